What follows belongs to an exercise in optimizing a design on an open flow for small area; a production flow would make more cautious choices. In this exercise RTL edits were held to simulation tests only and were not proved equivalent to the original. Order is by start time. A run may have started before the one above it ended, and the first run may already hold edits. Not every run is shown, and edits may drop behaviour that the tests do not exercise.

[flow/config.mk]
export PLATFORM = sky130hd
export DESIGN_NAME = sdReader
export DESIGN_NICKNAME = sdReader
export VERILOG_FILES = /design/flow/design.v
export SDC_FILE = /design/flow/constraint.sdc
export NUM_CORES = 4
export LEC_CHECK = 0
export CAP_MARGIN = 20
export CORE_MARGIN = 2
export CORE_UTILIZATION = 50
export PLACE_DENSITY = 0.6
export SLEW_MARGIN = 20
[flow/constraint.sdc]
create_clock -name core_clock -period 10.0 [get_ports {clk}]
set_input_delay 2.0000 -clock core_clock [delete_from_list [all_inputs] [get_ports {clk}]]
set_output_delay 2.0000 -clock core_clock [all_outputs]
set_load 0.01 [all_outputs]
[flow/run.sh]
#!/bin/bash
# synth_recipe.tcl (not shown) runs the flow's synth.tcl, then flattens the netlist and writes it again
# the make line also repeats each setting of config.mk as NAME=value (left out here)
make -C /OpenROAD-flow-scripts/flow DESIGN_CONFIG=/design/flow/config.mk WORK_HOME=/design/flow/orfs CLKGATE_MAP_FILE= SYNTH_SCRIPT=/design/flow/synth_recipe.tcl finish
[flow/design.v]
`timescale 1ns/1ps
package sdPkg;
    typedef enum logic [3:0] {
        SEQ_CMD0,
        SEQ_CMD8,
        SEQ_CMD55,
        SEQ_ACMD41,
        SEQ_CMD16,
        SEQ_CMD17,
        SEQ_TOKEN,       
        SEQ_WORD,
        SEQ_CRC,
        SEQ_READY,
        SEQ_ERROR
    } seqState_t;
    typedef enum logic [3:0] {
        PH_POWERUP,
        PH_PRE,
        PH_SEND,
        PH_WAIT,
        PH_RECV,
        PH_UPD,          
        PH_TMO,          
        PH_ISS,          
        PH_GO            
    } phase_t;
    localparam logic [47:0] CMD0_FRAME   = {8'h40, 32'h0000_0000, 8'h95};
    localparam logic [47:0] CMD8_FRAME   = {8'h48, 20'h00000, 4'b0001, 8'hAA, 8'h87};
    localparam logic [47:0] CMD55_FRAME  = {8'h77, 32'h0000_0000, 8'h01};
    localparam logic [47:0] ACMD41_FRAME = {8'h69, 32'h4000_0000, 8'h01};   
    localparam logic [47:0] CMD16_FRAME  = {8'h50, 32'h0000_0200, 8'h00};   
    localparam logic [47:0] CMD17_FRAME  = {8'h51, 32'h0000_0000, 8'h01};   
    localparam logic [7:0] R1_IDLE     = 8'h01;
    localparam logic [7:0] R1_READY    = 8'h00;
    localparam logic [7:0] START_TOKEN = 8'hFE;
endpackage
`timescale 1ns/1ps
`timescale 1ns/1ps
`timescale 1ns/1ps
module blockBuffer (
    input  logic       clk,
    input  logic       sh,       
    input  logic       shN,
    input  logic [7:0] din,      
    output logic [7:0] dout      
);
    logic [511:0] chain [8];
    for (genvar k = 0; k < 8; k++) begin : gChain
        always_ff @(posedge clk)
            chain[k] <= ~(({chain[k][510:0], din[k]} | {512{shN}}) & (chain[k] | {512{sh}}));
        assign dout[k] = chain[k][511];
    end
endmodule
`timescale 1ns/1ps
`timescale 1ns/1ps
module sdReader #(
    parameter int clkDiv    = 2,
    parameter int bitCycles = 2,
    parameter int dumpWords = 128
) (
    input  logic clk,
    input  logic rstN,
    output logic sdClk,
    output logic sdMosi,
    input  logic sdMiso,
    output logic sdCs,
    input  logic dump,
    output logic uartTx,
    output logic ready,
    output logic error
);
    sdPkg::seqState_t state;
    sdPkg::phase_t    phase;
    logic       div;         
    logic [7:0] cnt;         
    logic [7:0] rx;          
    logic [8:0] byteCnt;     
    logic       par;         
    logic       sh, shN;     
    logic       active;      
    logic       timer;
    logic [3:0] bitIdx;      
    logic [7:0] bufIn, bufOut;
    logic [7:0] cntDec;
    logic       frameBit;
    logic [7:0] rxBits;
    logic       wrByte, rotByte;
    logic       txBit;
    assign ready  = (state == sdPkg::SEQ_READY);
    assign error  = (state == sdPkg::SEQ_ERROR);
    assign cntDec = cnt - 8'd1;
    always_comb begin
        case (state)
            sdPkg::SEQ_CMD8: rxBits = 8'd40;
            sdPkg::SEQ_WORD: rxBits = 8'd32;
            sdPkg::SEQ_CRC:  rxBits = 8'd16;
            default:         rxBits = 8'd8;
        endcase
    end
    always_comb begin
        case (state)
            sdPkg::SEQ_CMD8:   frameBit = sdPkg::CMD8_FRAME[cntDec[5:0]];
            sdPkg::SEQ_CMD55:  frameBit = sdPkg::CMD55_FRAME[cntDec[5:0]];
            sdPkg::SEQ_ACMD41: frameBit = sdPkg::ACMD41_FRAME[cntDec[5:0]];
            sdPkg::SEQ_CMD16:  frameBit = sdPkg::CMD16_FRAME[cntDec[5:0]];
            sdPkg::SEQ_CMD17:  frameBit = sdPkg::CMD17_FRAME[cntDec[5:0]];
            default:           frameBit = sdPkg::CMD0_FRAME[cntDec[5:0]];
        endcase
    end
    assign wrByte  = (phase == sdPkg::PH_RECV) && div && !sdClk &&
                     (state == sdPkg::SEQ_WORD) && (cnt[2:0] == 3'd1);
    assign rotByte = active && timer && (bitIdx == 4'd8);
    always_ff @(posedge clk or negedge rstN) begin
        if (!rstN) begin
            state  <= sdPkg::SEQ_CMD0;
            phase  <= sdPkg::PH_POWERUP;
            div    <= 1'b0;
            cnt    <= 8'd159;
            sdClk  <= 1'b0;
            sdMosi <= 1'b1;
            sdCs   <= 1'b1;
        end else begin
            case (phase)
                sdPkg::PH_UPD: begin
                    phase <= sdPkg::PH_ISS;
                    case (state)
                        sdPkg::SEQ_CMD0:
                            if (rx == sdPkg::R1_IDLE) state <= sdPkg::SEQ_CMD8;
                        sdPkg::SEQ_CMD8:
                            state <= (rx == sdPkg::R1_IDLE) ? sdPkg::SEQ_CMD55 : sdPkg::SEQ_ERROR;
                        sdPkg::SEQ_CMD55:
                            state <= (rx == sdPkg::R1_IDLE || rx == sdPkg::R1_READY) ?
                                     sdPkg::SEQ_ACMD41 : sdPkg::SEQ_ERROR;
                        sdPkg::SEQ_ACMD41:
                            if (rx == sdPkg::R1_IDLE)       state <= sdPkg::SEQ_CMD55;
                            else if (rx == sdPkg::R1_READY) state <= sdPkg::SEQ_CMD16;
                            else                            state <= sdPkg::SEQ_ERROR;
                        sdPkg::SEQ_CMD16:
                            state <= (rx == sdPkg::R1_READY) ? sdPkg::SEQ_CMD17 : sdPkg::SEQ_ERROR;
                        sdPkg::SEQ_CMD17:
                            state <= (rx == sdPkg::R1_READY) ? sdPkg::SEQ_TOKEN : sdPkg::SEQ_ERROR;
                        sdPkg::SEQ_TOKEN:
                            if (rx == sdPkg::START_TOKEN) state <= sdPkg::SEQ_WORD;
                        sdPkg::SEQ_WORD:
                            if (byteCnt == 9'd0) state <= sdPkg::SEQ_CRC;
                        sdPkg::SEQ_CRC:
                            state <= sdPkg::SEQ_READY;
                        default: ;
                    endcase
                end
                sdPkg::PH_TMO: begin
                    phase <= sdPkg::PH_ISS;
                    state <= sdPkg::SEQ_ERROR;
                end
                sdPkg::PH_ISS: begin
                    if (state != sdPkg::SEQ_READY && state != sdPkg::SEQ_ERROR)
                        phase <= sdPkg::PH_GO;
                end
                sdPkg::PH_GO: begin
                    if (state == sdPkg::SEQ_TOKEN || state == sdPkg::SEQ_WORD ||
                        state == sdPkg::SEQ_CRC) begin
                        phase <= sdPkg::PH_RECV;    
                        cnt   <= rxBits;
                    end else begin
                        phase <= sdPkg::PH_PRE;
                        sdCs  <= 1'b1;
                        cnt   <= 8'd15;
                    end
                end
                default: begin
                    div <= ~div;
                    if (div) begin
                        case (phase)
                            sdPkg::PH_POWERUP: begin
                                sdClk <= ~sdClk;
                                cnt   <= cntDec;
                                if (cnt == 8'd0)
                                    phase <= sdPkg::PH_ISS;
                            end
                            sdPkg::PH_PRE: begin
                                sdClk <= ~sdClk;
                                cnt   <= cntDec;
                                if (cnt == 8'd0) begin
                                    sdCs   <= 1'b0;
                                    sdMosi <= 1'b0;    
                                    cnt    <= 8'd47;
                                    phase  <= sdPkg::PH_SEND;
                                end
                            end
                            sdPkg::PH_SEND: begin
                                sdClk <= ~sdClk;
                                if (sdClk) begin
                                    cnt <= cntDec;
                                    if (cnt == 8'd0) begin
                                        sdMosi <= 1'b1;
                                        cnt    <= 8'd63;
                                        phase  <= sdPkg::PH_WAIT;
                                    end else begin
                                        sdMosi <= frameBit;
                                    end
                                end
                            end
                            sdPkg::PH_WAIT: begin
                                if (!sdClk && !sdMiso) begin
                                    phase <= sdPkg::PH_RECV;    
                                    cnt   <= rxBits;
                                end else if (cnt == 8'd0) begin
                                    sdClk <= 1'b0;
                                    phase <= sdPkg::PH_TMO;
                                end else begin
                                    sdClk <= ~sdClk;
                                    cnt   <= cntDec;
                                end
                            end
                            sdPkg::PH_RECV: begin
                                sdClk <= ~sdClk;
                                if (!sdClk) begin
                                    cnt <= cntDec;
                                end else if (cnt == 8'd0) begin
                                    phase <= sdPkg::PH_UPD;
                                end
                            end
                            default: ;
                        endcase
                    end
                end
            endcase
        end
    end
    always_ff @(posedge clk) begin
        if (phase == sdPkg::PH_RECV && div && !sdClk &&
            !(state == sdPkg::SEQ_CMD8 && cnt <= 8'd32))
            rx <= {rx[6:0], sdMiso};
    end
    always_comb begin
        if (bitIdx == 4'd0)
            txBit = 1'b0;
        else if (bitIdx == 4'd9)
            txBit = 1'b1;
        else
            txBit = bufOut[3'(bitIdx - 4'd1)] ^ par;    
    end
    always_ff @(posedge clk or negedge rstN) begin
        if (!rstN) begin
            active  <= 1'b0;
            timer   <= 1'b0;
            bitIdx  <= 4'd0;
            byteCnt <= 9'd0;
            uartTx  <= 1'b1;
            par     <= 1'b0;
            sh      <= 1'b0;
            shN     <= 1'b1;
        end else begin
            par <= ~par;
            sh  <= wrByte | rotByte;
            shN <= ~(wrByte | rotByte);
            if (wrByte)
                byteCnt <= byteCnt + 9'd1;
            if (!active) begin
                uartTx <= 1'b1;
                if (dump && ready)
                    active <= 1'b1;    
            end else begin
                uartTx <= txBit;
                timer  <= ~timer;
                if (timer) begin
                    if (bitIdx == 4'd9) begin
                        bitIdx  <= 4'd0;
                        byteCnt <= byteCnt + 9'd1;
                        if (byteCnt == 9'(4 * dumpWords - 1))
                            active <= 1'b0;
                    end else begin
                        bitIdx <= bitIdx + 4'd1;
                    end
                end
            end
        end
    end
    assign bufIn = ready ? bufOut : (rx ^ {8{par}});
    blockBuffer uBuffer (
        .clk  (clk),
        .sh   (sh),
        .shN  (shN),
        .din  (bufIn),
        .dout (bufOut)
    );
endmodule
==> results of run 1 <==
-- layout by cell type, fill, tap and decap left out, drive strengths merged, types with 4 or more instances in the layout --
master,Yosys,layout
nor3b,6,6
buf,96,55
o22ai,4100,4100
a211oi,4,4
a31oi,5,5
nand4,7,7
dfrtp,29,29
nor3,14,14
dfstp,10,10
dfxtp,4096,4096
clkdlybuf4s50,0,8
o21ai,22,22
bufinv,0,32
o211ai,6,6
and2,5,5
xnor2,23,23
a21oi,19,19
and3,5,5
nor4,7,7
mux2i,4,4
nor2,32,32
nand3b,5,5
nand2,24,24
o311ai,5,5
inv,22,29
edfxtp,8,8
nor2b,8,8
nand3,8,8
a32oi,4,4
nand2b,11,11
clkbuf,842,580
clkinvlp,0,8
clkinv,0,90
ha,11,11
xor2,5,5
-- sequential cells by signal, indices dropped and copies added (netlist names) --
register       cells
byteCnt            9
uartTx             1
timer              1
sdCs               1
shN                1
active             1
phase              4
sh                 1
sdClk              1
sdMosi             1
rx                 8
div                1
cnt                8
state              4
uBuffer.chain   4096
bitIdx             4
par                1
-- metal layers --
metal,routed length (µm),track usage,vias to the layer above
met5,0,0,-
met1,89700,0.198,32900
met2,76700,0.235,631
li1,-,-,36200
met3,5200,0.0270,377
met4,4700,0.0533,0
-- final cells by class --
type,instances,area share
Antenna cell,1,0.0000194
Clock buffer,580,0.0912
Clock inverter,137,0.0125
Inverter,22,0.000640
Multi-Input combinational cell,4403,0.215
Sequential cell,4143,0.645
Tap cell,3009,0.0292
Timing Repair Buffer,63,0.00633
-- per-stage QoR --
stage / setup WS (ps) / util / instances / cell area, µm² / hold WS [ps]
after floorplan: 6750 / - / 9506 / 115000 / 413
after global placement: 5840 / 0.508 / 11600 / 116000 / 427
after detailed placement: 5810 / 0.508 / 11600 / 116000 / 431
after CTS: 4760 / 0.567 / 12400 / 129000 / 389
after global routing: 4580 / 0.567 / 12400 / 129000 / 402
final: 4830 / 0.567 / 12400 / 129000 / 390
-- logic make-up (layout without fill, tap and decap cells) --
logic type      count (synthesis)  count (layout)  share of synthesized area
flops                        4143            4143                      0.727
xor+xnor                       28              28                    0.00214
compound gates               4204            4204                      0.230
simple gates                  152             152                    0.00741
other cells                     0               1                          0
mux                             8               8                   0.000939
buf+inv                       960             802                     0.0315
fa+ha+maj                      11              11                    0.00120
-- worst min path at each step --
| stage | endpoint | startpoint | slack [ps] |
|---|---|---|---|
| floorplan | uBuffer.chain[0][508]$_DFF_P_ | uBuffer.chain[0][508]$_DFF_P_ | 410 |
| global placement | uBuffer.chain[0][508]$_DFF_P_ | uBuffer.chain[0][508]$_DFF_P_ | 430 |
| detailed placement | uBuffer.chain[0][508]$_DFF_P_ | uBuffer.chain[0][508]$_DFF_P_ | 430 |
| CTS | uBuffer.chain[4][215]$_DFF_P_ | uBuffer.chain[4][214]$_DFF_P_ | 390 |
| global route | uBuffer.chain[4][215]$_DFF_P_ | uBuffer.chain[4][214]$_DFF_P_ | 400 |
| finish | uBuffer.chain[4][215]$_DFF_P_ | uBuffer.chain[4][214]$_DFF_P_ | 390 |
==> metrics.md, run 1 <==
| Metric | Value |
|---|---|
| CTS tree | built |
| Commonest cells post-synth | o22ai_1 (4100), dfxtp_1 (4096), clkbuf_1 (842) |
| Yosys reg bits | 4143 |
| Area leader, netlist | dfxtp_1 |
| Status | timing/DRC/antenna clean |
| Latest clock arrival within the worst-skew pair | between 900 and 1000 ps |
| Clock skew | 54.0 ps |
| Synth Cell Area | 115000 µm² |
| WP data required | 8000 ps |
| Bufs on Longest Clock Path | 4 |
| Die width | approximately 480 µm |
| CP Depth | 4 |
| Fin crit period | slightly above 5000 ps |
| Multi-input logic area | 27700 µm² |
| Syn nets | 9521 |
| Post-synth top flop | dfxtp_1 |
| Starting DRT DRC Count | 3746 |
| Layout cell share with drive strength beyond 1 | 0.0766 |
| Initial antenna violation count | 1 |
| Final slew viol count | 0 |
| Worst path top cell family by delay | buffers and inverters |
| Hold crit path type | flip-flop to flip-flop |
| Crit Path Max Fanout | 18 |
| Synth cell types | 72 |
| CP arrival | 3170 ps |
| RSZ-0062 raised after global routing | no |
| Fill count | about 18000 |
| Critical R2R Launch | shN$_DFF_PN1_ |
| Die H | 483 µm |
| Async set-or-reset flop fraction in the synthesized netlist | 0.00941 |
| R2R Path End | uBuffer.chain[2][193]$_DFF_P_ |
| WP buf/inv | 2 |
| R2r setup slk | 6340 ps |
| DRT antenna net count | 0 |
| Starting Density | 0.504 |
| Max_slew headroom | 0.180 |
| Critical Path Start Type | flip-flop |
| Syn Inst Count | 9506 |
| GPL Wtd Cong | 0.740 |
| Period utilization | 0.517 |
| Largest net degree at the start of global routing | 280 |
| Post-synth EDFFs | 8 |
| First-pass GRT wire length | 308000 µm |
| Core box area | ~230000 µm² |
| Worst Reg2Reg Path Length in Cells | 3 |
| Synth top area share | 0.716 |
| Yosys warns | 3 |
| Vias | 70200 |
| Nets@finish | slightly above 9000 |
| Avg WL per Cell | 14.3 µm |
| # Post-CTS Setup Buffers | 0 |
| Global-route usage over all layers | 0.146 |
| Critical Path Sink Type | output port |
| Final hold vios | 0 |
| Slowest-stage cell, CP | dfrtp_1 |
| Area grow syn2layout | 12.6% |
| Area contributors post-synth | dfxtp_1 (72%), o22ai_1 (22%), clkbuf_1 (2.8%) |
| Most common cell in the netlist | o22ai_1 |
| Final setup viols | 0 |
| Crit-path max cell delay | 690 ps |
| Hpwl dp | slightly below 90000 µm |
| # hold bufs at CTS | 0 |
| Sequential cell area fraction in the yosys report | 0.727 |
| I/O Pins | 10 |
| Worst Setup EP | ready |
| Measured slew at the worst slew-check pin | 1230 ps |
| Post-CTS Resized | 0 |
| DRC viols | 0 |
| Critical-path cell list | nor2b_1 > nand3_1 > inv_1 > clkdlybuf4s50_1 |
| Via/cell ratio | 5.68 |
| Die Area | between 200000 and 250000 µm² |
| Number of global-route vias before repair | 67500 |
| Clock transition at path regs | 60 ps |
| Worst setup path startpoint | state[3]$_DFFE_PN0P_ |
| CP Class | flip-flop to output port |
| CTS H-tree lvls | 5 |
| Sequential Area | between 80000 and 90000 µm² |
| 1st-pass router iterations | 5 |
| Count of buffers from port buffering | 9 |
| Total wire length | between 150000 and 200000 µm |
| Setup TNS | 0 ps |
| CTS Buf Count | 402 |
| Global route overflow | 0 |
| Max_cap viols | 0 |
| CTS Sinks | between 4000 and 5000 |
| Root Buffer | clkbuf_16 |
| Syn Area/Cell | 12.1 µm² |
| Row count | 175 |
| Worst Hold Depth | 1 |
| Max Fclk | 0.193 GHz |
Power of run 1 is not shown: the default activity estimate is doubtful for this run.
==> inputs of run 2 (changes only) <==
--- a/flow/design.v
+++ b/flow/design.v
@@ -38,17 +38,16 @@
 `timescale 1ns/1ps
 `timescale 1ns/1ps
 module blockBuffer (
-    input  logic       clk,
-    input  logic       sh,       
-    input  logic       shN,
-    input  logic [7:0] din,      
-    output logic [7:0] dout      
+    input  logic        clk,
+    input  logic        ins,
+    input  logic [63:0] din,
+    output logic [63:0] tap
 );
-    logic [511:0] chain [8];
-    for (genvar k = 0; k < 8; k++) begin : gChain
+    logic [63:0] ring [64];
+    for (genvar r = 0; r < 64; r++) begin : gRing
         always_ff @(posedge clk)
-            chain[k] <= ~(({chain[k][510:0], din[k]} | {512{shN}}) & (chain[k] | {512{sh}}));
-        assign dout[k] = chain[k][511];
+            ring[r] <= {ring[r][62:0], ins ? din[r] : ring[r][63]};
+        assign tap[r] = ring[r][63];
     end
 endmodule
 `timescale 1ns/1ps
@@ -73,18 +72,24 @@
     sdPkg::phase_t    phase;
     logic       div;         
     logic [7:0] cnt;         
+    logic [63:0] rxs;        
     logic [7:0] rx;          
     logic [8:0] byteCnt;     
-    logic       par;         
-    logic       sh, shN;     
+    logic [5:0] label;       
+    logic [63:0] nextGrp;    
+    logic       nextOk;      
+    logic       ins1, ins2;  
+    logic       ins, cap, load, rxShift, dumpShift;
+    logic [5:0] capGrp, capGrp1, capSlot;
+    localparam logic [5:0] LABEL0 = 6'd61;    
     logic       active;      
     logic       timer;
     logic [3:0] bitIdx;      
-    logic [7:0] bufIn, bufOut;
+    logic [63:0] tap;
     logic [7:0] cntDec;
     logic       frameBit;
     logic [7:0] rxBits;
-    logic       wrByte, rotByte;
+    logic       wrByte;
     logic       txBit;
     assign ready  = (state == sdPkg::SEQ_READY);
     assign error  = (state == sdPkg::SEQ_ERROR);
@@ -109,7 +114,6 @@
     end
     assign wrByte  = (phase == sdPkg::PH_RECV) && div && !sdClk &&
                      (state == sdPkg::SEQ_WORD) && (cnt[2:0] == 3'd1);
-    assign rotByte = active && timer && (bitIdx == 4'd8);
     always_ff @(posedge clk or negedge rstN) begin
         if (!rstN) begin
             state  <= sdPkg::SEQ_CMD0;
@@ -227,10 +231,47 @@
             endcase
         end
     end
+    assign rxShift   = phase == sdPkg::PH_RECV && div && !sdClk &&
+                       !(state == sdPkg::SEQ_CMD8 && cnt <= 8'd32);
+    assign dumpShift = active && timer && bitIdx != 4'd0 && bitIdx != 4'd9;
+    assign load      = active && !timer && bitIdx == 4'd0 && byteCnt[2:0] == 3'd0;
+    assign rx        = rxs[7:0];
     always_ff @(posedge clk) begin
-        if (phase == sdPkg::PH_RECV && div && !sdClk &&
-            !(state == sdPkg::SEQ_CMD8 && cnt <= 8'd32))
-            rx <= {rx[6:0], sdMiso};
+        if (load)
+            rxs <= nextGrp;
+        else if (rxShift || dumpShift)
+            rxs <= {rxs[62:0], sdMiso};
+    end
+    always_ff @(posedge clk or negedge rstN) begin
+        if (!rstN) begin
+            label <= 6'd0;
+            ins1  <= 1'b0;
+            ins2  <= 1'b0;
+        end else begin
+            label <= label + 6'd1;
+            if (phase == sdPkg::PH_UPD && state == sdPkg::SEQ_TOKEN)
+                label <= LABEL0;
+            ins1 <= wrByte && byteCnt[2:0] == 3'd7;
+            ins2 <= ins1;
+        end
+    end
+    assign ins = byteCnt[8] ? ins2 : ins1;
+    assign capGrp  = (state == sdPkg::SEQ_CRC) ? 6'd0 : byteCnt[8:3] + 6'd1;
+    assign capSlot = 6'(capGrp * 6'd6) + {5'd0, capGrp1[5]};
+    assign capGrp1 = capGrp + 6'd1;
+    always_ff @(posedge clk or negedge rstN) begin
+        if (!rstN)
+            nextOk <= 1'b0;
+        else if (load)
+            nextOk <= 1'b0;
+        else if (cap)
+            nextOk <= 1'b1;
+    end
+    assign cap = !nextOk && (ready || state == sdPkg::SEQ_CRC) && label == capSlot;
+    always_ff @(posedge clk) begin
+        if (cap)
+            for (int i = 0; i < 64; i++)
+                nextGrp[i] <= tap[i ^ 7];
     end
     always_comb begin
         if (bitIdx == 4'd0)
@@ -238,7 +279,7 @@
         else if (bitIdx == 4'd9)
             txBit = 1'b1;
         else
-            txBit = bufOut[3'(bitIdx - 4'd1)] ^ par;    
+            txBit = rxs[63];    
     end
     always_ff @(posedge clk or negedge rstN) begin
         if (!rstN) begin
@@ -247,13 +288,7 @@
             bitIdx  <= 4'd0;
             byteCnt <= 9'd0;
             uartTx  <= 1'b1;
-            par     <= 1'b0;
-            sh      <= 1'b0;
-            shN     <= 1'b1;
         end else begin
-            par <= ~par;
-            sh  <= wrByte | rotByte;
-            shN <= ~(wrByte | rotByte);
             if (wrByte)
                 byteCnt <= byteCnt + 9'd1;
             if (!active) begin
@@ -276,12 +311,10 @@
             end
         end
     end
-    assign bufIn = ready ? bufOut : (rx ^ {8{par}});
     blockBuffer uBuffer (
-        .clk  (clk),
-        .sh   (sh),
-        .shN  (shN),
-        .din  (bufIn),
-        .dout (bufOut)
+        .clk (clk),
+        .ins (ins),
+        .din (rxs),
+        .tap (tap)
     );
 endmodule
==> metrics.md, run 2 <==
| Metric | Value |
|---|---|
| Vias | 31900 (-55%) |
| Global route overflow | 0 (unchanged) |
| CTS tree | built |
| Slowest-stage cell, CP | dfrtp_1 |
| Syn Inst Count | 4780 (-50%) |
| Clock transition at path regs | 60 ps (about the same) |
| Met1 usage in global routing | 0.169 (-0.0290) |
| CTS H-tree lvls | 5 (unchanged) |
| Global-route usage over all layers | 0.111 (-0.0356) |
| Status | timing/DRC/antenna clean |
| Biggest regs | uBuffer.ring (4096), nextGrp (64), rxs (64) |
| Hold crit path type | flip-flop to flip-flop |
| Critical Path Sink Type | output port |
| Crit Path Max Fanout | 24 (+6) |
| Largest net degree at the start of global routing | 65 (-77%) |
| Die width | 431 µm (-11%) |
| Max_slew headroom | 0.274 (+0.0932) |
| Max reg flops | 4096 (unchanged) |
| Bufs on Longest Clock Path | 4 (unchanged) |
| Measured slew at the worst slew-check pin | 1090 ps (-140 ps) |
| Hold path start | uBuffer.ring[60][5]$_DFF_P_ |
| DRT antenna net count | 0 (unchanged) |
| Final setup viols | 0 (unchanged) |
| Syn Area/Cell | 19.1 µm² (+58%) |
| Period utilization | 0.476 (-0.0404) |
| Initial antenna violation count | 4 (+3) |
| Max_cap viols | 0 (unchanged) |
| Syn nets | 4798 (-50%) |
| Critical R2R Launch | state[1]$_DFFE_PN0P_ |
| First-pass GRT wire length | 168000 µm (-45%) |
| GR peak layer | met1 |
| 1st-pass router iterations | 5 (unchanged) |
| Max Fclk | 0.210 GHz (+8.5%) |
| Yosys warns | 3 (unchanged) |
| Post-CTS Resized | 0 (unchanged) |
| Total wire length | 99800 µm (-43%) |
| Global-route met2 utilization | 0.144 (-0.0910) |
| Worst path top cell family by delay | flip-flops |
| # hold bufs at CTS | 0 (unchanged) |
| Area grow syn2layout | 17.8% |
| Critical-path cell list | nand2b_1 > nor2_1 > clkdlybuf4s50_1 |
| Clock skew | 36.3 ps (-17.7 ps) |
| Core box area | 181000 µm² (-20%) |
| Async set-or-reset flop fraction in the synthesized netlist | 0.0105 (+0.00113) |
| Final hold vios | 0 (unchanged) |
| CP arrival | 2760 ps (-410 ps) |
| GPL Wtd Cong | 0.697 (-5.7%) |
| Crit-path max cell delay | 910 ps (+220 ps) |
| Area leader, netlist | dfxtp_1 |
| Avg WL per Cell | 12.7 µm (-11%) |
| Area contributors post-synth | dfxtp_1 (90%), edfxtp_1 (4.2%), mux2_2 (1.0%) |
| Post-synth EDFFs | 128 (+120) |
| Sequential cell area fraction in the yosys report | 0.955 (+0.229) |
| CTS Sinks | 4269 (+3.0%) |
| R2R Path End | nextGrp[47]$_DFFE_PP_ |
| RSZ-0062 raised after global routing | no |
| Worst Reg2Reg Path Length in Cells | 9 (+6) |
| Top reg by flops | uBuffer.ring |
| Most common cell in the netlist | dfxtp_1 |
| Fill count | 13200 (-29%) |
| DRC viols | 0 (unchanged) |
| Most common cell after layout, fill and taps aside | dfxtp_1 |
| CTS Buf Count | 389 (-3.2%) |
| Starting Density | 0.503 (about the same) |
| Synth top area share | 0.900 (+0.185) |
| Hold EP | uBuffer.ring[60][6]$_DFF_P_ |
| Place WS | 5760 ps (-46.7 ps) |
| Die H | 431 µm (-11%) |
| Final Worst Setup Slack | 5240 ps (+404 ps) |
| Most frequent cells in the layout | dfxtp_1 (4096), clkbuf_16 (408), edfxtp_1 (128), mux2_2 (82) |
| Number of global-route vias before repair | 32600 (-52%) |
| Latest clock arrival within the worst-skew pair | 910 ps (-30 ps) |
| Row count | 156 (-11%) |
| Post-synth top flop | dfxtp_1 |
| Final slew viol count | 0 (unchanged) |
| Commonest cells post-synth | dfxtp_1 (4096), edfxtp_1 (128), mux2_2 (82) |
| Setup TNS | 0 ps (unchanged) |
| Layout cell share with drive strength beyond 1 | 0.145 (+0.0681) |
| WP buf/inv | 1 (-1) |
| Synth cell types | 68 (-5.6%) |
| Nets@finish | 5167 (-43%) |
| # Post-CTS Setup Buffers | 0 (unchanged) |
| Root Buffer | clkbuf_16 |
| Hpwl dp | 46700 µm (-46%) |
| Worst Hold Depth | 0 (-1) |
| Yosys reg bits | 4269 (+3.0%) |
| Fin crit period | 4760 ps (-404 ps) |
| R2r setup slk | 5820 ps (-520 ps) |
| Critical Path Start Type | flip-flop |
| CP Class | flip-flop to output port |
| Met3 usage | 0.0299 (+0.00289) |
| Die Area | 186000 µm² (-20%) |
| I/O Pins | 10 (unchanged) |
| WP data required | 8000 ps (about the same) |
| Synth Cell Area | 91100 µm² (-21%) |
| Count of buffers from port buffering | 9 (unchanged) |
| Starting DRT DRC Count | 1405 (-62%) |
| Via/cell ratio | 4.08 (-28%) |
## run 2: cell count changes in the layout (fill, tap and decap cells not counted), moves of 21 or more
| cell | previous run | this run |
|---|---|---|
| buf_12 | 23 | 1 |
| buf_4 | 25 | 4 |
| edfxtp_1 | 8 | 128 |
| mux2_2 | 1 | 82 |
| mux2_4 | 0 | 49 |
| o22ai_1 | 4100 | 3 |
## run 2: how the worst max path moves through the flow
stage	startpoint	to	slack, ps	depth (start not counted)
final	state[1]$_DFFE_PN0P_	error	5240	3
after global routing	state[1]$_DFFE_PN0P_	error	5020	3
after CTS	state[2]$_DFFE_PN0P_	ready	5100	3
after detailed placement	state[1]$_DFFE_PN0P_	nextGrp[19]$_DFFE_PP_	5760	9
after global placement	state[1]$_DFFE_PN0P_	nextGrp[19]$_DFFE_PP_	5660	8
after floorplan	cnt[0]$_DFFE_PN1P_	rxs[0]$_DFFE_PP_	3940	5
## run 2: cell families after synthesis
logic type / share of synthesized area
AO/OA/AOI/OAI: 0.00831
multiplexers: 0.0185
AND/OR/NAND/NOR: 0.0100
flip-flops: 0.955
buffers and inverters: 0.00302
XOR/XNOR: 0.00298
adder cells (fa/ha/maj): 0.00201
## run 2: cell type report
cell class	instances	area (µm²)	area share
clock inverter	146	1830	0.0170
antenna	6	15.0	0.000140
inverter	16	60.1	0.000560
timing repair buffer	14	135	0.00126
tap	2370	2970	0.0276
sequential	4269	87000	0.811
multi-input combinational	459	3860	0.0359
clock buffer	550	11500	0.107
## run 2: stage by stage
stage / hold WS [ps] / util / std cells / instance area [µm²]
final: 299 / 0.593 / 7830 / 107000
after global routing: 307 / 0.593 / 7824 / 107000
after CTS: 299 / 0.593 / 7824 / 107000
after detailed placement: 312 / 0.519 / 7128 / 94000
after global placement: 310 / 0.519 / 7127 / 94000
after floorplan: 310 / - / 4780 / 91100
## run 2: routing by layer
metal | share of wire | up-vias
li1 | - | 16000
met1 | 0.55 | 15100
met2 | 0.37 | 471
met3 | 0.043 | 328
met4 | 0.038 | 0
met5 | 0 | -
Power of run 2 is not shown: the default activity estimate is doubtful for this run.
==> inputs of run 3 (changes only) <==
--- a/flow/config.mk
+++ b/flow/config.mk
@@ -8,5 +8,8 @@
 export CAP_MARGIN = 20
 export CORE_MARGIN = 2
 export CORE_UTILIZATION = 50
+export CTS_BUF_LIST = sky130_fd_sc_hd__clkbuf_8
+export CTS_CLUSTER_DIAMETER = 50
+export CTS_CLUSTER_SIZE = 20
 export PLACE_DENSITY = 0.6
 export SLEW_MARGIN = 20
==> metrics.md, run 3 <==
| Metric | Value |
|---|---|
| Crit Path Max Fanout | 24 (unchanged) |
| Avg WL per Cell | 12.7 µm (-0.45%) |
| Final slew viol count | 0 (unchanged) |
| Worst Reg2Reg Path Length in Cells | 9 (unchanged) |
| Syn Inst Count | 4780 (unchanged) |
| R2R Path End | nextGrp[23]$_DFFE_PP_ |
| Core box area | 181000 µm² (unchanged) |
| GPL Wtd Cong | 0.697 (unchanged) |
| Synth top area share | 0.900 (unchanged) |
| Syn nets | 4798 (unchanged) |
| Sequential Area | 87000 µm² (unchanged) |
| Number of global-route vias before repair | 30700 (-5.8%) |
| Area grow syn2layout | 8.60% |
| Post-CTS Resized | 0 (unchanged) |
| Global route overflow | 0 (unchanged) |
| Clock skew | 48.0 ps (+11.8 ps) |
| Multi-input logic area | 3860 µm² (unchanged) |
| Fin crit period | 4880 ps (+111 ps) |
| Most frequent cells in the layout | dfxtp_1 (4096), clkbuf_8 (298), edfxtp_1 (128), mux2_2 (82), inv_1 (58) |
| Synth cell types | 68 (unchanged) |
| Most common cell after layout, fill and taps aside | dfxtp_1 |
| R2r setup slk | 5840 ps (+20 ps) |
| Vias | 30800 (-3.5%) |
| Global-route usage over all layers | 0.105 (-0.00551) |
| Sequential cell area fraction in the yosys report | 0.955 (unchanged) |
| Critical Path Sink Type | output port |
| Final hold vios | 0 (unchanged) |
| Fill count | 14000 (+6.4%) |
| Area contributors post-synth | dfxtp_1 (90%), edfxtp_1 (4.2%), mux2_2 (1.0%) |
| Area leader, netlist | dfxtp_1 |
| Commonest cells post-synth | dfxtp_1 (4096), edfxtp_1 (128), mux2_2 (82) |
| Die H | 431 µm (unchanged) |
| Starting Density | 0.503 (unchanged) |
| 1st-pass router iterations | 4 (-1) |
| Status | timing/DRC/antenna clean |
| Final Cell Area | 98900 µm² (-7.8%) |
| Post-synth top flop | dfxtp_1 |
| Layout cell share with drive strength beyond 1 | 0.0995 (-0.0452) |
| Max Fclk | 0.205 GHz (-2.3%) |
| Hpwl dp | 46700 µm (unchanged) |
| Critical Path Start Type | flip-flop |
| CTS Sinks | 4269 (unchanged) |
| Setup TNS | 0 ps (unchanged) |
| Nets@finish | 5060 (-2.1%) |
| Count of buffers from port buffering | 9 (unchanged) |
| Post-synth EDFFs | 128 (unchanged) |
| Hold Slack | 304 ps (+5.32 ps) |
| Period utilization | 0.488 (+0.0111) |
| Max_cap viols | 0 (unchanged) |
| # hold bufs at CTS | 0 (unchanged) |
| I/O Pins | 10 (unchanged) |
| Biggest regs | uBuffer.ring (4096), nextGrp (64), rxs (64) |
| Die width | 431 µm (unchanged) |
| Hold crit path type | flip-flop to flip-flop |
| Via/cell ratio | 4.10 (+0.45%) |
| Worst setup path startpoint | state[2]$_DFFE_PN0P_ |
| Placed cell area | 94000 µm² (unchanged) |
| Max_slew headroom | 0.264 (-0.00936) |
| CTS H-tree lvls | 5 (unchanged) |
| Yosys reg bits | 4269 (unchanged) |
| Top reg by flops | uBuffer.ring |
| CP arrival | 2880 ps (+120 ps) |
| Die Area | 186000 µm² (unchanged) |
| Final setup viols | 0 (unchanged) |
| # Post-CTS Setup Buffers | 0 (unchanged) |
| Bufs on Longest Clock Path | 4 (unchanged) |
| DRT antenna net count | 0 (unchanged) |
| Total wire length | 95500 µm (-4.3%) |
| Largest net degree at the start of global routing | 65 (unchanged) |
| Max reg flops | 4096 (unchanged) |
| Most common cell in the netlist | dfxtp_1 |
| Async set-or-reset flop fraction in the synthesized netlist | 0.0105 (unchanged) |
| Starting DRT DRC Count | 1371 (-2.4%) |
| Syn Area/Cell | 19.1 µm² (unchanged) |
| Worst Setup EP | ready |
| CTS Buf Count | 282 (-28%) |
| Latest clock arrival within the worst-skew pair | 1000 ps (+90 ps) |
| WP data required | 8000 ps (about the same) |
| Critical R2R Launch | state[1]$_DFFE_PN0P_ |
| Yosys warns | 3 (unchanged) |
| Clock transition at path regs | 110 ps (+50 ps) |
| Row count | 156 (unchanged) |
| Measured slew at the worst slew-check pin | 1100 ps (+14.0 ps) |
| First-pass GRT wire length | 159000 µm (-5.1%) |
| DRC viols | 0 (unchanged) |
| CP Class | flip-flop to output port |
| Synth Cell Area | 91100 µm² (unchanged) |
| Root Buffer | clkbuf_8 |
| CTS tree | built |
| Initial antenna violation count | 5 (+1) |
| RSZ-0062 raised after global routing | no |
[run 3: worst min path at each step]
stage                                startpoint                     endpoint  depth (start not counted)
floorplan            uBuffer.ring[0][9]$_DFF_P_  uBuffer.ring[0][10]$_DFF_P_                          0
global placement    uBuffer.ring[48][8]$_DFF_P_  uBuffer.ring[48][9]$_DFF_P_                          0
detailed placement  uBuffer.ring[11][4]$_DFF_P_  uBuffer.ring[11][5]$_DFF_P_                          0
CTS                 uBuffer.ring[2][33]$_DFF_P_  uBuffer.ring[2][34]$_DFF_P_                          0
global route        uBuffer.ring[2][39]$_DFF_P_  uBuffer.ring[2][40]$_DFF_P_                          0
finish              uBuffer.ring[2][39]$_DFF_P_  uBuffer.ring[2][40]$_DFF_P_                          0
[run 3: final cells by class]
class                      instances  share of cell area
sequential                      4269               0.879
tap                             2370              0.0300
inverter                          16            0.000607
clock buffer                     298              0.0415
timing repair buffer              14             0.00137
clock inverter                    90             0.00789
antenna                            8            0.000202
multi-input combinational        459              0.0390
[run 3: routing by layer]
layer / GRT usage / part of all wire / vias up
met1: 0.165 / 0.56 / 14600
met5: 0 / 0 / -
li1: - / - / 15500
met3: 0.0275 / 0.042 / 304
met2: 0.134 / 0.36 / 381
met4: 0.0486 / 0.038 / 0
[run 3: cell families after synthesis]
logic type / Yosys count / synth area share
mux: 134 / 0.0185
compound gates: 117 / 0.00831
fa+ha+maj: 14 / 0.00201
xor+xnor: 31 / 0.00298
buf+inv: 52 / 0.00302
simple gates: 163 / 0.0100
flops: 4269 / 0.955
[run 3: stage by stage]
stage	utilization	setup slack, ps	instances
3_5_place_dp	0.519	5760	7128
3_3_place_gp	0.519	5660	7127
6_report	0.547	5120	7524
4_1_cts	0.546	4930	7516
2_1_floorplan	-	3940	4780
5_1_grt	0.547	4860	7519
[run 3: worst max-delay path, stage by stage, from the launching register on]
cell and delay [ps]:
dfrtp_1 680, nand2b_1 330, nor2_1 300, clkdlybuf4s50_1 600
Power of run 3 is not shown: the default activity estimate is doubtful for this run.
==> inputs of run 4 (changes only) <==
--- a/flow/config.mk
+++ b/flow/config.mk
@@ -8,8 +8,8 @@
 export CAP_MARGIN = 20
 export CORE_MARGIN = 2
 export CORE_UTILIZATION = 50
-export CTS_BUF_LIST = sky130_fd_sc_hd__clkbuf_8
-export CTS_CLUSTER_DIAMETER = 50
-export CTS_CLUSTER_SIZE = 20
+export CTS_BUF_LIST = sky130_fd_sc_hd__clkbuf_16
+export CTS_CLUSTER_DIAMETER = 60
+export CTS_CLUSTER_SIZE = 28
 export PLACE_DENSITY = 0.6
 export SLEW_MARGIN = 20
==> metrics.md, run 4 <==
| Metric | Value |
|---|---|
| Hpwl dp | 46700 µm (unchanged) |
| Layout cell share with drive strength beyond 1 | 0.0859 (-0.0136) |
| DRC viols | 0 (unchanged) |
| Global route overflow | 0 (unchanged) |
| Final setup viols | 0 (unchanged) |
| Period utilization | 0.469 (-0.0183) |
| Post-synth EDFFs | 128 (unchanged) |
| CTS Sinks | 4269 (unchanged) |
| CTS H-tree lvls | 4 (-1) |
| Row count | 156 (unchanged) |
| Max_slew headroom | 0.270 (+0.00534) |
| Final slew viol count | 0 (unchanged) |
| WP data required | 8000 ps (about the same) |
| CP arrival | 2690 ps (-190 ps) |
| Hold path start | uBuffer.ring[5][33]$_DFF_P_ |
| I/O Pins | 10 (unchanged) |
| Post-synth top flop | dfxtp_1 |
| Most frequent cells in the layout | dfxtp_1 (4096), clkbuf_16 (200), edfxtp_1 (128), mux2_2 (82), mux2_4 (49) |
| GPL Wtd Cong | 0.697 (unchanged) |
| Global-route usage over all layers | 0.104 (-0.00169) |
| Die Area | 186000 µm² (unchanged) |
| Measured slew at the worst slew-check pin | 1100 ps (-8.01 ps) |
| Hold crit path type | flip-flop to flip-flop |
| Max_cap viols | 0 (unchanged) |
| Die width | 431 µm (unchanged) |
| Number of global-route vias before repair | 29900 (-2.4%) |
| Fill count | 13900 (-0.99%) |
| Initial antenna violation count | 4 (-1) |
| Final Worst Setup Slack | 5310 ps (+183 ps) |
| Finished Core Util | 0.553 (+0.00655) |
| Multi-input logic area | 3860 µm² (unchanged) |
| Critical R2R Launch | state[1]$_DFFE_PN0P_ |
| Synth cell types | 68 (unchanged) |
| 1st-pass router iterations | 5 (+1) |
| # Post-CTS Setup Buffers | 0 (unchanged) |
| Fin crit period | 4690 ps (-183 ps) |
| Die H | 431 µm (unchanged) |
| Crit Path Max Fanout | 24 (unchanged) |
| Syn Area/Cell | 19.1 µm² (unchanged) |
| Clock transition at path regs | 90 ps (-20 ps) |
| Area grow syn2layout | 9.90% |
| Clock skew | 33.3 ps (-14.7 ps) |
| Count of buffers from port buffering | 9 (unchanged) |
| Area contributors post-synth | dfxtp_1 (90%), edfxtp_1 (4.2%), mux2_2 (1.0%) |
| Synth Cell Area | 91100 µm² (unchanged) |
| Yosys reg bits | 4269 (unchanged) |
| Critical Path Start Type | flip-flop |
| Largest net degree at the start of global routing | 65 (unchanged) |
| Nets@finish | 4969 (-1.8%) |
| DRT antenna net count | 0 (unchanged) |
| Syn Inst Count | 4780 (unchanged) |
| Worst setup path startpoint | state[2]$_DFFE_PN0P_ |
| Syn nets | 4798 (unchanged) |
| Setup TNS | 0 ps (unchanged) |
| Most common cell after layout, fill and taps aside | dfxtp_1 |
| Async set-or-reset flop fraction in the synthesized netlist | 0.0105 (unchanged) |
| Final hold vios | 0 (unchanged) |
| Worst Reg2Reg Path Length in Cells | 9 (unchanged) |
| First-pass GRT wire length | 157000 µm (-1.6%) |
| Status | timing/DRC/antenna clean |
| Commonest cells post-synth | dfxtp_1 (4096), edfxtp_1 (128), mux2_2 (82) |
| CTS tree | built |
| Top reg by flops | uBuffer.ring |
| RSZ-0062 raised after global routing | no |
| Sequential Area | 87000 µm² (unchanged) |
| Biggest regs | uBuffer.ring (4096), nextGrp (64), rxs (64) |
| Bufs on Longest Clock Path | 3 (-1) |
| Core box area | 181000 µm² (unchanged) |
| Synth top area share | 0.900 (unchanged) |
| Total wire length | 94000 µm (-1.5%) |
| Yosys warns | 3 (unchanged) |
| Via/cell ratio | 4.07 (-0.68%) |
| Avg WL per Cell | 12.6 µm (-0.38%) |
| # hold bufs at CTS | 0 (unchanged) |
| Starting DRT DRC Count | 1553 (+13%) |
| CTS Buf Count | 191 (-32%) |
| Starting Density | 0.503 (unchanged) |
| Max Fclk | 0.213 GHz (+3.9%) |
| Sequential cell area fraction in the yosys report | 0.955 (unchanged) |
| Worst Hold Depth | 0 (unchanged) |
| CP Class | flip-flop to output port |
| Vias | 30300 (-1.8%) |
| Critical Path Sink Type | output port |
| Max reg flops | 4096 (unchanged) |
| Post-CTS Resized | 0 (unchanged) |
| Most common cell in the netlist | dfxtp_1 |
| Latest clock arrival within the worst-skew pair | 810 ps (-190 ps) |
| Root Buffer | clkbuf_16 |
| Place WS | 5760 ps (unchanged) |
| Area leader, netlist | dfxtp_1 |
-- run 4: cell counts after synthesis --
Identical to the previous run, type by type.
-- run 4: layout make-up --
type / count / area share
Clock buffer: 200 / 0.0500
Clock inverter: 104 / 0.0106
Tap cell: 2370 / 0.0296
Inverter: 16 / 0.000600
Multi-Input combinational cell: 459 / 0.0385
Timing Repair Buffer: 14 / 0.00135
Antenna cell: 7 / 0.000175
Sequential cell: 4269 / 0.869
-- run 4: worst max-delay path, stage by stage (launching register included) --
cell and delay [ps]:
dfrtp_1 670, nand2b_1 330, nor2_1 300, clkdlybuf4s50_1 600
-- run 4: final timing paths --
check | to | slack, ps
min in group asynchronous | phase[1]$_DFFE_PN0P_ | 1320
hold / removal | uBuffer.ring[5][34]$_DFF_P_ | 310
max in group asynchronous | byteCnt[5]$_DFF_PN0_ | 8200
setup reg to reg | nextGrp[19]$_DFFE_PP_ | 5810
setup / recovery | ready | 5310
hold reg to reg | uBuffer.ring[5][34]$_DFF_P_ | 310
-- run 4: stage by stage --
step / area, µm² / hold slack (ps) / instances
global placement: 94000 / 310 / 7127
detailed placement: 94000 / 312 / 7128
CTS: 100000 / 317 / 7432
floorplan: 91100 / 310 / 4780
global route: 100000 / 319 / 7433
finish: 100000 / 313 / 7439
-- run 4: cells by family after synthesis --
group / count (synthesis) / share of synthesized area
xor+xnor: 31 / 0.00298
flops: 4269 / 0.955
compound gates: 117 / 0.00831
mux: 134 / 0.0185
buf+inv: 52 / 0.00302
fa+ha+maj: 14 / 0.00201
simple gates: 163 / 0.0100
-- run 4: routing by layer --
metal,track usage,up-vias,wire length [µm],share of wire
li1,-,15400,-,-
met1,0.165,14400,53600,0.57
met2,0.135,256,34400,0.37
met3,0.0236,216,3160,0.034
met4,0.0404,0,2840,0.030
met5,0,-,0,0
Power of run 4 is not shown: the default activity estimate is doubtful for this run.
==> inputs of run 5 (changes only) <==
--- a/flow/design.v
+++ b/flow/design.v
@@ -40,14 +40,16 @@
 module blockBuffer (
     input  logic        clk,
     input  logic        ins,
-    input  logic [63:0] din,
-    output logic [63:0] tap
+    input  logic [31:0] din,
+    output logic [31:0] tapA,    
+    output logic [31:0] tapB     
 );
-    logic [63:0] ring [64];
-    for (genvar r = 0; r < 64; r++) begin : gRing
+    logic [127:0] ring [32];
+    for (genvar r = 0; r < 32; r++) begin : gRing
         always_ff @(posedge clk)
-            ring[r] <= {ring[r][62:0], ins ? din[r] : ring[r][63]};
-        assign tap[r] = ring[r][63];
+            ring[r] <= {ring[r][126:0], ins ? din[r] : ring[r][127]};
+        assign tapA[r] = ring[r][127];
+        assign tapB[r] = ring[r][63];
     end
 endmodule
 `timescale 1ns/1ps
@@ -72,20 +74,19 @@
     sdPkg::phase_t    phase;
     logic       div;         
     logic [7:0] cnt;         
-    logic [63:0] rxs;        
+    logic [31:0] rxs;        
     logic [7:0] rx;          
     logic [8:0] byteCnt;     
-    logic [5:0] label;       
-    logic [63:0] nextGrp;    
+    logic [6:0] label;       
+    logic [31:0] nextWord;   
     logic       nextOk;      
-    logic       ins1, ins2;  
-    logic       ins, cap, load, rxShift, dumpShift;
-    logic [5:0] capGrp, capGrp1, capSlot;
-    localparam logic [5:0] LABEL0 = 6'd61;    
+    logic       ins;         
+    logic       cap, load, rxShift, dumpShift;
+    logic [6:0] capWord, capSlot;
     logic       active;      
     logic       timer;
     logic [3:0] bitIdx;      
-    logic [63:0] tap;
+    logic [31:0] tapA, tapB;
     logic [7:0] cntDec;
     logic       frameBit;
     logic [7:0] rxBits;
@@ -234,31 +235,27 @@
     assign rxShift   = phase == sdPkg::PH_RECV && div && !sdClk &&
                        !(state == sdPkg::SEQ_CMD8 && cnt <= 8'd32);
     assign dumpShift = active && timer && bitIdx != 4'd0 && bitIdx != 4'd9;
-    assign load      = active && !timer && bitIdx == 4'd0 && byteCnt[2:0] == 3'd0;
+    assign load      = active && !timer && bitIdx == 4'd0 && byteCnt[1:0] == 2'd0;
     assign rx        = rxs[7:0];
     always_ff @(posedge clk) begin
         if (load)
-            rxs <= nextGrp;
+            rxs <= nextWord;
         else if (rxShift || dumpShift)
-            rxs <= {rxs[62:0], sdMiso};
+            rxs <= {rxs[30:0], sdMiso};
     end
     always_ff @(posedge clk or negedge rstN) begin
         if (!rstN) begin
-            label <= 6'd0;
-            ins1  <= 1'b0;
-            ins2  <= 1'b0;
+            label <= 7'd0;
+            ins   <= 1'b0;
         end else begin
-            label <= label + 6'd1;
+            label <= label + 7'd1;
             if (phase == sdPkg::PH_UPD && state == sdPkg::SEQ_TOKEN)
-                label <= LABEL0;
-            ins1 <= wrByte && byteCnt[2:0] == 3'd7;
-            ins2 <= ins1;
+                label <= 7'd0;
+            ins <= wrByte && byteCnt[1:0] == 2'd3;
         end
     end
-    assign ins = byteCnt[8] ? ins2 : ins1;
-    assign capGrp  = (state == sdPkg::SEQ_CRC) ? 6'd0 : byteCnt[8:3] + 6'd1;
-    assign capSlot = 6'(capGrp * 6'd6) + {5'd0, capGrp1[5]};
-    assign capGrp1 = capGrp + 6'd1;
+    assign capWord = (state == sdPkg::SEQ_CRC) ? 7'd0 : byteCnt[8:2] + 7'd1;
+    assign capSlot = 7'(capWord * 7'd3);
     always_ff @(posedge clk or negedge rstN) begin
         if (!rstN)
             nextOk <= 1'b0;
@@ -267,11 +264,11 @@
         else if (cap)
             nextOk <= 1'b1;
     end
-    assign cap = !nextOk && (ready || state == sdPkg::SEQ_CRC) && label == capSlot;
+    assign cap = !nextOk && (ready || state == sdPkg::SEQ_CRC) && label[5:0] == capSlot[5:0];
     always_ff @(posedge clk) begin
         if (cap)
-            for (int i = 0; i < 64; i++)
-                nextGrp[i] <= tap[i ^ 7];
+            for (int i = 0; i < 32; i++)
+                nextWord[i] <= (label[6] == capSlot[6]) ? tapA[i ^ 7] : tapB[i ^ 7];
     end
     always_comb begin
         if (bitIdx == 4'd0)
@@ -279,7 +276,7 @@
         else if (bitIdx == 4'd9)
             txBit = 1'b1;
         else
-            txBit = rxs[63];    
+            txBit = rxs[31];    
     end
     always_ff @(posedge clk or negedge rstN) begin
         if (!rstN) begin
@@ -313,8 +310,9 @@
     end
     blockBuffer uBuffer (
         .clk (clk),
-        .ins (ins),
-        .din (rxs),
-        .tap (tap)
+        .ins  (ins),
+        .din  (rxs),
+        .tapA (tapA),
+        .tapB (tapB)
     );
 endmodule
--- a/flow/config.mk
+++ b/flow/config.mk
@@ -8,8 +8,8 @@
 export CAP_MARGIN = 20
 export CORE_MARGIN = 2
 export CORE_UTILIZATION = 50
-export CTS_BUF_LIST = sky130_fd_sc_hd__clkbuf_16
-export CTS_CLUSTER_DIAMETER = 60
-export CTS_CLUSTER_SIZE = 28
+export CTS_BUF_LIST = sky130_fd_sc_hd__clkbuf_8
+export CTS_CLUSTER_DIAMETER = 50
+export CTS_CLUSTER_SIZE = 20
 export PLACE_DENSITY = 0.6
 export SLEW_MARGIN = 20
==> metrics.md, run 5 <==
| Metric | Value |
|---|---|
| Status | timing/DRC/antenna clean |
| Syn Area/Cell | 18.8 µm² (-1.6%) |
| Synth Cell Area | 88700 µm² (-2.6%) |
| Starting DRT DRC Count | 1405 (-9.5%) |
| Die width | 425 µm (-1.3%) |
| Met1 usage in global routing | 0.163 (-0.00120) |
| Biggest regs | uBuffer.ring (4096), nextWord (32), rxs (32) |
| CTS tree | built |
| Setup TNS | 0 ps (unchanged) |
| Number of global-route vias before repair | 29200 (-2.4%) |
| Largest net degree at the start of global routing | 46 (-29%) |
| WP data required | 8000 ps (about the same) |
| Max_cap viols | 0 (unchanged) |
| Period utilization | 0.510 (+0.0406) |
| Area leader, netlist | dfxtp_1 |
| Commonest cells post-synth | dfxtp_1 (4096), mux2_2 (67), edfxtp_1 (64), nor2_1 (64), nand2_1 (41) |
| Placed Cells | 7043 (-1.2%) |
| Max reg flops | 4096 (unchanged) |
| Synth top area share | 0.925 (+0.0244) |
| Die H | 425 µm (-1.3%) |
| Post-synth EDFFs | 64 (-50%) |
| Via/cell ratio | 4.04 (-0.76%) |
| Post-CTS Resized | 0 (unchanged) |
| 1st-pass router iterations | 4 (-1) |
| Most common cell in the netlist | dfxtp_1 |
| Bufs on Longest Clock Path | 3 (unchanged) |
| DRC viols | 0 (unchanged) |
| GPL Wtd Cong | 0.719 (+3.0%) |
| Nets@finish | 4958 (-0.22%) |
| Vias | 29700 (-1.9%) |
| CTS Buf Count | 238 (+25%) |
| Top reg by flops | uBuffer.ring |
| Clock transition at path regs | 110 ps (+20 ps) |
| Global-route usage over all layers | 0.104 (+0.000715) |
| I/O Pins | 10 (unchanged) |
| # hold bufs at CTS | 0 (unchanged) |
| Syn nets | 4744 (-1.1%) |
| Measured slew at the worst slew-check pin | 1010 ps (-88.8 ps) |
| Synth cell types | 67 (-1.5%) |
| Final slew viol count | 0 (unchanged) |
| Crit Path Max Fanout | 17 (-29%) |
| Most frequent cells in the layout | dfxtp_1 (4096), clkbuf_8 (241), mux2_2 (67), nor2_1 (64), edfxtp_1 (64) |
| Max_slew headroom | 0.329 (+0.0592) |
| Final setup viols | 0 (unchanged) |
| Root Buffer | clkbuf_8 |
| Final hold vios | 0 (unchanged) |
| Area grow syn2layout | 7.64% |
| # Post-CTS Setup Buffers | 0 (unchanged) |
| Die Area | 181000 µm² (-2.6%) |
| Post-synth top flop | dfxtp_1 |
| Hpwl dp | 47600 µm (+1.9%) |
| Clock skew | 40.3 ps (+7.00 ps) |
| Async set-or-reset flop fraction in the synthesized netlist | 0.0107 (+0.000160) |
| Global route overflow | 0 (unchanged) |
| Total wire length | 92400 µm (-1.8%) |
| Starting Density | 0.503 (about the same) |
| CP Class | flip-flop to output port |
| RSZ-0062 raised after global routing | no |
| Most common cell after layout, fill and taps aside | dfxtp_1 |
| Yosys warns | 3 (unchanged) |
| Hold crit path type | flip-flop to flip-flop |
| Latest clock arrival within the worst-skew pair | 1010 ps (+200 ps) |
| Yosys reg bits | 4205 (-1.5%) |
| Fin crit period | 5100 ps (+406 ps) |
| Layout cell share with drive strength beyond 1 | 0.0746 (-0.0113) |
| CP arrival | 3100 ps (+410 ps) |
| Critical Path Sink Type | output port |
| Avg WL per Cell | 12.6 µm (-0.60%) |
| DRT antenna net count | 0 (unchanged) |
| CTS H-tree lvls | 4 (unchanged) |
| Max Fclk | 0.196 GHz (-8.0%) |
| Core box area | 176000 µm² (-2.7%) |
| GR peak layer | met1 |
| First-pass GRT wire length | 152000 µm (-3.0%) |
| Critical Path Start Type | flip-flop |
| Global-route met2 utilization | 0.134 (-0.00125) |
| Syn Inst Count | 4729 (-1.1%) |
| CTS Sinks | 4205 (-1.5%) |
| Row count | 154 (-1.3%) |
| Finished Layout Cells | 7352 (-1.2%) |
| Area contributors post-synth | dfxtp_1 (92%), edfxtp_1 (2.2%), dfrtp_1 (1.0%) |
| Initial antenna violation count | 3 (-1) |
| Met3 usage | 0.0285 (+0.00494) |
| Count of buffers from port buffering | 9 (unchanged) |
| Sequential cell area fraction in the yosys report | 0.959 (+0.00416) |
run 5: changes by cell type after synthesis, moves of 8 or more:
cell,delta
mux2_4,-49
mux2_2,-15
mux2_1,+32
nor2_1,+28
clkbuf_1,+10
edfxtp_1,-64
nand2_1,+9
a31oi_1,+8
run 5: cell families after synthesis:
logic type | count (synthesis) | share of synthesized area
buf+inv | 58 | 0.00270
flops | 4205 | 0.959
xor+xnor | 40 | 0.00425
compound gates | 121 | 0.00835
simple gates | 191 | 0.0109
mux | 103 | 0.0130
fa+ha+maj | 11 | 0.00155
run 5: critical path, stage by stage, from the launching register on:
cell and delay [ps]:
dfrtp_1 710, inv_1 270, nor2_1 210, and3_1 340, clkdlybuf4s50_1 590
run 5: final timing paths:
check | end | start | cells after the start | slack [ps]
setup / recovery | error | state[1]$_DFFE_PN0P_ | 4 | 4900
hold / removal | uBuffer.ring[2][115]$_DFF_P_ | uBuffer.ring[2][114]$_DFF_P_ | 0 | 300
setup reg to reg | nextWord[12]$_DFFE_PP_ | state[3]$_DFFE_PN0P_ | 12 | 5260
hold reg to reg | uBuffer.ring[2][115]$_DFF_P_ | uBuffer.ring[2][114]$_DFF_P_ | 0 | 300
max in group asynchronous | label[6]$_DFF_PN0_ | rstN | 2 | 8340
min in group asynchronous | active$_DFF_PN0_ | rstN | 2 | 1140
run 5: per-layer routing:
layer | routed length, µm | part of all wire | vias to the layer above
met3 | 3990 | 0.043 | 216
li1 | - | - | 15200
met1 | 51800 | 0.56 | 14000
met4 | 2640 | 0.029 | 0
met2 | 33900 | 0.37 | 352
met5 | 0 | 0 | -
run 5: final cells by class:
| cell class | count | area [µm²] |
|---|---|---|
| antenna | 11 | 27.5 |
| clock buffer | 241 | 3320 |
| clock inverter | 57 | 508 |
| fill | 13900 | 80700 |
| inverter | 16 | 60.1 |
| multi-input combinational | 466 | 3410 |
| sequential | 4205 | 85100 |
| tap | 2340 | 2930 |
| timing repair buffer | 16 | 138 |
run 5: metrics by stage:
step	util	cell area [µm²]	worst slack [ps]	hold WS, ps
2_1_floorplan	-	88700	4790	310
3_3_place_gp	0.520	91600	5260	309
3_5_place_dp	0.520	91600	5230	312
4_1_cts	0.542	95400	4620	282
5_1_grt	0.542	95400	4590	293
6_report	0.542	95400	4900	298
Power of run 5 is not shown: the default activity estimate is doubtful for this run.
==> inputs of run 6 (changes only) <==
--- a/flow/config.mk
+++ b/flow/config.mk
@@ -7,9 +7,9 @@
 export LEC_CHECK = 0
 export CAP_MARGIN = 20
 export CORE_MARGIN = 2
-export CORE_UTILIZATION = 50
+export CORE_UTILIZATION = 60
 export CTS_BUF_LIST = sky130_fd_sc_hd__clkbuf_8
 export CTS_CLUSTER_DIAMETER = 50
-export CTS_CLUSTER_SIZE = 20
-export PLACE_DENSITY = 0.6
+export CTS_CLUSTER_SIZE = 22
+export PLACE_DENSITY = 0.7
 export SLEW_MARGIN = 20
==> metrics.md, run 6 <==
| Metric | Value |
|---|---|
| Syn nets | 4744 (unchanged) |
| Starting Density | 0.602 (+0.0984) |
| GPL Wtd Cong | 0.719 (about the same) |
| Finished Layout Cells | 6926 (-5.8%) |
| Hpwl dp | 49500 µm (+4.0%) |
| Max_slew headroom | 0.361 (+0.0320) |
| DRT antenna net count | 0 (unchanged) |
| 1st-pass router iterations | 4 (unchanged) |
| # hold bufs at CTS | 0 (unchanged) |
| Worst Reg2Reg Path Length in Cells | 12 (unchanged) |
| Die H | 388 µm (-8.6%) |
| Vias | 29600 (-0.42%) |
| Measured slew at the worst slew-check pin | 935 ps (-72.2 ps) |
| Die Area | 151000 µm² (-17%) |
| Area contributors post-synth | dfxtp_1 (92%), edfxtp_1 (2.2%), dfrtp_1 (1.0%) |
| Most common cell in the netlist | dfxtp_1 |
| Starting DRT DRC Count | 995 (-29%) |
| Largest net degree at the start of global routing | 46 (unchanged) |
| Global-route usage over all layers | 0.126 (+0.0215) |
| Bufs on Longest Clock Path | 3 (unchanged) |
| Status | timing/DRC/antenna clean |
| Root Buffer | clkbuf_8 |
| Biggest regs | uBuffer.ring (4096), nextWord (32), rxs (32) |
| Critical R2R Launch | byteCnt[2]$_DFF_PN0_ |
| Count of buffers from port buffering | 9 (unchanged) |
| Core box area | 147000 µm² (-16%) |
| Synth top area share | 0.925 (unchanged) |
| Number of global-route vias before repair | 29100 (-0.49%) |
| Post-synth EDFFs | 64 (unchanged) |
| Total wire length | 93800 µm (+1.5%) |
| Layout cell share with drive strength beyond 1 | 0.0733 (-0.00125) |
| Hold Slack | 307 ps (+8.83 ps) |
| CTS H-tree lvls | 4 (unchanged) |
| Max Fclk | 0.202 GHz (+2.8%) |
| Hold path start | uBuffer.ring[26][99]$_DFF_P_ |
| Via/cell ratio | 4.27 (+5.7%) |
| GR peak layer | met1 |
| Clock skew | 46.2 ps (+5.91 ps) |
| Setup TNS | 0 ps (unchanged) |
| Period utilization | 0.496 (-0.0137) |
| Sequential cell area fraction in the yosys report | 0.959 (unchanged) |
| Fill count | 9980 (-28%) |
| CP Class | flip-flop to output port |
| CTS tree | built |
| Most common cell after layout, fill and taps aside | dfxtp_1 |
| Post-CTS Resized | 0 (unchanged) |
| Final Cell Area | 94900 µm² (-0.55%) |
| Most frequent cells in the layout | dfxtp_1 (4096), clkbuf_8 (228), mux2_2 (67), nor2_1 (64), edfxtp_1 (64) |
| Yosys warns | 3 (unchanged) |
| Syn Inst Count | 4729 (unchanged) |
| Clock transition at path regs | 130 ps (+20 ps) |
| R2r setup slk | 5580 ps (+320 ps) |
| Final setup viols | 0 (unchanged) |
| Placed cell area | 91100 µm² (-0.57%) |
| WP data required | 8000 ps (about the same) |
| Commonest cells post-synth | dfxtp_1 (4096), mux2_2 (67), edfxtp_1 (64), nor2_1 (64), nand2_1 (41) |
| Area grow syn2layout | 7.05% |
| Synth Cell Area | 88700 µm² (unchanged) |
| Avg WL per Cell | 13.5 µm (+7.7%) |
| Global route overflow | 0 (unchanged) |
| DRC viols | 0 (unchanged) |
| Placed Cells | 6632 (-5.8%) |
| RSZ-0062 raised after global routing | no |
| R2R Path End | nextWord[6]$_DFFE_PP_ |
| Global-route met2 utilization | 0.165 (+0.0306) |
| Row count | 141 (-8.4%) |
| Crit Path Max Fanout | 22 (+5) |
| Post-synth top flop | dfxtp_1 |
| Nets@finish | 4941 (-0.34%) |
| Syn Area/Cell | 18.8 µm² (unchanged) |
| Max reg flops | 4096 (unchanged) |
| Critical Path Sink Type | output port |
| Hold EP | uBuffer.ring[26][100]$_DFF_P_ |
| First-pass GRT wire length | 153000 µm (+0.30%) |
| Met1 usage in global routing | 0.199 (+0.0360) |
| Latest clock arrival within the worst-skew pair | 960 ps (-50 ps) |
| Met3 usage | 0.0318 (+0.00325) |
| Final slew viol count | 0 (unchanged) |
| CP arrival | 2960 ps (-140 ps) |
| Initial antenna violation count | 7 (+4) |
| Fin crit period | 4960 ps (-137 ps) |
| Die width | 388 µm (-8.6%) |
| Hold crit path type | flip-flop to flip-flop |
| Final hold vios | 0 (unchanged) |
| Async set-or-reset flop fraction in the synthesized netlist | 0.0107 (unchanged) |
| CTS Buf Count | 221 (-7.1%) |
| Top reg by flops | uBuffer.ring |
| Area leader, netlist | dfxtp_1 |
| Critical Path Start Type | flip-flop |
| Worst Hold Depth | 0 (unchanged) |
| Max_cap viols | 0 (unchanged) |
| CTS Sinks | 4205 (unchanged) |
| Yosys reg bits | 4205 (unchanged) |
| # Post-CTS Setup Buffers | 0 (unchanged) |
| Synth cell types | 67 (unchanged) |
| I/O Pins | 10 (unchanged) |
## run 6: cell types whose count changed in the layout (fill, tap and decap cells not counted), moves of 3 or more
| cell | before | now |
|---|---|---|
| clkinvlp_4 | 1 | 6 |
| clkbuf_8 | 241 | 228 |
| clkinv_2 | 2 | 5 |
| bufinv_16 | 0 | 5 |
| inv_16 | 2 | 6 |
| inv_6 | 12 | 3 |
| diode_2 | 11 | 5 |
## run 6: area by class of cell
type / instances / area, µm² / share of cell area
flip-flops and latches: 4205 / 85100 / 0.896
multi-input cells: 466 / 3410 / 0.0360
clock buffers: 228 / 3140 / 0.0331
well taps: 1930 / 2410 / 0.0254
clock inverters: 60 / 673 / 0.00709
repair buffers: 16 / 150 / 0.00158
inverters: 16 / 60.1 / 0.000633
diodes: 5 / 12.5 / 0.000132
## run 6: per-stage QoR
| step | worst slack, ps | utilization |
|---|---|---|
| 2_1_floorplan | 4790 | - |
| 3_3_place_gp | 5550 | 0.618 |
| 3_5_place_dp | 5580 | 0.618 |
| 4_1_cts | 4870 | 0.644 |
| 5_1_grt | 4780 | 0.644 |
| 6_report | 5040 | 0.644 |
## run 6: layer usage
metal	wire length (µm)	part of all wire	vias up
met5	28	0.00030	-
li1	-	-	15100
met3	3800	0.041	208
met4	2540	0.027	4
met1	52100	0.56	13900
met2	35300	0.38	331
## run 6: worst max-delay path by stage
stage | endpoint | slack [ps] | start
5_1_grt | error | 4780 | state[1]$_DFFE_PN0P_
4_1_cts | error | 4870 | state[1]$_DFFE_PN0P_
3_3_place_gp | nextWord[22]$_DFFE_PP_ | 5550 | byteCnt[2]$_DFF_PN0_
2_1_floorplan | nextWord[0]$_DFFE_PP_ | 4790 | byteCnt[3]$_DFF_PN0_
3_5_place_dp | nextWord[19]$_DFFE_PP_ | 5580 | byteCnt[2]$_DFF_PN0_
6_report | ready | 5040 | state[2]$_DFFE_PN0P_
## run 6: kinds of logic (layout without fill, tap and decap cells)
logic type,after synthesis,count (layout),synth area share
flops,4205,4205,0.959
simple gates,191,191,0.0109
compound gates,121,121,0.00835
mux,103,103,0.0130
buf+inv,58,320,0.00270
xor+xnor,40,40,0.00425
fa+ha+maj,11,11,0.00155
other cells,0,5,0
## run 6: worst max-delay path, cell delays in order (launching register included)
cell and delay (ps):
dfrtp_1 660, nor2_1 400, and3_1 300, clkdlybuf4s50_1 670
Power of run 6 is not shown: the default activity estimate is doubtful for this run.
==> inputs of run 7 (changes only) <==
==> flow/flow/run.sh (new file) <==
#!/bin/bash
# Standard layout, but clock tree synthesis without dummy loads.
set -euo pipefail
export CTS_ARGS="-sink_clustering_enable -repair_clock_nets -dont_use_dummy_load -buf_list sky130_fd_sc_hd__clkbuf_8 -sink_clustering_size 20 -sink_clustering_max_diameter 50"
bash standard.sh > flow.log 2>&1
==> flow/standard.sh (new file) <==
#!/bin/bash
# synth_recipe.tcl (not shown) runs the flow's synth.tcl, then flattens the netlist and writes it again
# the make line also repeats each setting of config.mk as NAME=value (left out here)
make -C /OpenROAD-flow-scripts/flow DESIGN_CONFIG=/design/flow/config.mk WORK_HOME=/design/flow/orfs CLKGATE_MAP_FILE= SYNTH_SCRIPT=/design/flow/synth_recipe.tcl "${@:-finish}"
--- a/flow/config.mk
+++ b/flow/config.mk
@@ -7,9 +7,9 @@
 export LEC_CHECK = 0
 export CAP_MARGIN = 20
 export CORE_MARGIN = 2
-export CORE_UTILIZATION = 60
+export CORE_UTILIZATION = 50
 export CTS_BUF_LIST = sky130_fd_sc_hd__clkbuf_8
 export CTS_CLUSTER_DIAMETER = 50
-export CTS_CLUSTER_SIZE = 22
-export PLACE_DENSITY = 0.7
+export CTS_CLUSTER_SIZE = 20
+export PLACE_DENSITY = 0.6
 export SLEW_MARGIN = 20
removed: flow/run.sh
==> metrics.md, run 7 <==
| Metric | Value |
|---|---|
| Met1 usage in global routing | 0.163 (-0.0363) |
| Global route overflow | 0 (unchanged) |
| Die Area | 181000 µm² (+20%) |
| Bufs on Longest Clock Path | 3 (unchanged) |
| Max reg flops | 4096 (unchanged) |
| CP Class | flip-flop to output port |
| WP data required | 8000 ps (about the same) |
| Placed Cells | 7043 (+6.2%) |
| Status | timing/DRC/antenna clean |
| Final setup viols | 0 (unchanged) |
| Finished Layout Cells | 7287 (+5.2%) |
| Yosys warns | 3 (unchanged) |
| Area contributors post-synth | dfxtp_1 (92%), edfxtp_1 (2.2%), dfrtp_1 (1.0%) |
| Top reg by flops | uBuffer.ring |
| Latest clock arrival within the worst-skew pair | 970 ps (about the same) |
| Initial antenna violation count | 4 (-3) |
| Synth top area share | 0.925 (unchanged) |
| GPL Wtd Cong | 0.719 (about the same) |
| Hpwl dp | 47600 µm (-3.8%) |
| Measured slew at the worst slew-check pin | 1030 ps (+94.5 ps) |
| Post-CTS Resized | 0 (unchanged) |
| Avg WL per Cell | 12.6 µm (-6.6%) |
| Post-synth top flop | dfxtp_1 |
| Most common cell after layout, fill and taps aside | dfxtp_1 |
| Clock skew | 111 ps (+64.7 ps) |
| Final hold vios | 0 (unchanged) |
| Critical Path Sink Type | output port |
| I/O Pins | 10 (unchanged) |
| Hold crit path type | flip-flop to flip-flop |
| Count of buffers from port buffering | 9 (unchanged) |
| Final slew viol count | 0 (unchanged) |
| Nets@finish | 4958 (+0.34%) |
| Syn Inst Count | 4729 (unchanged) |
| Post-synth EDFFs | 64 (unchanged) |
| Largest net degree at the start of global routing | 46 (unchanged) |
| RSZ-0062 raised after global routing | no |
| Met3 usage | 0.0282 (-0.00358) |
| Yosys reg bits | 4205 (unchanged) |
| Syn Area/Cell | 18.8 µm² (unchanged) |
| Critical Path Start Type | flip-flop |
| Area grow syn2layout | 7.01% (about the same) |
| Number of global-route vias before repair | 29000 (-0.096%) |
| Die width | 425 µm (+9.4%) |
| Fin crit period | 4990 ps (+23.2 ps) |
| Crit Path Max Fanout | 17 (-23%) |
| Synth Cell Area | 88700 µm² (unchanged) |
| Global-route met2 utilization | 0.133 (-0.0320) |
| Period utilization | 0.499 (+0.00232) |
| Synth cell types | 67 (unchanged) |
| Most frequent cells in the layout | dfxtp_1 (4096), clkbuf_8 (238), mux2_2 (67), nor2_1 (64), edfxtp_1 (64) |
| Root Buffer | clkbuf_8 |
| Hold path start | uBuffer.ring[18][36]$_DFF_P_ |
| CTS tree | built |
| DRC viols | 0 (unchanged) |
| Placed cell area | 91600 µm² (+0.57%) |
| Via/cell ratio | 4.05 (-5.1%) |
| Layout cell share with drive strength beyond 1 | 0.0674 (-0.00594) |
| First-pass GRT wire length | 152000 µm (-0.73%) |
| Area leader, netlist | dfxtp_1 |
| Global-route usage over all layers | 0.104 (-0.0221) |
| Vias | 29500 (-0.11%) |
| Async set-or-reset flop fraction in the synthesized netlist | 0.0107 (unchanged) |
| GR peak layer | met1 |
| Commonest cells post-synth | dfxtp_1 (4096), mux2_2 (67), edfxtp_1 (64), nor2_1 (64), nand2_1 (41) |
| Hold Slack | 243 ps (-63.7 ps) |
| CTS Buf Count | 238 (+7.7%) |
| Critical R2R Launch | state[3]$_DFFE_PN0P_ |
| Biggest regs | uBuffer.ring (4096), nextWord (32), rxs (32) |
| 1st-pass router iterations | 4 (unchanged) |
| Row count | 154 (+9.2%) |
| CP arrival | 2990 ps (+30 ps) |
| Final Cell Area | 94900 µm² (about the same) |
| Clock transition at path regs | 100 ps (-30 ps) |
| Starting DRT DRC Count | 1414 (+42%) |
| Max Fclk | 0.201 GHz (-0.47%) |
| # Post-CTS Setup Buffers | 0 (unchanged) |
| CTS H-tree lvls | 4 (unchanged) |
| Worst setup path startpoint | state[1]$_DFFE_PN0P_ |
| Most common cell in the netlist | dfxtp_1 |
| Max_cap viols | 0 (unchanged) |
| Die H | 425 µm (+9.4%) |
| Syn nets | 4744 (unchanged) |
| Starting Density | 0.503 (-0.0984) |
| Setup TNS | 0 ps (unchanged) |
| Max_slew headroom | 0.314 (-0.0469) |
| # hold bufs at CTS | 0 (unchanged) |
| Total wire length | 92200 µm (-1.7%) |
| CTS Sinks | 4205 (unchanged) |
| Sequential cell area fraction in the yosys report | 0.959 (unchanged) |
| DRT antenna net count | 0 (unchanged) |
| Core box area | 176000 µm² (+20%) |
[run 7: cell counts after synthesis]
Identical to the previous run, type by type.
[run 7: layout make-up]
type / count / area [µm²]
fillers: 14000 / 81200
clock buffers: 238 / 3280
well taps: 2340 / 2930
diodes: 6 / 15.0
flip-flops and latches: 4205 / 85100
repair buffers: 16 / 138
multi-input cells: 466 / 3410
inverters: 16 / 60.1
[run 7: kinds of logic (layout without fill, tap and decap cells)]
kind of cell | count (synthesis) | after routing | synth area share
AOI/OAI and AO/OA | 121 | 121 | 0.00835
xor gates and xnor gates | 40 | 40 | 0.00425
adders and majority gates | 11 | 11 | 0.00155
buffers and inverters | 58 | 270 | 0.00270
DFF | 4205 | 4205 | 0.959
muxes | 103 | 103 | 0.0130
other | 0 | 6 | 0
and+or+nand+nor | 191 | 191 | 0.0109
[run 7: worst paths after layout]
kind | to | slack [ps] | cells past startpoint
setup reg to reg | nextWord[22]$_DFFE_PP_ | 5260 | 12
hold / removal | uBuffer.ring[18][37]$_DFF_P_ | 240 | 0
min in group asynchronous | cnt[6]$_DFFE_PN0P_ | 1230 | 2
max in group asynchronous | phase[0]$_DFFE_PN0P_ | 8240 | 2
setup / recovery | error | 5010 | 4
hold reg to reg | uBuffer.ring[18][37]$_DFF_P_ | 240 | 0
[run 7: worst max-delay path, cell delays in order, from the launching register on]
cell and delay [ps]:
dfrtp_1 700, inv_1 270, nor2_1 200, and3_1 320, clkdlybuf4s50_1 590
[run 7: layer usage]
layer | vias up | wire, µm
met1 | 13900 | 51400
met4 | 0 | 2820
met5 | - | 0
met3 | 222 | 4300
li1 | 15100 | -
met2 | 335 | 33700
[run 7: metrics by stage]
step | setup slack [ps] | utilization
detailed placement | 5230 | 0.520
finish | 5010 | 0.539
floorplan | 4790 | -
global placement | 5260 | 0.520
global route | 4710 | 0.539
CTS | 4710 | 0.539
Power of run 7 is not shown: the default activity estimate is doubtful for this run.
==> inputs of run 8 (changes only) <==
==> flow/flow/run.sh (replaced) <==
#!/bin/bash
# Standard layout, but clock tree synthesis without dummy loads.
set -euo pipefail
export CTS_ARGS="-sink_clustering_enable -repair_clock_nets -dont_use_dummy_load -buf_list sky130_fd_sc_hd__clkbuf_8 -sink_clustering_size 22 -sink_clustering_max_diameter 50"
bash standard.sh > flow.log 2>&1
==> metrics.md, run 8 <==
| Metric | Value |
|---|---|
| Syn nets | 4744 (unchanged) |
| Critical Path Sink Type | output port |
| # hold bufs at CTS | 0 (unchanged) |
| Total wire length | 92000 µm (-0.13%) |
| Avg WL per Cell | 12.7 µm (about the same) |
| Crit Path Max Fanout | 17 (unchanged) |
| Yosys reg bits | 4205 (unchanged) |
| CTS Sinks | 4205 (unchanged) |
| CP arrival | 2960 ps (-30 ps) |
| Core box area | 176000 µm² (unchanged) |
| Measured slew at the worst slew-check pin | 1030 ps (-2.51 ps) |
| Latest clock arrival within the worst-skew pair | 970 ps (about the same) |
| Status | timing/DRC/antenna clean |
| Post-synth EDFFs | 64 (unchanged) |
| Row count | 154 (unchanged) |
| Biggest regs | uBuffer.ring (4096), nextWord (32), rxs (32) |
| Post-synth top flop | dfxtp_1 |
| Worst path top cell family by delay | buffers and inverters |
| Max_cap viols | 0 (unchanged) |
| Starting Density | 0.503 (unchanged) |
| Hold crit path type | flip-flop to flip-flop |
| Count of buffers from port buffering | 9 (unchanged) |
| Hpwl dp | 47600 µm (unchanged) |
| CTS Buf Count | 224 (-5.9%) |
| Commonest cells post-synth | dfxtp_1 (4096), mux2_2 (67), edfxtp_1 (64), nor2_1 (64), nand2_1 (41) |
| Nets@finish | 4944 (-0.28%) |
| Sequential cell area fraction in the yosys report | 0.959 (unchanged) |
| Setup TNS | 0 ps (unchanged) |
| Max_slew headroom | 0.316 (+0.00167) |
| GPL Wtd Cong | 0.719 (unchanged) |
| Most common cell after layout, fill and taps aside | dfxtp_1 |
| Vias | 29500 (-0.26%) |
| Finished Core Util | 0.538 (-0.00108) |
| Final slew viol count | 0 (unchanged) |
| Die H | 425 µm (unchanged) |
| DRT antenna net count | 0 (unchanged) |
| Fin crit period | 4960 ps (-27.0 ps) |
| Period utilization | 0.496 (-0.00270) |
| Top reg by flops | uBuffer.ring |
| Slowest-stage cell, CP | dfrtp_1 |
| Syn Area/Cell | 18.8 µm² (unchanged) |
| Synth cell types | 67 (unchanged) |
| DRC viols | 0 (unchanged) |
| Fill count | 14000 (+0.072%) |
| Yosys warns | 3 (unchanged) |
| # Post-CTS Setup Buffers | 0 (unchanged) |
| Area leader, netlist | dfxtp_1 |
| Crit-path max cell delay | 690 ps (about the same) |
| Die Area | 181000 µm² (unchanged) |
| CTS H-tree lvls | 4 (unchanged) |
| Clock transition at path regs | 110 ps (about the same) |
| Critical Path Start Type | flip-flop |
| Initial antenna violation count | 4 (unchanged) |
| Max Fclk | 0.202 GHz (+0.54%) |
| Global route overflow | 0 (unchanged) |
| Post-CTS Resized | 0 (unchanged) |
| Most common cell in the netlist | dfxtp_1 |
| Starting DRT DRC Count | 1460 (+3.3%) |
| Max reg flops | 4096 (unchanged) |
| 1st-pass router iterations | 6 (+2) |
| Via/cell ratio | 4.05 (about the same) |
| Synth Cell Area | 88700 µm² (unchanged) |
| Bufs on Longest Clock Path | 3 (unchanged) |
| Async set-or-reset flop fraction in the synthesized netlist | 0.0107 (unchanged) |
| CTS tree | built |
| Die width | 425 µm (unchanged) |
| RSZ-0062 raised after global routing | no |
| Area contributors post-synth | dfxtp_1 (92%), edfxtp_1 (2.2%), dfrtp_1 (1.0%) |
| WP data required | 8000 ps (about the same) |
| CP Class | flip-flop to output port |
| Layout cell share with drive strength beyond 1 | 0.0647 (-0.00265) |
| Largest net degree at the start of global routing | 46 (unchanged) |
| I/O Pins | 10 (unchanged) |
| Area grow syn2layout | 6.79% |
| First-pass GRT wire length | 151000 µm (-0.27%) |
| Syn Inst Count | 4729 (unchanged) |
| Synth top area share | 0.925 (unchanged) |
| Final hold vios | 0 (unchanged) |
| Critical-path cell list | inv_1 > nor2_1 > and3_1 > clkdlybuf4s50_1 |
| Clock skew | 133 ps (+22.2 ps) |
| Number of global-route vias before repair | 28900 (-0.40%) |
| Root Buffer | clkbuf_8 |
| Final setup viols | 0 (unchanged) |
| WP buf/inv | 2 (unchanged) |
| Global-route usage over all layers | 0.103 (-0.000306) |
| Most frequent cells in the layout | dfxtp_1 (4096), clkbuf_8 (224), mux2_2 (67), nor2_1 (64), edfxtp_1 (64) |
==> run 8: final cells by class <==
type                       count  area (µm²)  area share
sequential                  4205       85100       0.898
multi-input combinational    466        3410      0.0360
clock buffer                 224        3080      0.0326
tap                         2340        2930      0.0309
timing repair buffer          16         138     0.00145
inverter                      16        60.1    0.000634
antenna                        7        17.5    0.000185
==> run 8: logic make-up (layout without fill, tap and decap cells) <==
logic type | after synthesis | in the layout | synth area share
DFF | 4205 | 4205 | 0.959
and+or+nand+nor | 191 | 191 | 0.0109
buffers and inverters | 58 | 256 | 0.00270
muxes | 103 | 103 | 0.0130
AOI/OAI and AO/OA | 121 | 121 | 0.00835
xor gates and xnor gates | 40 | 40 | 0.00425
adders and majority gates | 11 | 11 | 0.00155
other | 0 | 7 | 0
==> run 8: worst paths after layout <==
kind / start / endpoint / slack, ps / cells after the start
worst min register to register: uBuffer.ring[29][58]$_DFF_P_ / uBuffer.ring[29][59]$_DFF_P_ / 230 / 0
worst max register to register: state[3]$_DFFE_PN0P_ / nextWord[16]$_DFFE_PP_ / 5240 / 12
min in group asynchronous: rstN / sdClk$_DFFE_PN0P_ / 1240 / 2
worst max-delay path: state[1]$_DFFE_PN0P_ / error / 5040 / 4
worst min-delay path: uBuffer.ring[29][58]$_DFF_P_ / uBuffer.ring[29][59]$_DFF_P_ / 230 / 0
max in group asynchronous: rstN / phase[3]$_DFFE_PN0P_ / 8210 / 2
==> run 8: through the flow <==
| step | instance area (µm²) | hold WS, ps | instances | setup WS [ps] |
|---|---|---|---|---|
| 6_report | 94700 | 229 | 7274 | 5040 |
| 5_1_grt | 94700 | 212 | 7271 | 4750 |
| 4_1_cts | 94700 | 195 | 7267 | 4770 |
| 3_5_place_dp | 91600 | 312 | 7043 | 5230 |
| 3_3_place_gp | 91600 | 309 | 7043 | 5260 |
| 2_1_floorplan | 88700 | 310 | 4729 | 4790 |
==> run 8: layer usage <==
metal | vias to the layer above | share of wire | track usage
li1 | 15000 | - | -
met2 | 314 | 0.36 | 0.132
met4 | 0 | 0.033 | 0.0439
met3 | 236 | 0.048 | 0.0273
met1 | 13900 | 0.56 | 0.163
met5 | - | 0 | 0
Power of run 8 is not shown: the default activity estimate is doubtful for this run.
==> inputs of run 9 (changes only) <==
--- a/flow/design.v
+++ b/flow/design.v
@@ -40,16 +40,16 @@
 module blockBuffer (
     input  logic        clk,
     input  logic        ins,
-    input  logic [31:0] din,
-    output logic [31:0] tapA,    
-    output logic [31:0] tapB     
+    input  logic [15:0] din,
+    output logic [7:0][15:0] tap
 );
-    logic [127:0] ring [32];
-    for (genvar r = 0; r < 32; r++) begin : gRing
+    logic [255:0] ring [16];
+    for (genvar r = 0; r < 16; r++) begin : gRing
         always_ff @(posedge clk)
-            ring[r] <= {ring[r][126:0], ins ? din[r] : ring[r][127]};
-        assign tapA[r] = ring[r][127];
-        assign tapB[r] = ring[r][63];
+            ring[r] <= {ring[r][254:0], ins ? din[r] : ring[r][255]};
+        for (genvar k = 0; k < 8; k++) begin : gTap
+            assign tap[k][r] = ring[r][255 - 32 * k];
+        end
     end
 endmodule
 `timescale 1ns/1ps
@@ -74,19 +74,21 @@
     sdPkg::phase_t    phase;
     logic       div;         
     logic [7:0] cnt;         
-    logic [31:0] rxs;        
+    logic [15:0] rxs;        
     logic [7:0] rx;          
     logic [8:0] byteCnt;     
-    logic [6:0] label;       
-    logic [31:0] nextWord;   
+    logic [7:0] label;       
+    logic [15:0] nextHalf;   
     logic       nextOk;      
+    logic [4:0] done;        
     logic       ins;         
     logic       cap, load, rxShift, dumpShift;
-    logic [6:0] capWord, capSlot;
+    logic [7:0] capHalf, capSlot;
+    logic [2:0] capTap;
     logic       active;      
     logic       timer;
     logic [3:0] bitIdx;      
-    logic [31:0] tapA, tapB;
+    logic [7:0][15:0] tap;
     logic [7:0] cntDec;
     logic       frameBit;
     logic [7:0] rxBits;
@@ -235,27 +237,37 @@
     assign rxShift   = phase == sdPkg::PH_RECV && div && !sdClk &&
                        !(state == sdPkg::SEQ_CMD8 && cnt <= 8'd32);
     assign dumpShift = active && timer && bitIdx != 4'd0 && bitIdx != 4'd9;
-    assign load      = active && !timer && bitIdx == 4'd0 && byteCnt[1:0] == 2'd0;
+    assign load      = active && !timer && bitIdx == 4'd0 && byteCnt[0] == 1'b0;
     assign rx        = rxs[7:0];
     always_ff @(posedge clk) begin
         if (load)
-            rxs <= nextWord;
+            rxs <= nextHalf;
         else if (rxShift || dumpShift)
-            rxs <= {rxs[30:0], sdMiso};
+            rxs <= {rxs[14:0], sdMiso};
     end
     always_ff @(posedge clk or negedge rstN) begin
         if (!rstN) begin
-            label <= 7'd0;
-            ins   <= 1'b0;
+            label <= 8'd0;
+            done  <= 5'd0;
         end else begin
-            label <= label + 7'd1;
+            label <= label + 8'd1;
             if (phase == sdPkg::PH_UPD && state == sdPkg::SEQ_TOKEN)
-                label <= 7'd0;
-            ins <= wrByte && byteCnt[1:0] == 2'd3;
+                label <= 8'd0;
+            done <= {done[3:0], wrByte && byteCnt[0]};
         end
     end
-    assign capWord = (state == sdPkg::SEQ_CRC) ? 7'd0 : byteCnt[8:2] + 7'd1;
-    assign capSlot = 7'(capWord * 7'd3);
+    always_comb begin
+        case ({byteCnt[2] ^ byteCnt[1], byteCnt[1]})
+            2'b01:   ins = done[0];    
+            2'b00:   ins = done[1];    
+            2'b11:   ins = done[3];    
+            default: ins = done[4];    
+        endcase
+    end
+    assign capHalf = (state == sdPkg::SEQ_CRC) ? 8'd0 : byteCnt[8:1] + 8'd1;
+    assign capSlot = 8'd64 + {capHalf[0], 6'd0} + {7'd0, capHalf[0]} +
+                     {capHalf[1], 7'd0} + 8'(capHalf[7:1] * 2'd3) + (capHalf[1] ? 8'd0 : 8'd3);
+    assign capTap  = capSlot[7:5] - label[7:5];
     always_ff @(posedge clk or negedge rstN) begin
         if (!rstN)
             nextOk <= 1'b0;
@@ -264,11 +276,11 @@
         else if (cap)
             nextOk <= 1'b1;
     end
-    assign cap = !nextOk && (ready || state == sdPkg::SEQ_CRC) && label[5:0] == capSlot[5:0];
+    assign cap = !nextOk && (ready || state == sdPkg::SEQ_CRC) && label[4:0] == capSlot[4:0];
     always_ff @(posedge clk) begin
         if (cap)
-            for (int i = 0; i < 32; i++)
-                nextWord[i] <= (label[6] == capSlot[6]) ? tapA[i ^ 7] : tapB[i ^ 7];
+            for (int i = 0; i < 16; i++)
+                nextHalf[i] <= tap[capTap][i ^ 7];
     end
     always_comb begin
         if (bitIdx == 4'd0)
@@ -276,7 +288,7 @@
         else if (bitIdx == 4'd9)
             txBit = 1'b1;
         else
-            txBit = rxs[31];    
+            txBit = rxs[15];    
     end
     always_ff @(posedge clk or negedge rstN) begin
         if (!rstN) begin
@@ -312,7 +324,6 @@
         .clk (clk),
         .ins  (ins),
         .din  (rxs),
-        .tapA (tapA),
-        .tapB (tapB)
+        .tap  (tap)
     );
 endmodule
==> flow/flow/run.sh (replaced) <==
#!/bin/bash
# Standard layout, but clock tree synthesis without dummy loads.
set -euo pipefail
export CTS_ARGS="-sink_clustering_enable -repair_clock_nets -dont_use_dummy_load -buf_list sky130_fd_sc_hd__clkbuf_8 -sink_clustering_size 20 -sink_clustering_max_diameter 50"
bash standard.sh > flow.log 2>&1
==> metrics.md, run 9 <==
| Metric | Value |
|---|---|
| Async set-or-reset flop fraction in the synthesized netlist | 0.0120 (+0.00127) |
| Die Area | 180000 µm² (-0.31%) |
| Sequential cell area fraction in the yosys report | 0.953 (-0.00641) |
| Final Cell Area | 95200 µm² (+0.53%) |
| Setup TNS | 0 ps (unchanged) |
| Max_slew headroom | 0.316 (about the same) |
| Met1 usage in global routing | 0.178 (+0.0157) |
| Clock skew | 107 ps (-26.3 ps) |
| Avg WL per Cell | 13.4 µm (+5.9%) |
| Fin crit period | 5180 ps (+226 ps) |
| Die width | 424 µm (-0.16%) |
| Critical R2R Launch | byteCnt[2]$_DFF_PN0_ |
| 1st-pass router iterations | 5 (-1) |
| Critical Path Start Type | flip-flop |
| Top reg by flops | uBuffer.ring |
| Core box area | 176000 µm² (-0.11%) |
| Yosys reg bits | 4178 (-0.64%) |
| Post-synth top flop | dfxtp_1 |
| Die H | 424 µm (-0.16%) |
| Root Buffer | clkbuf_8 |
| Synth top area share | 0.928 (+0.00293) |
| Bufs on Longest Clock Path | 4 (+1) |
| Sequential Area | 84200 µm² (-0.98%) |
| Most frequent cells in the layout | dfxtp_1 (4096), clkbuf_8 (277), nor2_1 (56), nand2_1 (46), dfrtp_1 (41) |
| R2r setup slk | 4820 ps (-420 ps) |
| # Post-CTS Setup Buffers | 0 (unchanged) |
| Starting DRT DRC Count | 1656 (+13%) |
| Period utilization | 0.518 (+0.0226) |
| Worst Reg2Reg Path Length in Cells | 12 (unchanged) |
| Hold path start | uBuffer.ring[13][103]$_DFF_P_ |
| Row count | 154 (unchanged) |
| Max reg flops | 4096 (unchanged) |
| Global-route usage over all layers | 0.111 (+0.00765) |
| Area grow syn2layout | 7.70% |
| Crit Path Max Fanout | 32 (+15) |
| Fill count | 13700 (-2.2%) |
| Layout cell share with drive strength beyond 1 | 0.0800 (+0.0152) |
| Syn Area/Cell | 18.8 µm² (about the same) |
| WP data required | 10740 ps (+2740 ps) |
| First-pass GRT wire length | 157000 µm (+3.8%) |
| Number of global-route vias before repair | 29100 (+0.44%) |
| Post-synth EDFFs | 32 (-50%) |
| Hpwl dp | 55300 µm (+16%) |
| Worst path top cell family by delay | adder cells |
| Hold crit path type | flip-flop to flip-flop |
| Count of buffers from port buffering | 9 (unchanged) |
| Max_cap viols | 0 (unchanged) |
| Worst Hold Depth | 0 (unchanged) |
| Measured slew at the worst slew-check pin | 1030 ps (-0.0343 ps) |
| Placed cell area | 91300 µm² (-0.31%) |
| Latest clock arrival within the worst-skew pair | 1000 ps (+30 ps) |
| Biggest regs | uBuffer.ring (4096), nextHalf (16), rxs (16) |
| R2R Path End | nextHalf[8]$_DFFE_PP_ |
| Largest net degree at the start of global routing | 51 (+11%) |
| Most frequent CP cell | ha_1 |
| Area leader, netlist | dfxtp_1 |
| CP Depth | 12 (+8) |
| GR peak layer | met1 |
| Crit-path max cell delay | 1240 ps (+550 ps) |
| CTS Buf Count | 277 (+24%) |
| Final hold vios | 0 (unchanged) |
| Vias | 30000 (+1.9%) |
| GPL Wtd Cong | 0.748 (+4.1%) |
| Starting Density | 0.502 (-0.00104) |
| CTS Sinks | 4178 (-0.64%) |
| WP buf/inv | 1 (-1) |
| Hold EP | uBuffer.ring[13][104]$_DFF_P_ |
| Initial antenna violation count | 15 (+11) |
| DRT antenna net count | 0 (unchanged) |
| Slowest-stage cell, CP | fa_2 |
| Max Fclk | 0.193 GHz (-4.4%) |
| I/O Pins | 10 (unchanged) |
| Via/cell ratio | 4.10 (+1.1%) |
| Syn Inst Count | 4710 (-0.40%) |
| Syn nets | 4738 (-0.13%) |
| # hold bufs at CTS | 0 (unchanged) |
| CP Class | flip-flop to flip-flop |
| DRC viols | 0 (unchanged) |
| Global-route met2 utilization | 0.134 (+0.00146) |
| Clock transition at path regs | 100 ps (about the same) |
| CTS H-tree lvls | 5 (+1) |
| Synth Cell Area | 88400 µm² (-0.32%) |
| Nets@finish | 4995 (+1.0%) |
| Status | timing/DRC/antenna clean |
| Most common cell in the netlist | dfxtp_1 |
| Final setup viols | 0 (unchanged) |
| Yosys warns | 3 (unchanged) |
| Critical-path cell list | ha_1 > nand2_4 > or3_4 > and2_2 > or3_1 > fa_1 > inv_1 > ha_1 > xnor2_1 > fa_2 > mux4_2 > mux2_4 |
| Multi-input logic area | 3960 µm² (+16%) |
| Most common cell after layout, fill and taps aside | dfxtp_1 |
| CP arrival | 5920 ps (+2960 ps) |
| Final slew viol count | 0 (unchanged) |
| Synth cell types | 79 (+18%) |
| CTS tree | built |
| Total wire length | 98200 µm (+6.7%) |
| RSZ-0062 raised after global routing | no |
| Met3 usage | 0.0336 (+0.00632) |
| Critical Path Sink Type | flip-flop |
| Area contributors post-synth | dfxtp_1 (93%), dfrtp_1 (1.2%), edfxtp_1 (1.1%) |
| Post-CTS Resized | 0 (unchanged) |
| Commonest cells post-synth | dfxtp_1 (4096), nor2_1 (56), nand2_1 (46) |
| Global route overflow | 0 (unchanged) |
-- run 9: cell types whose count changed after synthesis, sizes merged, moves of 5 or more --
cell / before / now
nand2: 41 / 47
edfxtp: 64 / 32
mux4: 0 / 32
ha: 11 / 22
nor2: 64 / 56
nor2b: 5 / 15
mux2: 99 / 49
a21oi: 35 / 22
xnor2: 25 / 32
o21ai: 35 / 30
dfrtp: 36 / 41
-- run 9: layer usage --
layer	vias up	wire [µm]
met5	-	0
met4	0	3080
met3	224	5790
met2	475	34300
met1	14100	55000
li1	15200	-
-- run 9: stage by stage --
stage | instances | util | hold slack (ps) | worst slack, ps
after CTS | 7303 | 0.541 | 229 | 4750
after global placement | 7026 | 0.519 | 309 | 4920
after global routing | 7306 | 0.541 | 233 | 4560
after floorplan | 4710 | - | 310 | 5370
after detailed placement | 7026 | 0.519 | 312 | 4770
final | 7327 | 0.541 | 244 | 4820
-- run 9: kinds of logic after synthesis --
family | after synthesis | share of synthesized area
adders and majority gates | 25 | 0.00368
xor gates and xnor gates | 48 | 0.00484
muxes | 85 | 0.0153
DFF | 4178 | 0.953
and+or+nand+nor | 198 | 0.0117
AOI/OAI and AO/OA | 118 | 0.00886
buffers and inverters | 58 | 0.00277
-- run 9: how the worst max path moves through the flow --
stage	start	end	slack, ps
finish	byteCnt[2]$_DFF_PN0_	nextHalf[8]$_DFFE_PP_	4820
global route	byteCnt[2]$_DFF_PN0_	nextHalf[9]$_DFFE_PP_	4560
CTS	state[2]$_DFFE_PN0P_	ready	4750
floorplan	byteCnt[1]$_DFF_PN0_	nextHalf[10]$_DFFE_PP_	5370
detailed placement	byteCnt[2]$_DFF_PN0_	nextHalf[10]$_DFFE_PP_	4770
global placement	byteCnt[1]$_DFF_PN0_	nextHalf[9]$_DFFE_PP_	4920
-- run 9: layout make-up --
| type | count | area share |
|---|---|---|
| Antenna cell | 22 | 0.000578 |
| Clock buffer | 277 | 0.0400 |
| Inverter | 19 | 0.000749 |
| Multi-Input combinational cell | 474 | 0.0416 |
| Sequential cell | 4178 | 0.885 |
| Tap cell | 2340 | 0.0308 |
| Timing Repair Buffer | 17 | 0.00160 |
Power of run 9 is not shown: the default activity estimate is doubtful for this run.
==> inputs of run 10 (changes only) <==
--- a/flow/config.mk
+++ b/flow/config.mk
@@ -7,9 +7,9 @@
 export LEC_CHECK = 0
 export CAP_MARGIN = 20
 export CORE_MARGIN = 2
-export CORE_UTILIZATION = 50
+export CORE_UTILIZATION = 55
 export CTS_BUF_LIST = sky130_fd_sc_hd__clkbuf_8
 export CTS_CLUSTER_DIAMETER = 50
 export CTS_CLUSTER_SIZE = 20
-export PLACE_DENSITY = 0.6
+export PLACE_DENSITY = 0.65
 export SLEW_MARGIN = 20
==> metrics.md, run 10 <==
| Metric | Value |
|---|---|
| Status | timing/DRC/antenna clean |
| Global-route usage over all layers | 0.119 (+0.00799) |
| Biggest regs | uBuffer.ring (4096), nextHalf (16), rxs (16) |
| Commonest cells post-synth | dfxtp_1 (4096), nor2_1 (56), nand2_1 (46) |
| Core box area | 160000 µm² (-9.0%) |
| Starting Density | 0.552 (+0.0499) |
| Final setup viols | 0 (unchanged) |
| Max Fclk | 0.194 GHz (+0.73%) |
| Syn nets | 4738 (unchanged) |
| Nets@finish | 4959 (-0.72%) |
| Yosys warns | 3 (unchanged) |
| Hold EP | uBuffer.ring[10][140]$_DFF_P_ |
| Main combinational cell family by area after synthesis | multiplexers |
| RSZ-0062 raised after global routing | no |
| Largest net degree at the start of global routing | 51 (unchanged) |
| Die width | 405 µm (-4.6%) |
| Vias | 29800 (-0.76%) |
| Max_cap viols | 0 (unchanged) |
| XOR/XNOR share of the synthesized area | 0.00484 (unchanged) |
| CP arrival | 5840 ps (-80 ps) |
| Global route overflow | 0 (unchanged) |
| Die Area | 164000 µm² (-9.0%) |
| Hold path start | uBuffer.ring[10][139]$_DFF_P_ |
| Fin crit period | 5150 ps (-37.6 ps) |
| Hpwl dp | 53900 µm (-2.6%) |
| Final hold vios | 0 (unchanged) |
| Adder-cell share of the synthesized area | 0.00368 (unchanged) |
| Max_slew headroom | 0.469 (+0.154) |
| Root Buffer | clkbuf_8 |
| Row count | 147 (-4.5%) |
| Number of global-route vias before repair | 28700 (-1.2%) |
| Critical R2R Launch | byteCnt[1]$_DFF_PN0_ |
| Crit Path Max Fanout | 16 (-50%) |
| Post-synth top flop | dfxtp_1 |
| Hold crit path type | flip-flop to flip-flop |
| Async set-or-reset flop fraction in the synthesized netlist | 0.0120 (unchanged) |
| Met1 usage in global routing | 0.188 (+0.0102) |
| Die H | 405 µm (-4.6%) |
| Placed cell area | 91000 µm² (-0.31%) |
| DRC viols | 0 (unchanged) |
| CTS Sinks | 4178 (unchanged) |
| Max reg flops | 4096 (unchanged) |
| Final Cell Area | 94400 µm² (-0.89%) |
| Latest clock arrival within the worst-skew pair | 970 ps (-30 ps) |
| Setup TNS | 0 ps (unchanged) |
| Area leader, netlist | dfxtp_1 |
| # Post-CTS Setup Buffers | 0 (unchanged) |
| Layout cell share with drive strength beyond 1 | 0.0732 (-0.00672) |
| Critical Path Sink Type | flip-flop |
| R2r setup slk | 4850 ps (+40 ps) |
| First-pass GRT wire length | 153000 µm (-2.5%) |
| Initial antenna violation count | 16 (+1) |
| Post-synthesis simple-gate area fraction | 0.0117 (unchanged) |
| CTS H-tree lvls | 4 (-1) |
| WP data required | 10700 ps (-40 ps) |
| Sequential cell area fraction in the yosys report | 0.953 (unchanged) |
| Measured slew at the worst slew-check pin | 776 ps (-250 ps) |
| DRT antenna net count | 0 (unchanged) |
| Worst Reg2Reg Path Length in Cells | 16 (+4) |
| 1st-pass router iterations | 5 (unchanged) |
| Syn Area/Cell | 18.8 µm² (unchanged) |
| Most common cell after layout, fill and taps aside | dfxtp_1 |
| Count of buffers from port buffering | 9 (unchanged) |
| # hold bufs at CTS | 0 (unchanged) |
| Yosys reg bits | 4178 (unchanged) |
| I/O Pins | 10 (unchanged) |
| Fill count | 11800 (-14%) |
| Compound-Gate Fraction of Synth Area | 0.00886 (unchanged) |
| Worst Hold Depth | 0 (unchanged) |
| Critical Path Start Type | flip-flop |
| Avg WL per Cell | 13.7 µm (+2.0%) |
| CTS Buf Count | 240 (-13%) |
| Worst setup path startpoint | byteCnt[1]$_DFF_PN0_ |
| Most common cell in the netlist | dfxtp_1 |
| Synth cell types | 79 (unchanged) |
| Syn Inst Count | 4710 (unchanged) |
| Synth top area share | 0.928 (unchanged) |
| GPL Wtd Cong | 0.760 (+1.5%) |
| CP Class | flip-flop to flip-flop |
| CTS tree | built |
| Global-route met2 utilization | 0.157 (+0.0226) |
| Period utilization | 0.515 (-0.00376) |
| Clock transition at path regs | 110 ps (about the same) |
| Starting DRT DRC Count | 1730 (+4.5%) |
| Top reg by flops | uBuffer.ring |
| Final slew viol count | 0 (unchanged) |
| Multiplexer share of the synthesized area | 0.0153 (unchanged) |
| Most frequent cells in the layout | dfxtp_1 (4096), clkbuf_8 (240), nor2_1 (56), nand2_1 (46), dfrtp_1 (41) |
| Via/cell ratio | 4.24 (+3.5%) |
| Clock skew | 156 ps (+49.6 ps) |
| Post-synth EDFFs | 32 (unchanged) |
| Bufs on Longest Clock Path | 3 (-1) |
| R2R Path End | nextHalf[4]$_DFFE_PP_ |
| GR peak layer | met1 |
| Met3 usage | 0.0276 (-0.00595) |
| Synth Cell Area | 88400 µm² (unchanged) |
| Post-CTS Resized | 0 (unchanged) |
| Area contributors post-synth | dfxtp_1 (93%), dfrtp_1 (1.2%), edfxtp_1 (1.1%) |
| Area grow syn2layout | 6.75% |
| Total wire length | 96000 µm (-2.2%) |
[run 10: cell counts after synthesis]
No cell type changed its count.
[run 10: layout make-up]
cell class              instances  area, µm²  area share
well taps                    2086       2610      0.0277
repair buffers                 18        153     0.00162
clock buffers                 240       3300      0.0350
flip-flops and latches       4178      84200       0.893
inverters                      19       71.3    0.000756
multi-input cells             474       3970      0.0421
diodes                         10       25.0    0.000265
[run 10: critical path, stage by stage (launching register included)]
cell and delay (ps):
dfrtp_1 530, ha_1 330, nand2_4 110, or3_4 390
and2_2 220, or3_1 380, fa_1 490, inv_1 40
ha_1 310, xnor2_1 160, fa_2 360, xnor2_1 190
xnor2_1 100, xnor2_1 360, xnor2_4 150, buf_4 430
mux2_2 390
[run 10: worst max-delay path by stage]
stage	to	depth (start not counted)
2_1_floorplan	nextHalf[10]$_DFFE_PP_	16
3_3_place_gp	nextHalf[15]$_DFFE_PP_	16
3_5_place_dp	nextHalf[4]$_DFFE_PP_	16
4_1_cts	nextHalf[4]$_DFFE_PP_	16
5_1_grt	nextHalf[4]$_DFFE_PP_	16
6_report	nextHalf[4]$_DFFE_PP_	16
[run 10: cells by family after synthesis]
| family | count (synthesis) |
|---|---|
| muxes | 85 |
| buffers and inverters | 58 |
| AOI/OAI and AO/OA | 118 |
| xor gates and xnor gates | 48 |
| adders and majority gates | 25 |
| DFF | 4178 |
| and+or+nand+nor | 198 |
[run 10: per-layer routing]
layer  routed length [µm]  share of wire
met1                53100           0.55
met2                35900           0.37
met3                 4170          0.043
met4                 2830          0.029
met5                    0              0
[run 10: per-stage QoR]
step | setup WS [ps] | std cells | utilization | hold WS [ps]
2_1_floorplan | 5370 | 4710 | - | 310
3_3_place_gp | 4680 | 6775 | 0.569 | 309
3_5_place_dp | 4720 | 6775 | 0.569 | 312
4_1_cts | 4780 | 7015 | 0.589 | 203
5_1_grt | 4560 | 7016 | 0.590 | 215
6_report | 4850 | 7025 | 0.590 | 217
Power of run 10 is not shown: the default activity estimate is doubtful for this run.
==> inputs of run 11 (changes only) <==
==> flow/flow/run.sh (replaced) <==
#!/bin/bash
# Standard layout, but clock tree synthesis without dummy loads.
set -euo pipefail
export CTS_ARGS="-sink_clustering_enable -repair_clock_nets -dont_use_dummy_load -buf_list sky130_fd_sc_hd__clkbuf_8 -sink_clustering_size 20 -sink_clustering_max_diameter 60"
bash standard.sh > flow.log 2>&1
--- a/flow/config.mk
+++ b/flow/config.mk
@@ -7,9 +7,9 @@
 export LEC_CHECK = 0
 export CAP_MARGIN = 20
 export CORE_MARGIN = 2
-export CORE_UTILIZATION = 55
+export CORE_UTILIZATION = 50
 export CTS_BUF_LIST = sky130_fd_sc_hd__clkbuf_8
 export CTS_CLUSTER_DIAMETER = 50
 export CTS_CLUSTER_SIZE = 20
-export PLACE_DENSITY = 0.65
+export PLACE_DENSITY = 0.6
 export SLEW_MARGIN = 20
==> metrics.md, run 11 <==
| Metric | Value |
|---|---|
| Layout cell share with drive strength beyond 1 | 0.0719 (-0.00132) |
| GPL Wtd Cong | 0.748 (-1.5%) |
| Measured slew at the worst slew-check pin | 1030 ps (+255 ps) |
| CP Class | flip-flop to flip-flop |
| Clock skew | 132 ps (-24.8 ps) |
| RSZ-0062 raised after global routing | no |
| Most common cell after layout, fill and taps aside | dfxtp_1 |
| Top reg by flops | uBuffer.ring |
| Worst Hold Depth | 0 (unchanged) |
| Async set-or-reset flop fraction in the synthesized netlist | 0.0120 (unchanged) |
| Post-synth top flop | dfxtp_1 |
| DRT antenna net count | 0 (unchanged) |
| CP arrival | 5920 ps (+80 ps) |
| Bufs on Longest Clock Path | 3 (unchanged) |
| WP data required | 10650 ps (-50 ps) |
| 1st-pass router iterations | 5 (unchanged) |
| Adder-cell share of the synthesized area | 0.00368 (unchanged) |
| Die Area | 180000 µm² (+9.9%) |
| Post-synthesis simple-gate area fraction | 0.0117 (unchanged) |
| # hold bufs at CTS | 0 (unchanged) |
| Hold crit path type | flip-flop to flip-flop |
| Max_slew headroom | 0.312 (-0.157) |
| Biggest regs | uBuffer.ring (4096), nextHalf (16), rxs (16) |
| Global-route usage over all layers | 0.110 (-0.00934) |
| I/O Pins | 10 (unchanged) |
| Via/cell ratio | 4.09 (-3.6%) |
| Critical Path Sink Type | flip-flop |
| Final Cell Area | 94600 µm² (+0.27%) |
| Nets@finish | 4952 (-0.14%) |
| Clock transition at path regs | 110 ps (about the same) |
| Latest clock arrival within the worst-skew pair | 980 ps (about the same) |
| Status | timing/DRC/antenna clean |
| Initial antenna violation count | 15 (-1) |
| Crit Path Max Fanout | 32 (+16) |
| Number of global-route vias before repair | 28700 (-0.10%) |
| Final slew viol count | 0 (unchanged) |
| CTS Buf Count | 234 (-2.5%) |
| Fin crit period | 5270 ps (+125 ps) |
| Most frequent cells in the layout | dfxtp_1 (4096), clkbuf_8 (234), nor2_1 (56), nand2_1 (46), dfrtp_1 (41) |
| Synth cell types | 79 (unchanged) |
| Root Buffer | clkbuf_8 |
| Period utilization | 0.527 (+0.0125) |
| Area contributors post-synth | dfxtp_1 (93%), dfrtp_1 (1.2%), edfxtp_1 (1.1%) |
| Yosys warns | 3 (unchanged) |
| Starting DRT DRC Count | 1557 (-10%) |
| Hpwl dp | 55300 µm (+2.6%) |
| CTS H-tree lvls | 4 (unchanged) |
| Critical Path Start Type | flip-flop |
| Critical R2R Launch | byteCnt[2]$_DFF_PN0_ |
| R2R Path End | nextHalf[5]$_DFFE_PP_ |
| Compound-Gate Fraction of Synth Area | 0.00886 (unchanged) |
| Vias | 29800 (-0.027%) |
| Total wire length | 97100 µm (+1.1%) |
| Final setup viols | 0 (unchanged) |
| Multiplexer share of the synthesized area | 0.0153 (unchanged) |
| Hold EP | uBuffer.ring[13][104]$_DFF_P_ |
| Main combinational cell family by area after synthesis | multiplexers |
| Worst Reg2Reg Path Length in Cells | 12 (-4) |
| Hold path start | uBuffer.ring[13][103]$_DFF_P_ |
| CTS tree | built |
| Final hold vios | 0 (unchanged) |
| Synth top area share | 0.928 (unchanged) |
| Post-synth EDFFs | 32 (unchanged) |
| Area leader, netlist | dfxtp_1 |
| Setup TNS | 0 ps (unchanged) |
| Yosys reg bits | 4178 (unchanged) |
| Commonest cells post-synth | dfxtp_1 (4096), nor2_1 (56), nand2_1 (46) |
| Post-CTS Resized | 0 (unchanged) |
| Starting Density | 0.502 (-0.0499) |
| Largest net degree at the start of global routing | 51 (unchanged) |
| Die width | 424 µm (+4.8%) |
| Area grow syn2layout | 7.03% |
| Die H | 424 µm (+4.8%) |
| Count of buffers from port buffering | 9 (unchanged) |
| Sequential cell area fraction in the yosys report | 0.953 (unchanged) |
| Core box area | 176000 µm² (+9.9%) |
| XOR/XNOR share of the synthesized area | 0.00484 (unchanged) |
| Syn nets | 4738 (unchanged) |
| # Post-CTS Setup Buffers | 0 (unchanged) |
| Max_cap viols | 0 (unchanged) |
| Most common cell in the netlist | dfxtp_1 |
| Syn Inst Count | 4710 (unchanged) |
| Max reg flops | 4096 (unchanged) |
| Synth Cell Area | 88400 µm² (unchanged) |
| Syn Area/Cell | 18.8 µm² (unchanged) |
| Max Fclk | 0.190 GHz (-2.4%) |
| Row count | 154 (+4.8%) |
| R2r setup slk | 4730 ps (-120 ps) |
| Avg WL per Cell | 13.3 µm (-2.5%) |
| Global route overflow | 0 (unchanged) |
| DRC viols | 0 (unchanged) |
| First-pass GRT wire length | 155000 µm (+1.4%) |
| CTS Sinks | 4178 (unchanged) |
| Placed cell area | 91300 µm² (+0.31%) |
[run 11: cell counts after synthesis]
No cell type changed its count.
[run 11: how the worst max path moves through the flow]
stage / from / end / slack (ps) / depth (start not counted)
global route: byteCnt[2]$_DFF_PN0_ / nextHalf[0]$_DFFE_PP_ / 4460 / 12
CTS: byteCnt[2]$_DFF_PN0_ / nextHalf[5]$_DFFE_PP_ / 4670 / 12
floorplan: byteCnt[1]$_DFF_PN0_ / nextHalf[10]$_DFFE_PP_ / 5370 / 16
global placement: byteCnt[1]$_DFF_PN0_ / nextHalf[9]$_DFFE_PP_ / 4920 / 12
finish: byteCnt[2]$_DFF_PN0_ / nextHalf[5]$_DFFE_PP_ / 4730 / 12
detailed placement: byteCnt[2]$_DFF_PN0_ / nextHalf[10]$_DFFE_PP_ / 4770 / 12
[run 11: area by class of cell]
class	instances	area, µm²
Clock buffer	234	3220
Fill cell	13700	81300
Tap cell	2340	2930
Multi-Input combinational cell	474	3960
Inverter	19	71.3
Sequential cell	4178	84200
Antenna cell	21	52.6
Timing Repair Buffer	17	153
[run 11: metal layers]
layer	global-route usage	up-vias	wire [µm]
li1	-	15100	-
met1	0.178	14000	55000
met2	0.134	427	33800
met3	0.0290	230	5130
met4	0.0469	0	3160
met5	0	-	0
[run 11: metrics by stage]
| stage | hold slack (ps) | utilization | std cells | setup slack, ps |
|---|---|---|---|---|
| 3_3_place_gp | 309 | 0.519 | 7026 | 4920 |
| 3_5_place_dp | 312 | 0.519 | 7026 | 4770 |
| 6_report | 198 | 0.538 | 7283 | 4730 |
| 4_1_cts | 179 | 0.537 | 7260 | 4670 |
| 2_1_floorplan | 310 | - | 4710 | 5370 |
| 5_1_grt | 186 | 0.537 | 7263 | 4460 |
[run 11: critical path, cell delays in order (launching register included)]
cell and delay (ps):
dfrtp_1 560, ha_1 340, nand2_4 110, or3_4 390, and2_2 220, or3_1 360, fa_1 490, inv_1 50
ha_1 310, xnor2_1 160, fa_2 1240, mux4_2 430, mux2_4 270
[run 11: kinds of logic after synthesis]
family | after synthesis
adder cells (fa/ha/maj) | 25
AND/OR/NAND/NOR | 198
multiplexers | 85
XOR/XNOR | 48
flip-flops | 4178
AO/OA/AOI/OAI | 118
buffers and inverters | 58
Power of run 11 is not shown: the default activity estimate is doubtful for this run.
==> inputs of run 12 (changes only) <==
==> flow/flow/run.sh (replaced) <==
#!/bin/bash
# Standard layout, but clock tree synthesis without dummy loads.
set -euo pipefail
export CTS_ARGS="-sink_clustering_enable -repair_clock_nets -dont_use_dummy_load -buf_list sky130_fd_sc_hd__clkbuf_8 -sink_clustering_size 20 -sink_clustering_max_diameter 70"
bash standard.sh > flow.log 2>&1
==> metrics.md, run 12 <==
| Metric | Value |
|---|---|
| Status | timing/DRC/antenna clean |
| Bufs on Longest Clock Path | 3 (unchanged) |
| Starting Density | 0.502 (unchanged) |
| Hold crit path type | flip-flop to flip-flop |
| CP Class | flip-flop to flip-flop |
| Slowest-stage cell, CP | fa_2 |
| Commonest cells post-synth | dfxtp_1 (4096), nor2_1 (56), nand2_1 (46) |
| R2r setup slk | 4700 ps (-30 ps) |
| Critical Path Sink Type | flip-flop |
| I/O Pins | 10 (unchanged) |
| Max_slew headroom | 0.316 (+0.00373) |
| Vias | 29700 (-0.15%) |
| Row count | 154 (unchanged) |
| Max Fclk | 0.189 GHz (-0.48%) |
| Setup TNS | 0 ps (unchanged) |
| Root Buffer | clkbuf_8 |
| Fin crit period | 5300 ps (+25.5 ps) |
| Total wire length | 97200 µm (+0.12%) |
| First-pass GRT wire length | 155000 µm (about the same) |
| Syn Area/Cell | 18.8 µm² (unchanged) |
| Final hold vios | 0 (unchanged) |
| Synth top area share | 0.928 (unchanged) |
| CTS Buf Count | 230 (-1.7%) |
| Yosys reg bits | 4178 (unchanged) |
| Max_cap viols | 0 (unchanged) |
| CP arrival | 5960 ps (+40 ps) |
| Initial antenna violation count | 15 (unchanged) |
| Worst Reg2Reg Path Length in Cells | 12 (unchanged) |
| Finished Layout Cells | 7274 (-0.12%) |
| # hold bufs at CTS | 0 (unchanged) |
| DRC viols | 0 (unchanged) |
| Die width | 424 µm (unchanged) |
| Clock skew | 154 ps (+22.7 ps) |
| Top reg by flops | uBuffer.ring |
| WP buf/inv | 1 (unchanged) |
| 1st-pass router iterations | 5 (unchanged) |
| Most common cell in the netlist | dfxtp_1 |
| Async set-or-reset flop fraction in the synthesized netlist | 0.0120 (unchanged) |
| Area contributors post-synth | dfxtp_1 (93%), dfrtp_1 (1.2%), edfxtp_1 (1.1%) |
| Crit Path Max Fanout | 32 (unchanged) |
| Critical Path Start Type | flip-flop |
| RSZ-0062 raised after global routing | no |
| Measured slew at the worst slew-check pin | 1030 ps (-5.60 ps) |
| Global route overflow | 0 (unchanged) |
| Layout cell share with drive strength beyond 1 | 0.0712 (-0.000755) |
| R2R Path End | nextHalf[5]$_DFFE_PP_ |
| Placed cell area | 91300 µm² (unchanged) |
| Biggest regs | uBuffer.ring (4096), nextHalf (16), rxs (16) |
| Crit-path max cell delay | 1230 ps (about the same) |
| CTS Sinks | 4178 (unchanged) |
| Post-CTS Resized | 0 (unchanged) |
| Avg WL per Cell | 13.4 µm (+0.24%) |
| Area leader, netlist | dfxtp_1 |
| Syn nets | 4738 (unchanged) |
| Hpwl dp | 55300 µm (unchanged) |
| Multi-input logic area | 3960 µm² (unchanged) |
| Sequential Area | 84200 µm² (unchanged) |
| Sequential cell area fraction in the yosys report | 0.953 (unchanged) |
| Worst Hold Depth | 0 (unchanged) |
| Critical R2R Launch | byteCnt[2]$_DFF_PN0_ |
| GPL Wtd Cong | 0.748 (unchanged) |
| Post-synth EDFFs | 32 (unchanged) |
| # Post-CTS Setup Buffers | 0 (unchanged) |
| Most frequent CP cell | ha_1 |
| Area grow syn2layout | 6.95% (about the same) |
| CTS H-tree lvls | 4 (unchanged) |
| Worst setup path startpoint | byteCnt[2]$_DFF_PN0_ |
| Period utilization | 0.530 (+0.00255) |
| Placed Cells | 7026 (unchanged) |
| Most common cell after layout, fill and taps aside | dfxtp_1 |
| DRT antenna net count | 0 (unchanged) |
| Synth cell types | 79 (unchanged) |
| CTS tree | built |
| Most frequent cells in the layout | dfxtp_1 (4096), clkbuf_8 (230), nor2_1 (56), nand2_1 (46), dfrtp_1 (41) |
| Yosys warns | 3 (unchanged) |
| Global-route usage over all layers | 0.110 (+0.000187) |
| Post-synth top flop | dfxtp_1 |
| Critical-path cell list | ha_1 > nand2_4 > or3_4 > and2_2 > or3_1 > fa_1 > inv_1 > ha_1 > xnor2_1 > fa_2 > mux4_2 > mux2_4 |
| Count of buffers from port buffering | 9 (unchanged) |
| Hold path start | uBuffer.ring[2][162]$_DFF_P_ |
| WP data required | 10670 ps (+20 ps) |
| Number of global-route vias before repair | 28700 (-0.13%) |
| Latest clock arrival within the worst-skew pair | 1000 ps (+20 ps) |
| Final slew viol count | 0 (unchanged) |
| Die H | 424 µm (unchanged) |
| Die Area | 180000 µm² (unchanged) |
| Nets@finish | 4948 (-0.081%) |
| Syn Inst Count | 4710 (unchanged) |
| Core box area | 176000 µm² (unchanged) |
| Fill count | 13700 (+0.044%) |
| Hold Slack | 245 ps (+47.0 ps) |
| Worst path top cell family by delay | adder cells |
| Clock transition at path regs | 120 ps (about the same) |
| Max reg flops | 4096 (unchanged) |
| Starting DRT DRC Count | 1637 (+5.1%) |
| Final setup viols | 0 (unchanged) |
| Via/cell ratio | 4.09 (about the same) |
| Largest net degree at the start of global routing | 51 (unchanged) |
| Final Cell Area | 94500 µm² (about the same) |
| Synth Cell Area | 88400 µm² (unchanged) |
| Hold EP | uBuffer.ring[2][163]$_DFF_P_ |
run 12: cell type report:
| type | instances | area share |
|---|---|---|
| diodes | 16 | 0.000424 |
| clock buffers | 230 | 0.0335 |
| inverters | 19 | 0.000754 |
| multi-input cells | 474 | 0.0419 |
| flip-flops and latches | 4178 | 0.891 |
| well taps | 2340 | 0.0310 |
| repair buffers | 17 | 0.00161 |
run 12: per-stage QoR:
stage               setup slack (ps)  utilization
finish                          4700        0.537
global route                    4440        0.537
CTS                             4640        0.537
detailed placement              4770        0.519
global placement                4920        0.519
floorplan                       5370            -
run 12: worst max-delay path by stage:
stage | depth (start not counted) | end | slack (ps)
after floorplan | 16 | nextHalf[10]$_DFFE_PP_ | 5370
after global placement | 12 | nextHalf[9]$_DFFE_PP_ | 4920
after detailed placement | 12 | nextHalf[10]$_DFFE_PP_ | 4770
after CTS | 12 | nextHalf[5]$_DFFE_PP_ | 4640
after global routing | 12 | nextHalf[0]$_DFFE_PP_ | 4440
final | 12 | nextHalf[5]$_DFFE_PP_ | 4700
run 12: cells by family after synthesis:
logic type / share of synthesized area
buffers and inverters: 0.00277
AO/OA/AOI/OAI: 0.00886
adder cells (fa/ha/maj): 0.00368
flip-flops: 0.953
AND/OR/NAND/NOR: 0.0117
XOR/XNOR: 0.00484
multiplexers: 0.0153
run 12: per-layer routing:
layer,global-route usage,part of all wire,vias up
li1,-,-,15100
met1,0.178,0.57,14000
met2,0.135,0.35,418
met3,0.0296,0.050,213
met4,0.0451,0.030,0
met5,0,0,-
Power of run 12 is not shown: the default activity estimate is doubtful for this run.
==> inputs of run 13 (changes only) <==
==> flow/flow/run.sh (replaced) <==
#!/bin/bash
# Standard layout, but clock tree synthesis without dummy loads.
set -euo pipefail
export CTS_ARGS="-sink_clustering_enable -repair_clock_nets -dont_use_dummy_load -buf_list sky130_fd_sc_hd__clkbuf_8 -sink_clustering_size 20 -sink_clustering_max_diameter 60"
bash standard.sh > flow.log 2>&1
--- a/flow/config.mk
+++ b/flow/config.mk
@@ -7,9 +7,9 @@
 export LEC_CHECK = 0
 export CAP_MARGIN = 20
 export CORE_MARGIN = 2
-export CORE_UTILIZATION = 50
+export CORE_UTILIZATION = 55
 export CTS_BUF_LIST = sky130_fd_sc_hd__clkbuf_8
 export CTS_CLUSTER_DIAMETER = 50
 export CTS_CLUSTER_SIZE = 20
-export PLACE_DENSITY = 0.6
+export PLACE_DENSITY = 0.65
 export SLEW_MARGIN = 20
==> metrics.md, run 13 <==
| Metric | Value |
|---|---|
| Period utilization | 0.519 (-0.0103) |
| CTS H-tree lvls | 4 (unchanged) |
| Max_cap viols | 0 (unchanged) |
| Most common cell in the netlist | dfxtp_1 |
| I/O Pins | 10 (unchanged) |
| Final setup viols | 0 (unchanged) |
| Syn Inst Count | 4710 (unchanged) |
| Area grow syn2layout | 6.62% |
| Hold path start | uBuffer.ring[6][229]$_DFF_P_ |
| Via/cell ratio | 4.24 (+3.7%) |
| Number of global-route vias before repair | 28700 (-0.014%) |
| Total wire length | 96000 µm (-1.2%) |
| WP data required | 10660 ps (about the same) |
| Count of buffers from port buffering | 9 (unchanged) |
| Max reg flops | 4096 (unchanged) |
| Area contributors post-synth | dfxtp_1 (93%), dfrtp_1 (1.2%), edfxtp_1 (1.1%) |
| Syn nets | 4738 (unchanged) |
| Largest net degree at the start of global routing | 51 (unchanged) |
| # Post-CTS Setup Buffers | 0 (unchanged) |
| DRC viols | 0 (unchanged) |
| Die H | 405 µm (-4.6%) |
| Critical Path Start Type | flip-flop |
| CP Class | flip-flop to flip-flop |
| Layout cell share with drive strength beyond 1 | 0.0717 (+0.000566) |
| Synth top area share | 0.928 (unchanged) |
| Final hold vios | 0 (unchanged) |
| CTS tree | built |
| Fill count | 11800 (-14%) |
| Commonest cells post-synth | dfxtp_1 (4096), nor2_1 (56), nand2_1 (46) |
| Global-route usage over all layers | 0.119 (+0.00920) |
| Finished Layout Cells | 7017 (-3.5%) |
| Area leader, netlist | dfxtp_1 |
| Nets@finish | 4951 (+0.061%) |
| Synth Cell Area | 88400 µm² (unchanged) |
| Hpwl dp | 53900 µm (-2.6%) |
| CP arrival | 5850 ps (-110 ps) |
| 1st-pass router iterations | 5 (unchanged) |
| Top reg by flops | uBuffer.ring |
| Most common cell after layout, fill and taps aside | dfxtp_1 |
| CTS Buf Count | 232 (+0.87%) |
| Syn Area/Cell | 18.8 µm² (unchanged) |
| Critical Path Sink Type | flip-flop |
| Avg WL per Cell | 13.7 µm (+2.4%) |
| Setup TNS | 0 ps (unchanged) |
| DRT antenna net count | 0 (unchanged) |
| CTS Sinks | 4178 (unchanged) |
| Biggest regs | uBuffer.ring (4096), nextHalf (16), rxs (16) |
| Hold crit path type | flip-flop to flip-flop |
| Row count | 147 (-4.5%) |
| Core box area | 160000 µm² (-9.0%) |
| Clock transition at path regs | 110 ps (about the same) |
| Measured slew at the worst slew-check pin | 796 ps (-230 ps) |
| Most frequent cells in the layout | dfxtp_1 (4096), clkbuf_8 (232), nor2_1 (56), nand2_1 (46), dfrtp_1 (41) |
| Synth cell types | 79 (unchanged) |
| # hold bufs at CTS | 0 (unchanged) |
| Vias | 29700 (+0.061%) |
| Async set-or-reset flop fraction in the synthesized netlist | 0.0120 (unchanged) |
| Max Fclk | 0.193 GHz (+2.0%) |
| Placed Cells | 6775 (-3.6%) |
| Multi-input logic area | 3970 µm² (+0.28%) |
| Sequential cell area fraction in the yosys report | 0.953 (unchanged) |
| Yosys reg bits | 4178 (unchanged) |
| Worst setup path startpoint | byteCnt[2]$_DFF_PN0_ |
| Sequential Area | 84200 µm² (unchanged) |
| Post-synth top flop | dfxtp_1 |
| Crit Path Max Fanout | 16 (-50%) |
| Bufs on Longest Clock Path | 3 (unchanged) |
| Latest clock arrival within the worst-skew pair | 990 ps (about the same) |
| Die Area | 164000 µm² (-9.0%) |
| Status | timing/DRC/antenna clean |
| Initial antenna violation count | 18 (+3) |
| Starting Density | 0.552 (+0.0499) |
| Max_slew headroom | 0.465 (+0.149) |
| Clock skew | 137 ps (-17.0 ps) |
| Die width | 405 µm (-4.6%) |
| Post-synth EDFFs | 32 (unchanged) |
| Critical R2R Launch | byteCnt[2]$_DFF_PN0_ |
| First-pass GRT wire length | 153000 µm (-1.5%) |
| Fin crit period | 5190 ps (-103 ps) |
| Root Buffer | clkbuf_8 |
| RSZ-0062 raised after global routing | no |
| Global route overflow | 0 (unchanged) |
| Post-CTS Resized | 0 (unchanged) |
| GPL Wtd Cong | 0.760 (+1.5%) |
| Starting DRT DRC Count | 1744 (+6.5%) |
| Final slew viol count | 0 (unchanged) |
| Yosys warns | 3 (unchanged) |
[run 13: cell counts after synthesis]
Identical to the previous run, type by type.
[run 13: final cells by class]
type	count	share of cell area
Antenna cell	10	0.000266
Multi-Input combinational cell	474	0.0421
Sequential cell	4178	0.894
Inverter	19	0.000757
Clock buffer	232	0.0339
Tap cell	2086	0.0277
Timing Repair Buffer	18	0.00162
[run 13: per-layer routing]
layer	global-route usage	share of wire
met1	0.188	0.56
met5	0	0
met4	0.0430	0.026
met3	0.0294	0.042
met2	0.157	0.38
[run 13: logic make-up after synthesis]
group / count (synthesis) / synth area share
flip-flops: 4178 / 0.953
AND/OR/NAND/NOR: 198 / 0.0117
XOR/XNOR: 48 / 0.00484
adder cells (fa/ha/maj): 25 / 0.00368
multiplexers: 85 / 0.0153
AO/OA/AOI/OAI: 118 / 0.00886
buffers and inverters: 58 / 0.00277
[run 13: per-stage QoR]
stage                     setup slack, ps  hold WS [ps]  utilization  area, µm²
after floorplan                      5370           310            -      88400
after global placement               4680           309        0.569      91000
after detailed placement             4720           312        0.569      91000
after CTS                            4740           221        0.589      94200
after global routing                 4530           216        0.589      94200
final                                4810           235        0.589      94200
[run 13: worst paths after layout]
kind / slack, ps / cells after the start / to
worst max register to register: 4810 / 16 / nextHalf[4]$_DFFE_PP_
min in group asynchronous: 1190 / 2 / done[4]$_DFF_PN0_
worst min register to register: 230 / 0 / uBuffer.ring[6][230]$_DFF_P_
worst min-delay path: 230 / 0 / uBuffer.ring[6][230]$_DFF_P_
max in group asynchronous: 8270 / 2 / done[1]$_DFF_PN0_
worst max-delay path: 4810 / 16 / nextHalf[4]$_DFFE_PP_
[run 13: worst max-delay path: stages (launching register included)]
cell and delay (ps):
dfrtp_1 530, ha_1 340, nand2_4 110, or3_4 390, and2_2 220, or3_1 380
fa_1 490, inv_1 40, ha_1 310, xnor2_1 160, fa_2 360, xnor2_1 190
xnor2_1 100, xnor2_1 360, xnor2_4 150, buf_4 430, mux2_2 390
Power of run 13 is not shown: the default activity estimate is doubtful for this run.

==> re-timing with driven ports <==
In the flow no input, the clock included, has a driving cell. The finished layouts below were timed again as built, in two steps. Step 1 (the two cells are an assumption about what drives the block):
set clk [get_ports {clk}]
set_driving_cell -lib_cell sky130_fd_sc_hd__clkbuf_16 $clk
set_driving_cell -lib_cell sky130_fd_sc_hd__buf_2 [delete_from_list [all_inputs] $clk]
Step 2 adds t to the input delays and takes it off the output delays; t is the mean of the earliest and latest rising clock arrival at the registers after step 1. Input paths then give back, and output paths get back, about the clock's delay inside the block. Slacks: no drivers / after step 1 / after step 2; pairs: no drivers / after step 1.
run | shift t [ns] | setup slack, ns | cell pins on the clock port's net
run 1 | 1.000 | 4.831 / 4.747 / 5.747 | 1
run 2 | 0.958 | 5.235 / 5.162 / 5.786 | 1
run 3 | 1.048 | 5.124 / 5.054 / 5.763 | 1
run 4 | 0.871 | 5.307 / 5.233 / 5.806 | 1
run 5 | 1.063 | 4.900 / 4.826 / 5.256 | 1
run 6 | 1.000 | 5.038 / 4.969 / 5.576 | 1
run 7 | 0.994 | 5.015 / 4.941 / 5.262 | 1
run 8 | 0.987 | 5.042 / 4.969 / 5.244 | 1
run 9 | 1.020 | 4.816 / 4.802 / 4.816 | 1
run 10 | 0.963 | 4.853 / 4.853 / 4.853 | 1
run 11 | 0.981 | 4.729 / 4.729 / 4.729 | 1
run 12 | 0.993 | 4.703 / 4.703 / 4.703 | 1
run 13 | 0.981 | 4.806 / 4.806 / 4.806 | 1
After both steps setup and hold are still met in every run listed.
